Context: an optimization exercise on an open-source flow, tuned for small area and a short achievable clock period. The choices shown serve that exercise and are no tape-out recipe.
In this exercise RTL edits were held to simulation tests only and were not proved equivalent to the original.
Order is by start time. A run may have started before the one above it ended, and the first run may already hold edits.
Not every run is shown, and edits may drop behaviour that the tests do not exercise.
No driver is modelled on the clock port, so clocking that relies on it looks cheaper here than on a real chip.
No activity file was given, so power comes from the tool's default toggle rates.

[flow/run.sh]
#!/bin/bash
# synth_recipe.tcl (not shown) runs the flow's synth.tcl, then flattens the netlist and writes it again
# the make line also repeats each setting of config.mk as NAME=value (left out here)
make -C /OpenROAD-flow-scripts/flow DESIGN_CONFIG=/design/flow/config.mk WORK_HOME=/design/flow/orfs CLKGATE_MAP_FILE= SYNTH_SCRIPT=/design/flow/synth_recipe.tcl finish
[flow/config.mk]
export PLATFORM = sky130hd
export DESIGN_NAME = imem_pipe
export DESIGN_NICKNAME = imem_pipe
export VERILOG_FILES = /design/flow/design.v
export SDC_FILE = /design/flow/constraint.sdc
export NUM_CORES = 4
export LEC_CHECK = 0
export CAP_MARGIN = 20
export CORE_MARGIN = 2
export CORE_UTILIZATION = 40
export SLEW_MARGIN = 20
[flow/constraint.sdc]
create_clock -name core_clock -period 3.8 [get_ports {clk}]
set_input_delay 0.7600 -clock core_clock [delete_from_list [all_inputs] [get_ports {clk}]]
set_output_delay 0.7600 -clock core_clock [all_outputs]
set_load 0.01 [all_outputs]
[flow/design.v]
package imem_pkg;
  localparam logic [0:0] ST_CLEAR = 1'b0;
  localparam logic [0:0] ST_RUN   = 1'b1;
  localparam logic [31:0] NOP_WORD_DEFAULT = 32'h0000_0000;
  function automatic logic [63:0] word_idx(input logic [63:0] pc);
    word_idx = pc >> 2;
  endfunction
  function automatic logic pc_fault(input logic [63:0] pc, input logic [63:0] depth);
    pc_fault = (pc[1:0] != 2'b00) || (word_idx(pc) >= depth);
  endfunction
endpackage
module imem_ram #(
  parameter int unsigned DATA_W = 32,
  parameter int unsigned DEPTH  = 128,
  parameter int unsigned IDX_W  = 7
) (
  input  logic              clk_i,
  input  logic              we_i,
  input  logic [IDX_W-1:0]  waddr_i,
  input  logic [DATA_W-1:0] wdata_i,
  input  logic              re_i,
  input  logic [IDX_W-1:0]  raddr_i,
  output logic [DATA_W-1:0] rdata_o
);
  logic [DATA_W-1:0] mem_q [DEPTH];
  logic [DATA_W-1:0] rdata_q;
  always_ff @(posedge clk_i) begin
    if (we_i) mem_q[waddr_i] <= wdata_i;
    if (re_i) rdata_q <= mem_q[raddr_i];
  end
  assign rdata_o = rdata_q;
endmodule
module imem_pipe #(
  parameter int unsigned       DATA_W   = 32,
  parameter int unsigned       ADDR_W   = 32,
  parameter int unsigned       DEPTH    = 128,
  parameter logic [DATA_W-1:0] NOP_WORD = DATA_W'(imem_pkg::NOP_WORD_DEFAULT)
) (
  input  logic              clk,
  input  logic              rst_n,
  input  logic              fetch_req,
  input  logic [ADDR_W-1:0] fetch_pc,
  output logic              fetch_ready,
  input  logic              stall,
  input  logic              flush,
  output logic              instr_valid,
  output logic [DATA_W-1:0] instr,
  output logic [ADDR_W-1:0] instr_pc,
  output logic              fault,
  input  logic              load_en,
  input  logic [ADDR_W-3:0] load_addr,
  input  logic [DATA_W-1:0] load_data,
  output logic              load_err,
  output logic              busy
);
  localparam int unsigned IDX_W = (DEPTH > 1) ? $clog2(DEPTH) : 1;
  logic [0:0]        state_q, state_d;
  logic [IDX_W-1:0]  clr_idx_q, clr_idx_d;
  logic              valid_q, valid_d;
  logic              fault_q, fault_d;
  logic              sel_ram_q, sel_ram_d;
  logic              load_err_q, load_err_d;
  logic [ADDR_W-1:0] pc_q, pc_d;
  logic              run, accept, fetch_bad, load_oob;
  logic              ram_we, ram_re;
  logic [IDX_W-1:0]  ram_waddr;
  logic [DATA_W-1:0] ram_wdata, ram_rdata;
  assign run       = (state_q == imem_pkg::ST_RUN);
  assign fetch_bad = imem_pkg::pc_fault(64'(fetch_pc), 64'(DEPTH));
  assign load_oob  = 64'(load_addr) >= 64'(DEPTH);
  assign fetch_ready = run & ~stall & ~flush & ~load_en;
  assign accept      = fetch_req & fetch_ready;
  assign ram_re      = accept & ~fetch_bad;
  always_comb begin
    ram_we    = 1'b0;
    ram_waddr = clr_idx_q;
    ram_wdata = NOP_WORD;
    if (!run) begin
      ram_we = 1'b1;
    end else if (load_en && !load_oob) begin
      ram_we    = 1'b1;
      ram_waddr = load_addr[IDX_W-1:0];
      ram_wdata = load_data;
    end
  end
  always_comb begin
    state_d    = state_q;
    clr_idx_d  = clr_idx_q;
    valid_d    = valid_q;
    fault_d    = fault_q;
    sel_ram_d  = sel_ram_q;
    pc_d       = pc_q;
    load_err_d = 1'b0;
    if (!run) begin
      clr_idx_d = clr_idx_q + 1'b1;
      if (clr_idx_q == IDX_W'(DEPTH - 1)) begin
        state_d   = imem_pkg::ST_RUN;
        clr_idx_d = '0;
      end
    end else begin
      load_err_d = load_en & load_oob;
      if (flush) begin
        valid_d   = 1'b0;
        fault_d   = 1'b0;
        sel_ram_d = 1'b0;
      end else if (stall) begin
        valid_d = valid_q;
      end else if (accept) begin
        valid_d   = 1'b1;
        pc_d      = fetch_pc;
        fault_d   = fetch_bad;
        sel_ram_d = ~fetch_bad;
      end else begin
        valid_d = 1'b0;
      end
    end
  end
  always_ff @(posedge clk) begin
    if (!rst_n) begin
      state_q    <= imem_pkg::ST_CLEAR;
      clr_idx_q  <= '0;
      valid_q    <= 1'b0;
      fault_q    <= 1'b0;
      sel_ram_q  <= 1'b0;
      load_err_q <= 1'b0;
      pc_q       <= '0;
    end else begin
      state_q    <= state_d;
      clr_idx_q  <= clr_idx_d;
      valid_q    <= valid_d;
      fault_q    <= fault_d;
      sel_ram_q  <= sel_ram_d;
      load_err_q <= load_err_d;
      pc_q       <= pc_d;
    end
  end
  imem_ram #(
    .DATA_W (DATA_W),
    .DEPTH  (DEPTH),
    .IDX_W  (IDX_W)
  ) u_ram (
    .clk_i   (clk),
    .we_i    (ram_we),
    .waddr_i (ram_waddr),
    .wdata_i (ram_wdata),
    .re_i    (ram_re),
    .raddr_i (fetch_pc[IDX_W+1:2]),
    .rdata_o (ram_rdata)
  );
  assign instr       = sel_ram_q ? ram_rdata : NOP_WORD;
  assign instr_valid = valid_q;
  assign instr_pc    = pc_q;
  assign fault       = fault_q;
  assign load_err    = load_err_q;
  assign busy        = ~run;
endmodule
==> results of run 1 <==
[cell type report]
type / instances / area [um2] / share of cell area, %
inverter: 9 / 48.8 / 0.0248
multi-input combinational: 2807 / 35600 / 18.1
clock inverter: 269 / 2920 / 1.48
timing repair buffer: 1330 / 16000 / 8.11
sequential: 4172 / 125000 / 63.4
clock buffer: 491 / 10800 / 5.46
tap: 5265 / 6590 / 3.35
antenna: 27 / 67.6 / 0.0343
[logic make-up after synthesis]
logic type / Yosys count / synth area share, %
DFF: 4172 / 77.6
and+or+nand+nor: 731 / 2.32
adders and majority gates: 1 / 0.00777
xor gates and xnor gates: 5 / 0.0272
muxes: 1388 / 15.5
buffers and inverters: 452 / 1.55
AOI/OAI and AO/OA: 682 / 3.09
[synth_stat cells (76+ instances only)]
library cell,instances
nand2_1,266
a22oi_1,124
and2_1,76
o22ai_1,84
mux2i_1,447
nor3_1,82
edfxtp_1,4128
mux4_2,871
nor2_1,86
a21oi_1,89
buf_2,149
clkbuf_1,150
buf_4,90
[sequential cells by signal (all words and copies together), names as in the netlist]
name and cells:
pc_q 32, state_q 1, clr_idx_q 7, sel_ram_q 1, u_ram.mem_q 4096, u_ram.rdata_q 32, valid_q 1, fault_q 1
load_err_q 1
[worst max-delay path: stages (launching register included)]
cell and delay, ns:
dfxtp_2 0.57, buf_4 0.33, and2_1 0.30, clkdlybuf4s50_1 0.59
[placed cells by master, fill, tap and decap left out, types with 81 or more instances in the layout]
cell	n
edfxtp_1	4128
mux4_2	871
buf_4	720
buf_12	443
mux2i_1	435
clkbuf_16	419
nand2_1	264
clkdlybuf4s50_1	160
a22oi_1	124
clkinv_1	103
a21oi_1	89
nor2_1	84
o22ai_1	81
[path summary, 6_finish.rpt]
kind              slack (ns)                          start                          end  cells after the start
setup / recovery        0.26         sel_ram_q$_SDFFE_PN0P_                    instr[14]                      3
hold / removal          0.38                   fetch_pc[16]        pc_q[16]$_SDFFE_PN0P_                      3
setup reg to reg        0.83  u_ram.mem_q[70][22]$_DFFE_PP_  u_ram.rdata_q[22]$_DFFE_PP_                      7
hold reg to reg         0.47           pc_q[2]$_SDFFE_PN0P_         pc_q[2]$_SDFFE_PN0P_                      2
[through the flow]
stage	instances	utilization, %	worst slack, ns
4_1_cts	14343	49.2	0.0438
5_1_grt	14359	49.2	0.207
6_report	14370	49.2	0.258
2_1_floorplan	7431	-	-0.708
3_3_place_gp	13583	45.8	-0.728
3_5_place_dp	13583	45.8	-0.379
[routing by layer]
metal  vias up  global-route usage, %  share of wire, %
li1      34143                      -                 -
met5         -                      0             0.016
met4        12                   9.70               4.4
met1     46042                   33.3                39
met3       750                   4.06               9.0
met2      4519                   38.0                47
[power breakdown]
| group | total [uW] | internal, uW | leakage (uW) | switching [uW] |
|---|---|---|---|---|
| sequential | 49900 | 49900 | 0.0480 | 30.0 |
| clock | 41500 | 24100 | 0.00665 | 17400 |
| combinational | 3710 | 1450 | 0.0190 | 2260 |
[timing repair]
item                       CTS  global route
setup endpoints to repair    2             1
gates resized for setup      1             1
pin swaps                    0             0
==> impl_metrics.toml, run 1 <==
[floorplanning]
die_h_um = 638
core_um2 = 400000
num_rows = 232
initial_core_util_pct = 40.2
io_pins = 169
die_w_um = 638
die-area_um2 = 408000

[global_routing]
grt_overflow = 0
track_usage_pct = 24.0
grt_pass1_wl_um = 684000
antenna_found_initial = 47
grt_pass1_vias = 84025
grt_max_degree = 80

[cells_and_area]
design_area_um2 = 197000
nets = 8834
drive_above_1_share_pct = 32.2
fillers = 31804
synthToLayoutAreaGrowth_pct = 22.3

[timing]
max_slew_margin_pct = 21.9
setup_viol = 0
clock_skew_ns = 0.0611
report.final.slew_viol_count = 0
fin_crit_sh_pct = 93.2
worst_hold_slack_ns = 0.382
tightest_slew_ns = 1.17
hold_viol = 0
period_needed_ns = 3.54
rsz0062_at_grt = "false"
timing.setup.tns_ns = 0
max_freq_ghz = 0.282

[yosys]
ys_warn_count = 2
ys_types = 73
syn_avg_cell_area_um2 = 21.7
synth_top_area_cell = "edfxtp_1"
synthTopCellsByArea = "edfxtp_1, mux4_2, mux2i_1"
synth_top_area_share_pct = 77.0
synthFlopType = "edfxtp_1"
async_flop_share_pct = 0
synth_edf_count = 4128
netlist_area_um2 = 161000
syn_nets = 7532
seq_area_frac_synth_pct = 77.6
syn_inst = 7431
synth-seq-cells = 4172

[place]
dpl_cell_area_um2 = 183000
port_buffers = 168
place.gp.congestion = 0.947
hpwl_um = 338000

[setup_path]
crit_path_start_kind = "register"
cp.arrival_ns = 2.78
cp-end-kind = "output port"
crit_required_ns = 3.04
path_max_fanout = 19
critical_path_class = "register to output port"

[clock_tree]
htreeDepth = 5
cts_setup_buffers = 0
cts_buffers = 413
cts_tree = "built"
path_clk_slew_ns = 0.06
cts-root-buf = "clkbuf_16"
cts_hold_buf = 0
clk_latency_ns = 0.99
cts_sinks = 4172
clockBufferDepth = 4

[routing]
num_vias = 85466
wl_per_cell_um = 34.7
vias_per_cell = 5.95
totalWireLength_um = 499000
ant_nets = 0
first_iter_violations = 12068
drt_first_pass_iters = 8
drcViolationCount = 0

[power]
leakage_uw = 0.0736
power_density_nw_per_um2 = 483
vdd_ir_drop_max_mv = 0.400
total_power_uw = 95100

[run]
cap_violations = 0

[outcome]
outcome = "no timing/DRC/antenna violations"

[hold_path]
worstHoldPathType = "input pin to register"
==> run 2: changes to the inputs <==
==> flow/design.v (replaced) <==
package imem_pkg;
  localparam logic [31:0] NOP_WORD_DEFAULT = 32'h0000_0000;
endpackage
module imem_ram #(
  parameter int unsigned DATA_W = 32,
  parameter int unsigned DEPTH  = 128
) (
  input  logic              clk_i,
  input  logic [DEPTH-1:0]  we_i,      
  input  logic [DATA_W-1:0] wdata_i,
  input  logic              re_i,
  input  logic [DEPTH-1:0]  rsel_i,    
  output logic [DATA_W-1:0] rdata_o
);
  logic [DATA_W-1:0] mem_q [DEPTH];
  logic [DATA_W-1:0] rdata_d, rdata_q;
  for (genvar w = 0; w < DEPTH; w++) begin : g_word
    always_ff @(posedge clk_i) begin
      if (we_i[w]) mem_q[w] <= wdata_i;
    end
  end
  always_comb begin
    rdata_d = '0;
    for (int w = 0; w < DEPTH; w++) rdata_d |= {DATA_W{rsel_i[w]}} & mem_q[w];
  end
  always_ff @(posedge clk_i) begin
    if (re_i) rdata_q <= rdata_d;
  end
  assign rdata_o = rdata_q;
endmodule
module imem_pipe (
  input  logic        clk,
  input  logic        rst_n,
  input  logic        fetch_req,
  input  logic [31:0] fetch_pc,
  output logic        fetch_ready,
  input  logic        stall,
  input  logic        flush,
  output logic        instr_valid,
  output logic [31:0] instr,
  output logic [31:0] instr_pc,
  output logic        fault,
  input  logic        load_en,
  input  logic [29:0] load_addr,
  input  logic [31:0] load_data,
  output logic        load_err,
  output logic        busy
);
  localparam int unsigned DEPTH = 128;
  logic [7:0]   cnt_q;
  logic         valid_q, fault_q, load_err_q;
  logic [31:0]  pc_q;
  logic         run, accept, fetch_bad, load_oob, load_ok;
  logic [DEPTH-1:0] we, rsel;
  logic [31:0]  wdata;
  assign run       = cnt_q[7];
  assign fetch_bad = (fetch_pc[1:0] != 2'b00) || (fetch_pc[31:9] != '0);
  assign load_oob  = (load_addr[29:7] != '0);
  assign load_ok   = run & load_en & ~load_oob;
  assign fetch_ready = run & ~stall & ~flush & ~load_en;
  assign accept      = fetch_req & fetch_ready;
  always_comb begin
    for (int w = 0; w < DEPTH; w++) begin
      we[w]   = ~run | (load_ok & (load_addr[6:0] == 7'(w)));
      rsel[w] = ~fetch_bad & (fetch_pc[8:2] == 7'(w));
    end
  end
  assign wdata = run ? load_data : imem_pkg::NOP_WORD_DEFAULT;
  always_ff @(posedge clk) begin
    if (!rst_n) begin
      cnt_q      <= '0;
      valid_q    <= 1'b0;
      fault_q    <= 1'b0;
      load_err_q <= 1'b0;
    end else begin
      if (!run) cnt_q <= cnt_q + 8'd1;
      load_err_q <= run & load_en & load_oob;
      if (run) begin
        if (flush) begin
          valid_q <= 1'b0;
          fault_q <= 1'b0;
        end else if (!stall) begin
          valid_q <= accept;
          fault_q <= accept & fetch_bad;
        end
      end
    end
  end
  always_ff @(posedge clk) begin
    if (!stall) pc_q <= fetch_pc;
  end
  imem_ram #(
    .DATA_W (32),
    .DEPTH  (DEPTH)
  ) u_ram (
    .clk_i   (clk),
    .we_i    (we),
    .wdata_i (wdata),
    .re_i    (~stall),
    .rsel_i  (rsel),
    .rdata_o (instr)
  );
  assign instr_valid = valid_q;
  assign instr_pc    = pc_q;
  assign fault       = fault_q;
  assign load_err    = load_err_q;
  assign busy        = ~run;
endmodule
==> impl_metrics.toml, run 2 <==
[setup_path]
critical_path_class = "input pin to register"
cp-startpoint = "fetch_pc[8]"
crit_family = "simple AND/OR/NAND/NOR gates"
cpMaxStageDelayCell = "or4_1"
path_max_fanout = 23
cp.arrival_ns = 4.58
rr_worst_depth = 8
cp-end-kind = "register"
cp_common_cell = "buf_4"
crit_required_ns = 4.47
r2r-end = "u_ram.rdata_q[24]$_DFFE_PN_"
worstSetupEndpoint = "u_ram.rdata_q[5]$_DFFE_PN_"
rrSetupSlack_ns = 0.50
critical_path_buf_inv_count = 5
r2r-start = "u_ram.mem_q[30][24]$_DFFE_PP_"
cp.depth = 12
max_stage_delay_ns = 0.80
crit_chain = "clkdlybuf4s50_1 > buf_12 > buf_4 > nor3_1 > nand4_1 > or2_4 > buf_4 > a21oi_1 > or4_1 > nor4_4 > buf_4 > nand4_1"
crit_path_start_kind = "input pin"

[cells_and_area]
largest_reg_flops = 4096
synthToLayoutAreaGrowth_pct = 22.0
final_common_cell = "edfxtp_1"
final_cell_mix = "edfxtp_1, a22oi_1, buf_4"
drive_above_1_share_pct = 21.1
largestRegisters = "u_ram.mem_q: 4096 flops, pc_q: 32 flops, u_ram.rdata_q: 32 flops"
design_area_um2 = 187000
stdcell_count = 14870
final_core_util_pct = 48.9
nets = 9595
multiInputGateArea_um2 = 27700
seq_area_um2 = 125000
max_flop_register = "u_ram.mem_q"
fillers = 31109

[floorplanning]
die_w_um = 623
core_um2 = 382000
initial_core_util_pct = 40.1
die-area_um2 = 388000
io_pins = 169
num_rows = 227
die_h_um = 623

[global_routing]
grt_overflow = 0
track_usage_pct = 25.7
grt_pass1_vias = 88658
grt_max_degree = 129
grt_pass1_wl_um = 709000
antenna_found_initial = 28

[power]
leakage_uw = 0.0711
power_density_nw_per_um2 = 481
vdd_ir_drop_max_mv = 0.489

[place]
dpl_worst_slack_ns = -1.18
place.gp.congestion = 0.969
hpwl_um = 328000
dpl_cell_area_um2 = 174000
port_buffers = 168
dp.cells = 14119

[routing]
first_iter_violations = 15389
totalWireLength_um = 514000
num_vias = 93305
ant_nets = 0
vias_per_cell = 6.27
drt_first_pass_iters = 7
wl_per_cell_um = 34.6
drcViolationCount = 0

[timing]
hold_viol = 0
clock_skew_ns = 0.0564
max_freq_ghz = 0.256
fin_crit_sh_pct = 103
period_needed_ns = 3.91
max_slew_margin_pct = 7.68
worst_hold_slack_ns = 0.273
setup_ws_ns = -0.108
setup_viol = 3
tightest_slew_ns = 1.37
report.final.slew_viol_count = 0
rsz0062_at_grt = "false"

[yosys]
synth-seq-cells = 4171
seq_area_frac_synth_pct = 81.7
netlist_area_um2 = 153000
synthFlopType = "edfxtp_1"
synthTopCellsByArea = "edfxtp_1, a22oi_1, a22o_1"
ys_warn_count = 3
async_flop_share_pct = 0
synth_top_area_cell = "edfxtp_1"
ys_top_cells_by_count = "edfxtp_1, a22oi_1, clkbuf_1"
syn_avg_cell_area_um2 = 18.3
synth_edf_count = 4160
ys_types = 65
synth_top_area_share_pct = 81.6
syn_nets = 8448
post-synth-top-count-cell = "edfxtp_1"
syn_inst = 8347

[clock_tree]
clk_latency_ns = 1.01
cts_hold_buf = 0
cts-root-buf = "clkbuf_16"
htreeDepth = 5
cts_setup_buffers = 0
clockBufferDepth = 4
path_clk_slew_ns = 0.06
cts_buffers = 411
cts_sinks = 4171
cts_tree = "built"

[outcome]
outcome = "complete, but fails checks"
so_faults = "negative setup slack"

[run]
cap_violations = 0

[hold_path]
worstHoldPathType = "input pin to register"
-- run 2: cells by family after synthesis --
| family | synth area share [%] |
|---|---|
| AO/OA/AOI/OAI | 12.5 |
| XOR/XNOR | 0.0286 |
| adder cells (fa/ha/maj) | 0.00817 |
| buffers and inverters | 1.54 |
| flip-flops | 81.7 |
| multiplexers | 0.704 |
| AND/OR/NAND/NOR | 3.44 |
-- run 2: cell type report --
| cell class | instances | share of cell area, % |
|---|---|---|
| clock inverter | 231 | 1.01 |
| timing repair buffer | 1336 | 7.99 |
| clock buffer | 510 | 5.76 |
| tap | 5038 | 3.38 |
| multi-input combinational | 3566 | 14.8 |
| antenna | 10 | 0.0134 |
| inverter | 8 | 0.0167 |
| sequential | 4171 | 67.0 |
-- run 2: tightest hold or removal path: cells and delay by family --
| family | cells | cell delay (ns) |
|---|---|---|
| buf+inv | 3 | 0.39 |
-- run 2: worst min-delay path by stage --
stage                          start                     to  slack (ns)  depth (start not counted)
2_1_floorplan  cnt_q[5]$_SDFFE_PN0N_  cnt_q[5]$_SDFFE_PN0N_        0.46                          2
3_3_place_gp   cnt_q[5]$_SDFFE_PN0N_  cnt_q[5]$_SDFFE_PN0N_        0.48                          2
3_5_place_dp   cnt_q[5]$_SDFFE_PN0N_  cnt_q[5]$_SDFFE_PN0N_        0.51                          2
4_1_cts                  fetch_pc[5]      pc_q[5]$_DFFE_PN_        0.24                          3
6_report                 fetch_pc[5]      pc_q[5]$_DFFE_PN_        0.27                          3
5_1_grt                  fetch_pc[5]      pc_q[5]$_DFFE_PN_        0.26                          3
-- run 2: stage by stage --
step,TNS (ns),power [uW]
after global routing,0,92000
after floorplan,-2408.09,51300
after CTS,0,90200
after detailed placement,-25.92,52100
after global placement,-40.35,52100
final,-0.194,89900
-- run 2: report_power, final --
part | leakage (uW) | switching [uW] | internal (uW)
clock | 0.00617 | 17200 | 21600
combinational | 0.0136 | 816 | 416
sequential | 0.0513 | 46.3 | 49900
total | 0.0711 | 18000 | 71900
-- run 2: metal layers --
layer / track usage (%) / part of all wire, % / wire length (um) / vias up
li1: - / - / - / 37917
met2: 39.1 / 45 / 232000 / 6079
met3: 5.75 / 11 / 58800 / 816
met4: 9.62 / 4.2 / 21700 / 10
met5: 0 / 0.012 / 60 / -
met1: 36.2 / 39 / 201000 / 48483
-- run 2: what timing repair did --
item,4_1_cts,5_1_grt
resized for setup,5,8
pin swaps,0,0
setup endpoints to repair,5,7
==> run 3: changes to the inputs <==
--- a/flow/design.v
+++ b/flow/design.v
@@ -10,3 +10,3 @@
   input  logic [DATA_W-1:0] wdata_i,
-  input  logic              re_i,
+  input  logic              hold_i,    
   input  logic [DEPTH-1:0]  rsel_i,    
@@ -14,4 +14,7 @@
 );
-  logic [DATA_W-1:0] mem_q [DEPTH];
-  logic [DATA_W-1:0] rdata_d, rdata_q;
+  localparam int unsigned N1 = (DEPTH + 2) / 3;    
+  localparam int unsigned N2 = (N1 + 3) / 4;       
+  localparam int unsigned N3 = (N2 + 3) / 4;       
+  logic [DEPTH-1:0][DATA_W-1:0] mem_q;
+  logic [DATA_W-1:0]            rdata_d, rdata_q;
   for (genvar w = 0; w < DEPTH; w++) begin : g_word
@@ -21,10 +24,108 @@
   end
-  always_comb begin
-    rdata_d = '0;
-    for (int w = 0; w < DEPTH; w++) rdata_d |= {DATA_W{rsel_i[w]}} & mem_q[w];
-  end
+  logic [N1-1:0][DATA_W-1:0] l1;
+  logic [N2-1:0][DATA_W-1:0] l2;
+  logic [N3-1:0][DATA_W-1:0] l3;
+  for (genvar g = 0; g < N1; g++) begin : g_l1
+    if (3 * g + 2 < DEPTH) begin : g_3
+      imem_aoi3 #(.W(DATA_W)) u_aoi (
+        .s0(rsel_i[3*g]), .s1(rsel_i[3*g+1]), .s2(rsel_i[3*g+2]),
+        .d0(mem_q[3*g]),  .d1(mem_q[3*g+1]),  .d2(mem_q[3*g+2]),
+        .y (l1[g])
+      );
+    end else if (3 * g + 1 < DEPTH) begin : g_2
+      imem_aoi2 #(.W(DATA_W)) u_aoi (
+        .s0(rsel_i[3*g]), .s1(rsel_i[3*g+1]),
+        .d0(mem_q[3*g]),  .d1(mem_q[3*g+1]),
+        .y (l1[g])
+      );
+    end else begin : g_1
+      imem_nand #(.W(DATA_W), .N(2)) u_nand (
+        .a ({{DATA_W{rsel_i[3*g]}}, mem_q[3*g]}),
+        .y (l1[g])
+      );
+    end
+  end
+  for (genvar g = 0; g < N2; g++) begin : g_l2
+    localparam int unsigned K = (4 * g + 4 <= N1) ? 4 : N1 - 4 * g;
+    imem_nand #(.W(DATA_W), .N(K)) u_nand (
+      .a (l1[4*g +: K]),
+      .y (l2[g])
+    );
+  end
+  for (genvar g = 0; g < N3; g++) begin : g_l3
+    localparam int unsigned K = (4 * g + 4 <= N2) ? 4 : N2 - 4 * g;
+    imem_nor #(.W(DATA_W), .N(K)) u_nor (
+      .a (l2[4*g +: K]),
+      .y (l3[g])
+    );
+  end
+  imem_rdout #(.W(DATA_W), .N(N3)) u_out (
+    .a    (l3),
+    .hold (hold_i),
+    .q    (rdata_q),
+    .y    (rdata_d)
+  );
   always_ff @(posedge clk_i) begin
-    if (re_i) rdata_q <= rdata_d;
+    rdata_q <= rdata_d;
   end
   assign rdata_o = rdata_q;
+endmodule
+module imem_aoi3 #(
+  parameter int unsigned W = 32
+) (
+  input  logic         s0, s1, s2,
+  input  logic [W-1:0] d0, d1, d2,
+  output logic [W-1:0] y
+);
+  assign y = ~(({W{s0}} & d0) | ({W{s1}} & d1) | ({W{s2}} & d2));
+endmodule
+module imem_aoi2 #(
+  parameter int unsigned W = 32
+) (
+  input  logic         s0, s1,
+  input  logic [W-1:0] d0, d1,
+  output logic [W-1:0] y
+);
+  assign y = ~(({W{s0}} & d0) | ({W{s1}} & d1));
+endmodule
+module imem_nand #(
+  parameter int unsigned W = 32,
+  parameter int unsigned N = 4
+) (
+  input  logic [N-1:0][W-1:0] a,
+  output logic [W-1:0]        y
+);
+  always_comb begin
+    y = '1;
+    for (int i = 0; i < N; i++) y &= a[i];
+    y = ~y;
+  end
+endmodule
+module imem_nor #(
+  parameter int unsigned W = 32,
+  parameter int unsigned N = 4
+) (
+  input  logic [N-1:0][W-1:0] a,
+  output logic [W-1:0]        y
+);
+  always_comb begin
+    y = '0;
+    for (int i = 0; i < N; i++) y |= a[i];
+    y = ~y;
+  end
+endmodule
+module imem_rdout #(
+  parameter int unsigned W = 32,
+  parameter int unsigned N = 3
+) (
+  input  logic [N-1:0][W-1:0] a,
+  input  logic                hold,
+  input  logic [W-1:0]        q,
+  output logic [W-1:0]        y
+);
+  always_comb begin
+    y = ~({W{hold}} & q);
+    for (int i = 0; i < N; i++) y &= a[i];
+    y = ~y;
+  end
 endmodule
@@ -50,2 +151,3 @@
   logic [7:0]   cnt_q;
+  logic         run_rdy_q, busy_q;
   logic         valid_q, fault_q, load_err_q;
@@ -59,3 +161,3 @@
   assign load_ok   = run & load_en & ~load_oob;
-  assign fetch_ready = run & ~stall & ~flush & ~load_en;
+  assign fetch_ready = run_rdy_q & ~stall & ~flush & ~load_en;
   assign accept      = fetch_req & fetch_ready;
@@ -64,3 +166,3 @@
       we[w]   = ~run | (load_ok & (load_addr[6:0] == 7'(w)));
-      rsel[w] = ~fetch_bad & (fetch_pc[8:2] == 7'(w));
+      rsel[w] = ~stall & ~fetch_bad & (fetch_pc[8:2] == 7'(w));
     end
@@ -71,2 +173,4 @@
       cnt_q      <= '0;
+      run_rdy_q  <= 1'b0;
+      busy_q     <= 1'b1;
       valid_q    <= 1'b0;
@@ -76,2 +180,6 @@
       if (!run) cnt_q <= cnt_q + 8'd1;
+      if (&cnt_q[6:0]) begin
+        run_rdy_q <= 1'b1;
+        busy_q    <= 1'b0;
+      end
       load_err_q <= run & load_en & load_oob;
@@ -98,3 +206,3 @@
     .wdata_i (wdata),
-    .re_i    (~stall),
+    .hold_i  (stall),
     .rsel_i  (rsel),
@@ -106,3 +214,3 @@
   assign load_err    = load_err_q;
-  assign busy        = ~run;
-endmodule
+  assign busy        = busy_q;
+endmodule
--- a/flow/config.mk
+++ b/flow/config.mk
@@ -9,3 +9,8 @@
 export CORE_MARGIN = 2
-export CORE_UTILIZATION = 40
+export CORE_UTILIZATION = 55
+export CTS_CLUSTER_DIAMETER = 100
+export CTS_CLUSTER_SIZE = 30
+export SETUP_SLACK_MARGIN = 1.6
 export SLEW_MARGIN = 20
+export SYNTH_HIERARCHICAL = 1
+export SYNTH_MINIMUM_KEEP_SIZE = 0
==> impl_metrics.toml, run 3 <==
[yosys]
synthFlopType = "edfxtp_1"
seq_area_frac_synth_pct = 84.1
synthTopCellsByArea = "edfxtp_1, a222oi_1, buf_6"
netlist_area_um2 = 149000
syn_nets = 7024
syn_inst = 6923
ys_top_cells_by_count = "edfxtp_1, a222oi_1, nand4_1"
post-synth-top-count-cell = "edfxtp_1"
ys_types = 41
synth_top_area_cell = "edfxtp_1"
ys_warn_count = 13
async_flop_share_pct = 0
syn_avg_cell_area_um2 = 21.5
synth_top_area_share_pct = 83.5
synth_edf_count = 4128
synth-seq-cells = 4173

[cells_and_area]
largestRegisters = "u_ram.mem_q: 4096 flops, pc_q: 32 flops, u_ram.rdata_q: 32 flops"
final_cell_mix = "edfxtp_1, a222oi_1, buf_4"
design_area_um2 = 178000
nets = 8566
synthToLayoutAreaGrowth_pct = 20.1
final_common_cell = "edfxtp_1"
seq_area_um2 = 125000
fillers = 17182
largest_reg_flops = 4096
multiInputGateArea_um2 = 23100
drive_above_1_share_pct = 28.3
max_flop_register = "u_ram.mem_q"

[setup_path]
cpMaxStageDelayCell = "nor4_4"
crit_chain = "buf_6 > nor3_2 > and3_4 > buf_12 > buf_8 > buf_12 > nand4b_4 > buf_12 > nor2_4 > buf_12 > buf_6 > a222oi_1 > nand4_1 > nor4_4 > nand4_1"
crit_family = "simple AND/OR/NAND/NOR gates"
critical_path_buf_inv_count = 7
cp-end-kind = "register"
cp.arrival_ns = 4.48
cp_common_cell = "buf_12"
r2r-start = "u_ram.mem_q[2599]$_DFFE_PP_"
path_max_fanout = 7
crit_path_start_kind = "input pin"
crit_required_ns = 4.50
max_stage_delay_ns = 1.08
cp-startpoint = "fetch_pc[22]"
critical_path_class = "input pin to register"

[timing]
setup_viol = 0
clock_skew_ns = 0.0362
hold_viol = 0
period_needed_ns = 3.78
tightest_slew_ns = 1.04
max_freq_ghz = 0.265
rsz0062_at_grt = "true"
max_slew_margin_pct = 30.0
report.final.slew_viol_count = 0
fin_crit_sh_pct = 99.5

[clock_tree]
cts_tree = "built"
path_clk_slew_ns = 0.11
cts_buffers = 158
cts_sinks = 4173
cts-root-buf = "clkbuf_16"
clk_latency_ns = 0.86
clockBufferDepth = 3
htreeDepth = 4

[routing]
vias_per_cell = 7.24
first_iter_violations = 21505
drcViolationCount = 0
num_vias = 87607
drt_first_pass_iters = 14
wl_per_cell_um = 40.4
ant_nets = 0
totalWireLength_um = 489000

[floorplanning]
die_h_um = 524
io_pins = 169
die-area_um2 = 274000
core_um2 = 268000
die_w_um = 524
initial_core_util_pct = 55.3
num_rows = 190

[place]
dpl_cell_area_um2 = 169000
hpwl_um = 290000
place.gp.congestion = 0.901
port_buffers = 168

[global_routing]
grt_pass1_vias = 80684
track_usage_pct = 33.7
antenna_found_initial = 24
grt_max_degree = 129
grt_pass1_wl_um = 641000
grt_overflow = 0

[run]
cap_violations = 0

[hold_path]
worstHoldPathType = "input pin to register"
min_from = "fetch_pc[29]"

[outcome]
outcome = "no timing/DRC/antenna violations"
## run 3: changes by cell type after synthesis, sizes merged, moves of 129 or more
cell	change
a222oi	+1220
a22o	-313
a22oi	-1014
nand2	-129
clkbuf	-466
o21ai	-173
nand3	-206
o22ai	-157
nand4	+278
buf	+311
## run 3: path summary, 6_finish.rpt
path	slack (ns)	end	cells after the start
worst max register to register	0.89	u_ram.rdata_q[7]$_DFF_P_	4
worst min register to register	0.46	fault_q$_SDFFE_PN0P_	2
worst max-delay path	0.02	u_ram.rdata_q[7]$_DFF_P_	15
worst min-delay path	0.08	pc_q[29]$_DFFE_PN_	1
## run 3: cells by family (layout without fill, tap and decap cells)
| logic type | after synthesis | after routing | synth area share [%] |
|---|---|---|---|
| buf+inv | 449 | 2052 | 2.62 |
| flops | 4173 | 4173 | 84.1 |
| compound gates | 1512 | 1512 | 9.90 |
| fa+ha+maj | 1 | 1 | 0.00842 |
| other cells | 0 | 13 | 0 |
| xor+xnor | 6 | 6 | 0.0354 |
| mux | 1 | 1 | 0.00674 |
| simple gates | 781 | 790 | 3.36 |
## run 3: final cells by class
type / count / share of cell area, %
inverters: 2 / 0.00421
well taps: 3552 / 2.49
clock buffers: 216 / 2.40
clock inverters: 14 / 0.0926
diodes: 13 / 0.0182
multi-input cells: 2310 / 13.0
flip-flops and latches: 4173 / 70.0
repair buffers: 1820 / 12.0
## run 3: what timing repair did
item                                    in CTS  in global routing
setup buffers                              123                 93
pin swaps                                  152                145
gates cloned                                17                 61
gates resized for setup                    584                205
hold buffers                                 0                  0
endpoints found under the setup margin    5661               6214
## run 3: per-stage QoR
step	std cells	utilization, %	setup TNS [ns]	worst slack (ns)	hold slack, ns
finish	12100	66.5	0	0.0205	0.0764
global route	12090	66.5	0	0.249	0.0311
CTS	11933	65.5	0	0.395	0.0238
global placement	11560	62.9	-35.43	-1.90	0.446
detailed placement	11563	62.9	-31.98	-1.38	0.452
floorplan	6923	-	-1521.13	-0.715	0.450
## run 3: routing by layer
layer / track usage [%] / up-vias / routed length, um / share of wire [%]
met4: 13.2 / 0 / 25200 / 5.1
met1: 48.4 / 45583 / 178000 / 36
li1: - / 34563 / - / -
met3: 5.66 / 739 / 61900 / 13
met5: 0 / - / 0 / 0
met2: 52.1 / 6722 / 224000 / 46
Power of run 3 is not shown: the default activity estimate is doubtful for this run.
==> run 4: changes to the inputs <==
==> flow/flow/run.sh (new file) <==
#!/bin/bash
# The standard layout, with a greedy sizing pass on the worst setup paths after CTS.
set -euo pipefail
W=$(pwd)
bash standard.sh POST_CTS_TCL="$W/flow/post_cts.tcl" finish > "$W/standard_flow.log" 2>&1
==> flow/flow/gsize.tcl (new file) <==
# Greedy sizing of cells on the worst setup paths: try each same-function drive strength.
proc gs_family {master} {
  if {[regexp {^(sky130_fd_sc_hd__[a-z0-9]+)_([0-9]+)$} $master -> fam drv]} { return $fam }
  return ""
}
proc gs_cands {fam} {
  set out {}
  foreach lc [get_lib_cells ${fam}_*] {
    set n [get_name $lc]
    if {[regexp "^${fam}_\[0-9\]+\$" $n]} { lappend out $n }
  }
  return $out
}
proc gs_run {npaths maxiter} {
  set dont {sky130_fd_sc_hd__clkbuf sky130_fd_sc_hd__clkinv sky130_fd_sc_hd__clkinvlp}
  for {set it 0} {$it < $maxiter} {incr it} {
    set ws0 [sta::worst_slack_cmd max]
    set improved 0
    set names {}
    foreach path [find_timing_paths -path_delay max -group_path_count $npaths -sort_by_slack] {
      foreach pt [get_property $path points] {
        set pin [get_property $pt pin]
        if {[get_property $pin direction] ne "output"} continue
        set inst [get_cells -quiet -of_objects $pin]
        if {$inst eq ""} continue
        set iname [get_full_name $inst]
        if {[lsearch -exact $names $iname] < 0} { lappend names $iname }
      }
    }
    foreach iname $names {
        set inst [get_cells $iname]
        set m [get_property $inst ref_name]
        set fam [gs_family $m]
        if {$fam eq "" || [lsearch -exact $dont $fam] >= 0} continue
        set best $m; set bestws [sta::worst_slack_cmd max]
        foreach c [gs_cands $fam] {
          if {$c eq $m} continue
          replace_cell $inst $c
          set w [sta::worst_slack_cmd max]
          if {$w > $bestws + 1e-12} { set best $c; set bestws $w }
        }
        replace_cell $inst $best
        if {$best ne $m} { incr improved; puts "GS $iname $m -> $best ws [format %.3f $bestws]" }
    }
    set ws1 [sta::worst_slack_cmd max]
    puts "GS iter $it ws $ws0 -> $ws1 changes $improved"
    if {$improved == 0} break
  }
}
==> flow/flow/post_cts.tcl (new file) <==
# After CTS: greedy drive-strength sizing of the cells on the worst setup paths, then
# legalize the placement again.
source [file join [file dirname [info script]] gsize.tcl]
estimate_parasitics -placement
report_worst_slack -max
gs_run 20 40
detailed_placement
check_placement -verbose
estimate_parasitics -placement
report_worst_slack -max
report_design_area
==> flow/standard.sh (new file) <==
#!/bin/bash
# synth_recipe.tcl (not shown) runs the flow's synth.tcl, then flattens the netlist and writes it again
# the make line also repeats each setting of config.mk as NAME=value (left out here)
make -C /OpenROAD-flow-scripts/flow DESIGN_CONFIG=/design/flow/config.mk WORK_HOME=/design/flow/orfs CLKGATE_MAP_FILE= SYNTH_SCRIPT=/design/flow/synth_recipe.tcl "${@:-finish}"
--- a/flow/config.mk
+++ b/flow/config.mk
@@ -12,3 +12,3 @@
 export CTS_CLUSTER_SIZE = 30
-export SETUP_SLACK_MARGIN = 1.6
+export SETUP_SLACK_MARGIN = 1.0
 export SLEW_MARGIN = 20
removed: flow/run.sh
==> impl_metrics.toml, run 4 <==
[routing]
vias_per_cell = 7.16
drt_first_pass_iters = 10
drcViolationCount = 0
num_vias = 85771
wl_per_cell_um = 39.2
ant_nets = 0
totalWireLength_um = 469000
first_iter_violations = 20617

[setup_path]
cp.arrival_ns = 4.24
max_stage_delay_ns = 0.88
cp-end-kind = "register"
cpMaxStageDelayCell = "nor4_4"
crit_path_start_kind = "input pin"
critical_path_buf_inv_count = 8
cp_common_cell = "buf_4"
crit_family = "simple AND/OR/NAND/NOR gates"
crit_chain = "dlygate4sd2_1 > buf_4 > buf_4 > nand4b_4 > buf_12 > nor2_4 > buf_6 > buf_12 > buf_4 > a222oi_1 > nand4_2 > buf_6 > nor4_4 > nand4_1"
path_max_fanout = 7
crit_required_ns = 4.50
critical_path_class = "input pin to register"

[global_routing]
track_usage_pct = 33.7
grt_max_degree = 129
grt_overflow = 0
grt_pass1_vias = 80704
antenna_found_initial = 20
grt_pass1_wl_um = 642000

[cells_and_area]
largest_reg_flops = 4096
seq_area_um2 = 125000
nets = 8450
final_common_cell = "edfxtp_1"
fillers = 17430
synthToLayoutAreaGrowth_pct = 18.7
final_cell_mix = "edfxtp_1, a222oi_1, buf_4"
max_flop_register = "u_ram.mem_q"
stdcell_count = 11980
largestRegisters = "u_ram.mem_q: 4096 flops, pc_q: 32 flops, u_ram.rdata_q: 32 flops"
multiInputGateArea_um2 = 23000
drive_above_1_share_pct = 26.3
final_core_util_pct = 65.7

[clock_tree]
cts_sinks = 4173
clk_latency_ns = 0.86
path_clk_slew_ns = 0.12
cts_tree = "built"

[yosys]
synthFlopType = "edfxtp_1"
syn_avg_cell_area_um2 = 21.5
synth_top_area_share_pct = 83.5
ys_warn_count = 13
synth_edf_count = 4128
syn_inst = 6923
seq_area_frac_synth_pct = 84.1
netlist_area_um2 = 149000
synth-seq-cells = 4173
syn_nets = 7024
synth_top_area_cell = "edfxtp_1"
ys_types = 41
async_flop_share_pct = 0
post-synth-top-count-cell = "edfxtp_1"
synthTopCellsByArea = "edfxtp_1, a222oi_1, buf_6"
ys_top_cells_by_count = "edfxtp_1, a222oi_1, nand4_1"

[place]
dp.cells = 11563
port_buffers = 168
hpwl_um = 290000
place.gp.congestion = 0.901

[timing]
timing.setup.tns_ns = 0
max_slew_margin_pct = 31.4
hold_viol = 0
setup_viol = 0
fin_crit_sh_pct = 93.3
worst_hold_slack_ns = 0.0845
max_freq_ghz = 0.282
rsz0062_at_grt = "true"
report.final.slew_viol_count = 0
period_needed_ns = 3.55
clock_skew_ns = 0.0344
tightest_slew_ns = 1.02

[floorplanning]
num_rows = 190
die_w_um = 524
initial_core_util_pct = 55.3
die_h_um = 524
die-area_um2 = 274000
core_um2 = 268000
io_pins = 169

[run]
cap_violations = 0

[hold_path]
worstHoldPathType = "input pin to register"

[outcome]
outcome = "no timing/DRC/antenna violations"
run 4: cell types whose count changed in the layout (fill, tap and decap cells not counted), moves of 16 or more:
cell / before / now
dlymetal6s2s_1: 25 / 1
clkbuf_16: 208 / 165
buf_6: 125 / 92
dfxtp_4: 26 / 4
clkbuf_2: 29 / 0
buf_2: 30 / 8
buf_4: 1019 / 997
clkdlybuf4s50_1: 35 / 122
dfxtp_2: 8 / 24
run 4: logic make-up after synthesis:
family,count (synthesis),synth area share [%]
AO/OA/AOI/OAI,1512,9.90
buffers and inverters,449,2.62
adder cells (fa/ha/maj),1,0.00842
XOR/XNOR,6,0.0354
multiplexers,1,0.00674
AND/OR/NAND/NOR,781,3.36
flip-flops,4173,84.1
run 4: final timing paths:
path	startpoint	to	slack, ns	depth (start not counted)
worst max-delay path	fetch_pc[7]	u_ram.rdata_q[6]$_DFF_P_	0.25	14
worst min-delay path	fetch_pc[27]	pc_q[27]$_DFFE_PN_	0.08	1
worst max register to register	u_ram.mem_q[388]$_DFFE_PP_	u_ram.rdata_q[4]$_DFF_P_	1.09	6
worst min register to register	busy_q$_SDFFE_PN1P_	busy_q$_SDFFE_PN1P_	0.47	1
run 4: layout make-up:
type | count | share of cell area [%]
well taps | 3552 | 2.52
inverters | 2 | 0.00426
clock buffers | 216 | 2.43
repair buffers | 1713 | 11.1
diodes | 9 | 0.0128
flip-flops and latches | 4173 | 70.8
clock inverters | 14 | 0.0936
multi-input cells | 2301 | 13.1
run 4: metal layers:
metal / vias up / track usage [%] / wire (um)
met5: - / 0 / 19
met4: 4 / 13.7 / 22900
met3: 591 / 5.76 / 55300
met2: 5989 / 51.9 / 216000
met1: 44870 / 48.4 / 175000
li1: 34317 / - / -
run 4: per-stage QoR:
stage	area [um2]	worst slack, ns
2_1_floorplan	149000	-0.715
3_3_place_gp	169000	-1.90
3_5_place_dp	169000	-1.38
5_1_grt	176000	0.386
6_report	176000	0.253
Power of run 4 is not shown: the default activity estimate is doubtful for this run.
==> run 5: changes to the inputs <==
==> flow/run.sh (new file) <==
#!/bin/bash
# synth_recipe.tcl (not shown) runs the flow's synth.tcl, then flattens the netlist and writes it again
# the make line also repeats each setting of config.mk as NAME=value (left out here)
make -C /OpenROAD-flow-scripts/flow DESIGN_CONFIG=/design/flow/config.mk WORK_HOME=/design/flow/orfs CLKGATE_MAP_FILE= SYNTH_SCRIPT=/design/flow/synth_recipe.tcl finish
--- a/flow/config.mk
+++ b/flow/config.mk
@@ -7,3 +7,3 @@
 export LEC_CHECK = 0
-export CAP_MARGIN = 20
+export CAP_MARGIN = 70
 export CORE_MARGIN = 2
@@ -12,4 +12,4 @@
 export CTS_CLUSTER_SIZE = 30
-export SETUP_SLACK_MARGIN = 1.0
-export SLEW_MARGIN = 20
+export SETUP_SLACK_MARGIN = 0.3
+export SLEW_MARGIN = 50
 export SYNTH_HIERARCHICAL = 1
removed: flow/flow/run.sh
removed: flow/flow/gsize.tcl
removed: flow/flow/post_cts.tcl
removed: flow/standard.sh
==> impl_metrics.toml, run 5 <==
[clock_tree]
path_clk_slew_ns = 0.11
cts_hold_buf = 0
htreeDepth = 4
cts_sinks = 4173
clk_latency_ns = 0.87
cts_tree = "built"
clockBufferDepth = 3
cts-root-buf = "clkbuf_16"
cts_buffers = 159

[place]
hpwl_um = 294000
port_buffers = 168
place.gp.congestion = 0.897
dp.cells = 11661
dpl_worst_slack_ns = -0.938

[floorplanning]
num_rows = 190
die_w_um = 524
io_pins = 169
die-area_um2 = 274000
core_um2 = 268000
initial_core_util_pct = 55.3
die_h_um = 524

[yosys]
synth_top_area_share_pct = 83.5
seq_area_frac_synth_pct = 84.1
async_flop_share_pct = 0
synth-seq-cells = 4173
synthTopCellsByArea = "edfxtp_1, a222oi_1, buf_6"
syn_avg_cell_area_um2 = 21.5
syn_nets = 7024
netlist_area_um2 = 149000
synth_edf_count = 4128
post-synth-top-count-cell = "edfxtp_1"
ys_types = 41
syn_inst = 6923
ys_top_cells_by_count = "edfxtp_1, a222oi_1, nand4_1"
synth_top_area_cell = "edfxtp_1"
ys_warn_count = 13
synthFlopType = "edfxtp_1"

[cells_and_area]
final_common_cell = "edfxtp_1"
drive_above_1_share_pct = 24.8
multiInputGateArea_um2 = 22500
stdcell_count = 11951
fillers = 17690
largest_reg_flops = 4096
seq_area_um2 = 125000
largestRegisters = "u_ram.mem_q: 4096 flops, pc_q: 32 flops, u_ram.rdata_q: 32 flops"
max_flop_register = "u_ram.mem_q"
final_core_util_pct = 65.3
final_cell_mix = "edfxtp_1, a222oi_1, buf_4"
synthToLayoutAreaGrowth_pct = 17.9
nets = 8396

[timing]
rsz0062_at_grt = "false"
period_needed_ns = 3.58
setup_viol = 0
max_slew_margin_pct = 48.6
report.final.slew_viol_count = 0
fin_crit_sh_pct = 94.1
hold_viol = 0
max_freq_ghz = 0.280
worst_hold_slack_ns = 0.121
tightest_slew_ns = 0.772
clock_skew_ns = 0.0364
setup_ws_ns = 0.224

[routing]
totalWireLength_um = 458000
num_vias = 84873
wl_per_cell_um = 38.3
first_iter_violations = 19122
ant_nets = 0
drt_first_pass_iters = 13
vias_per_cell = 7.10
drcViolationCount = 0

[global_routing]
grt_pass1_wl_um = 629000
grt_pass1_vias = 80266
grt_max_degree = 129
antenna_found_initial = 17
grt_overflow = 0
track_usage_pct = 33.0

[setup_path]
path_max_fanout = 9
cp-startpoint = "fetch_pc[3]"
critical_path_class = "input pin to register"
r2r-end = "u_ram.mem_q[1680]$_DFFE_PP_"
cp.arrival_ns = 4.33
r2r-start = "cnt_q[7]$_SDFF_PN0_"
cp-end-kind = "register"
crit_required_ns = 4.56
rrSetupSlack_ns = 1.40
crit_path_start_kind = "input pin"
worstSetupEndpoint = "u_ram.rdata_q[17]$_DFF_P_"
rr_worst_depth = 5

[outcome]
outcome = "no timing/DRC/antenna violations"

[hold_path]
hold_depth = 1
worstHoldPathType = "input pin to register"

[run]
cap_violations = 0
[run 5: area by class of cell]
cell class                      instances  share of cell area [%]
Timing Repair Buffer                 1658                    10.7
Tap cell                             3552                    2.54
Clock inverter                         19                   0.174
Multi-Input combinational cell       2301                    12.8
Antenna cell                           12                  0.0171
Inverter                                2                 0.00429
Sequential cell                      4173                    71.3
Clock buffer                          234                    2.47
[run 5: what timing repair did]
| action | CTS | global route |
|---|---|---|
| resized for setup | 33 | 26 |
| cloned | 2 | 0 |
| pin swaps | 23 | 25 |
| setup endpoints to repair | 19 | 13 |
| setup buffers | 10 | 5 |
| hold endpoints to repair | 0 | 0 |
[run 5: routing by layer]
layer  part of all wire, %  up-vias  GRT usage (%)
li1                      -    34195              -
met1                    38    44373           46.6
met2                    47     5669           51.8
met3                    11      634           5.46
met4                   4.6        2           13.1
met5                0.0028        -              0
[run 5: cell families after synthesis]
| kind of cell | count (synthesis) | share of synthesized area (%) |
|---|---|---|
| compound gates | 1512 | 9.90 |
| buf+inv | 449 | 2.62 |
| simple gates | 781 | 3.36 |
| flops | 4173 | 84.1 |
| mux | 1 | 0.00674 |
| xor+xnor | 6 | 0.0354 |
| fa+ha+maj | 1 | 0.00842 |
[run 5: through the flow]
step / TNS (ns) / instance area (um2)
detailed placement: -20.96 / 170000
finish: 0 / 175000
global placement: -30.23 / 168000
CTS: 0 / 175000
global route: 0 / 175000
floorplan: -1527.10 / 149000
[run 5: how the worst min path moves through the flow]
stage,startpoint,end,slack (ns)
global placement,fault_q$_SDFFE_PN0P_,fault_q$_SDFFE_PN0P_,0.45
finish,fetch_pc[17],pc_q[17]$_DFFE_PN_,0.12
detailed placement,fault_q$_SDFFE_PN0P_,fault_q$_SDFFE_PN0P_,0.46
floorplan,run_rdy_q$_SDFFE_PN0P_,run_rdy_q$_SDFFE_PN0P_,0.45
CTS,fetch_pc[1],pc_q[1]$_DFFE_PN_,0.18
global route,fetch_pc[22],pc_q[22]$_DFFE_PN_,0.09
[run 5: worst max-delay path, stage by stage]
cell and delay (ns):
clkdlybuf4s50_1 0.45, buf_12 0.17, nor3b_1 0.17, nand2_1 0.32
buf_12 0.26, nor2_4 0.07, buf_12 0.15, buf_4 0.15
a222oi_1 0.48, nand4_1 0.46, nor4_2 0.41, buf_2 0.23
buf_6 0.13, nand4_1 0.09
Power of run 5 is not shown: the default activity estimate is doubtful for this run.
==> run 6: changes to the inputs <==
--- a/flow/design.v
+++ b/flow/design.v
@@ -5,3 +5,3 @@
   parameter int unsigned DATA_W = 32,
-  parameter int unsigned DEPTH  = 128
+  parameter int unsigned DEPTH  = 128      
 ) (
@@ -11,2 +11,3 @@
   input  logic              hold_i,    
+  input  logic              kill_i,    
   input  logic [DEPTH-1:0]  rsel_i,    
@@ -14,5 +15,5 @@
 );
-  localparam int unsigned N1 = (DEPTH + 2) / 3;    
-  localparam int unsigned N2 = (N1 + 3) / 4;       
-  localparam int unsigned N3 = (N2 + 3) / 4;       
+  localparam int unsigned N1 = DEPTH / 2;    
+  localparam int unsigned N2 = N1 / 4;       
+  localparam int unsigned N3 = N2 / 4;       
   logic [DEPTH-1:0][DATA_W-1:0] mem_q;
@@ -28,19 +29,14 @@
   for (genvar g = 0; g < N1; g++) begin : g_l1
-    if (3 * g + 2 < DEPTH) begin : g_3
-      imem_aoi3 #(.W(DATA_W)) u_aoi (
-        .s0(rsel_i[3*g]), .s1(rsel_i[3*g+1]), .s2(rsel_i[3*g+2]),
-        .d0(mem_q[3*g]),  .d1(mem_q[3*g+1]),  .d2(mem_q[3*g+2]),
+    if (g < N1 - 1) begin : g_2
+      imem_aoi2 #(.W(DATA_W)) u_aoi (
+        .s0(rsel_i[2*g]), .s1(rsel_i[2*g+1]),
+        .d0(mem_q[2*g]),  .d1(mem_q[2*g+1]),
         .y (l1[g])
       );
-    end else if (3 * g + 1 < DEPTH) begin : g_2
-      imem_aoi2 #(.W(DATA_W)) u_aoi (
-        .s0(rsel_i[3*g]), .s1(rsel_i[3*g+1]),
-        .d0(mem_q[3*g]),  .d1(mem_q[3*g+1]),
+    end else begin : g_3
+      imem_aoi3 #(.W(DATA_W)) u_aoi (
+        .s0(rsel_i[2*g]), .s1(rsel_i[2*g+1]), .s2(hold_i),
+        .d0(mem_q[2*g]),  .d1(mem_q[2*g+1]),  .d2(rdata_q),
         .y (l1[g])
       );
-    end else begin : g_1
-      imem_nand #(.W(DATA_W), .N(2)) u_nand (
-        .a ({{DATA_W{rsel_i[3*g]}}, mem_q[3*g]}),
-        .y (l1[g])
-      );
     end
@@ -48,5 +44,4 @@
   for (genvar g = 0; g < N2; g++) begin : g_l2
-    localparam int unsigned K = (4 * g + 4 <= N1) ? 4 : N1 - 4 * g;
-    imem_nand #(.W(DATA_W), .N(K)) u_nand (
-      .a (l1[4*g +: K]),
+    imem_nand #(.W(DATA_W), .N(4)) u_nand (
+      .a (l1[4*g +: 4]),
       .y (l2[g])
@@ -55,5 +50,4 @@
   for (genvar g = 0; g < N3; g++) begin : g_l3
-    localparam int unsigned K = (4 * g + 4 <= N2) ? 4 : N2 - 4 * g;
-    imem_nor #(.W(DATA_W), .N(K)) u_nor (
-      .a (l2[4*g +: K]),
+    imem_nor #(.W(DATA_W), .N(4)) u_nor (
+      .a (l2[4*g +: 4]),
       .y (l3[g])
@@ -63,4 +57,3 @@
     .a    (l3),
-    .hold (hold_i),
-    .q    (rdata_q),
+    .kill (kill_i),
     .y    (rdata_d)
@@ -118,7 +111,6 @@
   parameter int unsigned W = 32,
-  parameter int unsigned N = 3
+  parameter int unsigned N = 4
 ) (
   input  logic [N-1:0][W-1:0] a,
-  input  logic                hold,
-  input  logic [W-1:0]        q,
+  input  logic                kill,
   output logic [W-1:0]        y
@@ -126,5 +118,5 @@
   always_comb begin
-    y = ~({W{hold}} & q);
+    y = '1;
     for (int i = 0; i < N; i++) y &= a[i];
-    y = ~y;
+    y = ~(y | {W{kill}});
   end
@@ -166,3 +158,3 @@
       we[w]   = ~run | (load_ok & (load_addr[6:0] == 7'(w)));
-      rsel[w] = ~stall & ~fetch_bad & (fetch_pc[8:2] == 7'(w));
+      rsel[w] = ~stall & (fetch_pc[8:2] == 7'(w));
     end
@@ -207,2 +199,3 @@
     .hold_i  (stall),
+    .kill_i  (~stall & fetch_bad),
     .rsel_i  (rsel),
==> flow/flow/run.sh (new file) <==
#!/bin/bash
# The standard layout, with a per-endpoint sizing and buffering pass on the slowest setup
# paths after CTS (flow/post_cts.tcl). The make output goes to standard_flow.log; each ORFS
# step keeps its own log under orfs/logs.
set -euo pipefail
W=$(pwd)
bash standard.sh POST_CTS_TCL="$W/flow/post_cts.tcl" finish > "$W/standard_flow.log" 2>&1
==> flow/flow/epopt.tcl (new file) <==
# Per-endpoint repair of the slowest paths: for each endpoint, try on each driver of its worst
# path a larger or smaller drive strength or a buffer after the driver. A move is kept only if
# it improves that endpoint's slack without lowering the design's worst slack. Every trial is
# timed with parasitics estimated again for the whole placement.
proc ep_family {master} {
  if {[regexp {^(sky130_fd_sc_hd__[a-z0-9]+)_([0-9]+)$} $master -> fam drv]} { return $fam }
  return ""
}
proc ep_cands {fam} {
  set out {}
  if {[regexp {__(clkdlybuf4s[0-9]+|dlygate4sd[0-9]+|dlymetal6s[0-9]+s|buf)$} $fam]} {
    foreach n {buf_2 buf_4 buf_6 buf_8 buf_12} { lappend out sky130_fd_sc_hd__$n }
    return $out
  }
  foreach lc [get_lib_cells ${fam}_*] {
    set n [get_name $lc]
    if {[regexp "^${fam}_\[0-9\]+\$" $n]} { lappend out $n }
  }
  return $out
}
set ::ep_mindelay 0.28
proc ep_bigger {c m} {
  regexp {_([0-9]+)$} $c -> a; regexp {_([0-9]+)$} $m -> b
  return [expr {$a > $b}]
}
proc ep_est {} { estimate_parasitics -placement }
proc ep_ws {} { return [expr {[sta::worst_slack_cmd max] * 1e9}] }
proc ep_obj {ep} {
  set p [get_pins -quiet $ep]
  if {$p eq ""} { set p [get_ports $ep] }
  return $p
}
proc ep_slack {ep} { return [get_property [find_timing_paths -to [ep_obj $ep] -path_delay max] slack] }
proc ep_drivers {ep mindelay} {
  # Drivers on the endpoint's worst path whose stage (cell plus wire to the next pin) is slow.
  set out {}
  set path [find_timing_paths -to [ep_obj $ep] -path_delay max]
  set pts [get_property $path points]
  set n [llength $pts]
  for {set i 0} {$i < $n - 1} {incr i} {
    set pin [get_property [lindex $pts $i] pin]
    if {[get_property $pin direction] ne "output"} continue
    if {[get_cells -quiet -of_objects $pin] eq ""} continue
    set tin [get_property [lindex $pts [expr {max($i-1, 0)}]] arrival]
    if {$i == 0} { set tin [expr {$tin - $mindelay}] }
    set tnext [get_property [lindex $pts [expr {$i+1}]] arrival]
    if {$tnext - $tin >= $mindelay} { lappend out [get_full_name $pin] }
  }
  return $out
}
# One endpoint: walk its worst path from the end and keep the best move per driver.
proc ep_fix_endpoint {ep thresh} {
  set skip {sky130_fd_sc_hd__clkbuf sky130_fd_sc_hd__clkinv sky130_fd_sc_hd__clkinvlp sky130_fd_sc_hd__edfxtp}
  set moves 0
  foreach dp [lreverse [ep_drivers $ep $::ep_mindelay]] {
    set s0 [ep_slack $ep]
    if {$s0 > $thresh} break
    set w0 [ep_ws]
    set iname [get_full_name [get_cells -of_objects [get_pins $dp]]]
    set inst [get_cells $iname]
    set m [get_property $inst ref_name]
    set fam [ep_family $m]
    set best ""; set bests $s0
    # sizing
    if {$fam ne "" && [lsearch -exact $skip $fam] < 0} {
      foreach c [ep_cands $fam] {
        if {$c eq $m} continue
        if {[ep_family $c] eq $fam && ![ep_bigger $c $m]} continue
        replace_cell $inst $c; ep_est
        set s [ep_slack $ep]; set w [ep_ws]
        if {$s > $bests + 0.003 && $w >= $w0 - 1e-6} { set best "size $c"; set bests $s }
      }
      replace_cell $inst $m; ep_est
    }
    # buffering right after the driver
    if {[string match "*dfxtp*" $m] == 0 || 1} {
      set db [sta::sta_to_db_inst $inst]
      set b [$db getBBox]
      set loc [list [expr {[$b xMin]/1000.0}] [expr {[$b yMin]/1000.0}]]
      foreach bc {sky130_fd_sc_hd__buf_4 sky130_fd_sc_hd__buf_8} {
        set nb [insert_buffer -buffer_cell $bc -net [get_full_name [get_nets -of_objects [get_pins $dp]]] -location $loc]
        ep_est
        set s [ep_slack $ep]; set w [ep_ws]
        remove_buffers [get_cells $nb]; ep_est
        if {$s > $bests + 0.003 && $w >= $w0 - 1e-6} { set best "buf $bc"; set bests $s }
      }
    }
    if {$best ne ""} {
      lassign $best kind cell
      if {$kind eq "size"} {
        replace_cell $inst $cell
      } else {
        insert_buffer -buffer_cell $cell -net [get_full_name [get_nets -of_objects [get_pins $dp]]] -location $loc
      }
      ep_est
      incr moves
      puts "EP $ep $dp $kind $cell slack [format %.3f $s0] -> [format %.3f [ep_slack $ep]] ws [format %.3f [ep_ws]]"
    }
  }
  return $moves
}
# Repair the endpoints whose slack is below the worst slack plus window, worst first.
proc ep_run {passes window maxeps budget_s} {
  set t0 [clock seconds]
  ep_est
  for {set p 0} {$p < $passes} {incr p} {
    set ws [ep_ws]
    set thresh [expr {$ws + $window}]
    set eps {}
    foreach path [find_timing_paths -path_delay max -group_path_count $maxeps -endpoint_path_count 1 -sort_by_slack] {
      if {[get_property $path slack] > $thresh} break
      lappend eps [get_full_name [get_property $path endpoint]]
    }
    set total 0
    foreach ep $eps {
      if {[clock seconds] - $t0 > $budget_s} break
      if {[catch {ep_obj $ep}]} continue
      if {[catch {ep_fix_endpoint $ep [expr {[ep_ws] + $window}]} n]} {
        puts "EP $ep failed: $n"
        ep_est
      } else {
        incr total $n
      }
    }
    puts "EP pass $p ws [format %.3f $ws] -> [format %.3f [ep_ws]] endpoints [llength $eps] moves $total"
    if {$total == 0 || [clock seconds] - $t0 > $budget_s} break
  }
}
==> flow/flow/post_cts.tcl (new file) <==
# After CTS: per-endpoint sizing and buffering of the slowest setup paths (epopt.tcl), then
# legalize the placement again.
source [file join [file dirname [info script]] epopt.tcl]
estimate_parasitics -placement
report_worst_slack -max
report_design_area
if {[catch {ep_run 8 0.25 64 900} err]} { puts "ep_run failed: $err"; estimate_parasitics -placement }
detailed_placement
check_placement -verbose
estimate_parasitics -placement
report_worst_slack -max
report_design_area
==> flow/standard.sh (new file) <==
#!/bin/bash
# synth_recipe.tcl (not shown) runs the flow's synth.tcl, then flattens the netlist and writes it again
# the make line also repeats each setting of config.mk as NAME=value (left out here)
make -C /OpenROAD-flow-scripts/flow DESIGN_CONFIG=/design/flow/config.mk WORK_HOME=/design/flow/orfs CLKGATE_MAP_FILE= SYNTH_SCRIPT=/design/flow/synth_recipe.tcl "${@:-finish}"
removed: flow/run.sh
==> impl_metrics.toml, run 6 <==
[floorplanning]
io_pins = 169
die_h_um = 529
num_rows = 192
die-area_um2 = 280000
core_um2 = 274000
die_w_um = 529
initial_core_util_pct = 55.3

[clock_tree]
clk_latency_ns = 0.92
cts_sinks = 4173
path_clk_slew_ns = 0.11
cts_tree = "built"

[outcome]
outcome = "no timing/DRC/antenna violations"

[yosys]
synth_top_area_share_pct = 81.8
synthMuxAreaShare_pct = 0.00661
post-synth-top-count-cell = "edfxtp_1"
ys_top_cells_by_count = "edfxtp_1, a22oi_1, nand4_1"
synthTopCellsByArea = "edfxtp_1, a22oi_1, nand4_1"
synth_comb_area_leader = "compound AO/OA/AOI/OAI gates"
syn_avg_cell_area_um2 = 19.5
seq_area_frac_synth_pct = 82.4
yosys.area_share.adder_pct = 0.00826
synth-simple-area-share_pct = 3.99
async_flop_share_pct = 0
synth-compound-area-share_pct = 11.2
synth-seq-cells = 4173
ys_types = 37
synth_top_area_cell = "edfxtp_1"
synth_edf_count = 4128
syn_inst = 7764
synthFlopType = "edfxtp_1"
ys_warn_count = 11
synth_xor_area_share_pct = 0.0289
syn_nets = 7865
netlist_area_um2 = 152000

[timing]
report.final.slew_viol_count = 0
clock_skew_ns = 0.0489
fin_crit_sh_pct = 82.5
worst_hold_slack_ns = 0.141
rsz0062_at_grt = "false"
max_slew_margin_pct = 54.9
setup_viol = 0
period_needed_ns = 3.14
max_freq_ghz = 0.319
hold_viol = 0
timing.setup.tns_ns = 0
tightest_slew_ns = 0.677

[setup_path]
critical_path_class = "input pin to register"
crit_path_start_kind = "input pin"
crit_required_ns = 4.60
path_max_fanout = 27
cp-end-kind = "register"
cp.arrival_ns = 3.94
rrSetupSlack_ns = 1.56

[global_routing]
gr-usage-met1_pct = 46.6
antenna_found_initial = 10
grt_pass1_wl_um = 652000
grt_pass1_vias = 82599
track_usage_pct = 33.5
met3_usage_pct = 5.56
busiest_layer = "met2"
grt_overflow = 0
grtUsageMet2_pct = 52.9
grt_max_degree = 129

[routing]
ant_nets = 0
vias_per_cell = 6.85
drt_first_pass_iters = 8
totalWireLength_um = 475000
num_vias = 87901
first_iter_violations = 13417
wl_per_cell_um = 37.0
drcViolationCount = 0

[cells_and_area]
final_cell_mix = "edfxtp_1, a22oi_1, buf_4"
largestRegisters = "u_ram.mem_q: 4096 flops, pc_q: 32 flops, u_ram.rdata_q: 32 flops"
drive_above_1_share_pct = 24.1
synthToLayoutAreaGrowth_pct = 18.4
nets = 9254
fillers = 18267
largest_reg_flops = 4096
max_flop_register = "u_ram.mem_q"
final_common_cell = "edfxtp_1"
final_core_util_pct = 65.5

[place]
place.gp.congestion = 0.892
hpwl_um = 310000
port_buffers = 168

[run]
cap_violations = 0

[hold_path]
worstHoldPathType = "input pin to register"
-- run 6: final cells by class, clock buffers not listed --
type	count	area, um2	area share [%]
inverters	3	11.3	0.00628
repair buffers	1679	18900	10.5
multi-input cells	3131	26300	14.7
clock inverters	24	307	0.171
flip-flops and latches	4173	125000	69.6
well taps	3589	4490	2.50
diodes	13	32.5	0.0181
-- run 6: worst paths after layout --
path                                     startpoint                           to  depth (start not counted)
worst max-delay path                          stall    u_ram.rdata_q[17]$_DFF_P_                         17
worst min-delay path                    fetch_pc[8]            pc_q[8]$_DFFE_PN_                          2
worst max register to register  cnt_q[7]$_SDFF_PN0_  u_ram.mem_q[3106]$_DFFE_PP_                          4
worst min register to register  busy_q$_SDFFE_PN1P_          busy_q$_SDFFE_PN1P_                          1
-- run 6: stage by stage --
step	cell area, um2	instances	setup slack, ns
finish	179000	12827	0.664
global route	179000	12819	0.708
detailed placement	174000	12536	-0.882
global placement	171000	12296	-1.79
floorplan	152000	7764	-0.715
-- run 6: kinds of logic (layout without fill, tap and decap cells) --
| group | after synthesis | in the layout |
|---|---|---|
| AOI/OAI and AO/OA | 2217 | 2217 |
| xor gates and xnor gates | 5 | 5 |
| adders and majority gates | 1 | 1 |
| buffers and inverters | 460 | 1921 |
| DFF | 4173 | 4173 |
| muxes | 1 | 1 |
| other | 0 | 13 |
| and+or+nand+nor | 907 | 907 |
-- run 6: metal layers --
| metal | vias up | routed length (um) |
|---|---|---|
| met5 | - | 13 |
| met1 | 46173 | 181000 |
| met4 | 2 | 23800 |
| li1 | 35945 | - |
| met2 | 5101 | 224000 |
| met3 | 680 | 46200 |
-- run 6: critical path: stages --
cell	delay [ns]
buf_2	0.24
nor2_1	0.08
buf_4	0.15
buf_4	0.13
nand4_1	0.23
buf_4	0.19
buf_4	0.20
nor2_4	0.05
buf_12	0.16
buf_4	0.16
a22oi_1	0.21
nand4_1	0.29
nor4_4	0.38
buf_2	0.26
buf_6	0.16
buf_6	0.14
a41oi_2	0.11
Power of run 6 is not shown: the default activity estimate is doubtful for this run.
==> run 7: changes to the inputs <==
--- a/flow/config.mk
+++ b/flow/config.mk
@@ -9,3 +9,3 @@
 export CORE_MARGIN = 2
-export CORE_UTILIZATION = 55
+export CORE_UTILIZATION = 62
 export CTS_CLUSTER_DIAMETER = 100
==> impl_metrics.toml, run 7 <==
[floorplanning]
die_w_um = 498
io_pins = 169
core_um2 = 243000
die-area_um2 = 248000
die_h_um = 498
initial_core_util_pct = 62.3
num_rows = 181

[cells_and_area]
nets = 9033
final_cell_mix = "edfxtp_1, a22oi_1, buf_4"
max_flop_register = "u_ram.mem_q"
drive_above_1_share_pct = 22.1
largest_reg_flops = 4096
synthToLayoutAreaGrowth_pct = 16.1
final_core_util_pct = 72.4
largestRegisters = "u_ram.mem_q: 4096 flops, pc_q: 32 flops, u_ram.rdata_q: 32 flops"
fillers = 14825
final_common_cell = "edfxtp_1"

[hold_path]
worstHoldPathType = "input pin to register"
holdPathEnd = "pc_q[3]$_DFFE_PN_"
min_from = "fetch_pc[3]"
hold_depth = 2

[yosys]
synth-seq-cells = 4173
synthTopCellsByArea = "edfxtp_1, a22oi_1, nand4_1"
syn_inst = 7764
async_flop_share_pct = 0
synth_top_area_share_pct = 81.8
ys_top_cells_by_count = "edfxtp_1, a22oi_1, nand4_1"
synth_top_area_cell = "edfxtp_1"
ys_warn_count = 11
ys_types = 37
netlist_area_um2 = 152000
syn_avg_cell_area_um2 = 19.5
syn_nets = 7865
synthFlopType = "edfxtp_1"
synth_edf_count = 4128
seq_area_frac_synth_pct = 82.4
post-synth-top-count-cell = "edfxtp_1"

[global_routing]
grt_overflow = 0
antenna_found_initial = 21
track_usage_pct = 38.1
grt_pass1_wl_um = 658000
grt_pass1_vias = 83060
grt_max_degree = 129

[timing]
max_freq_ghz = 0.320
rsz0062_at_grt = "false"
period_needed_ns = 3.12
report.final.slew_viol_count = 0
fin_crit_sh_pct = 82.1
hold_viol = 0
setup_viol = 0
max_slew_margin_pct = 49.4
tightest_slew_ns = 0.759
clock_skew_ns = 0.0320

[setup_path]
cpMaxStageDelayCell = "nor4_4"
crit_path_start_kind = "input pin"
rr_worst_depth = 4
max_stage_delay_ns = 0.24
crit_required_ns = 4.55
cp.arrival_ns = 3.88
r2r-start = "cnt_q[7]$_SDFF_PN0_"
cp_common_cell = "buf_4"
cp-end-kind = "register"
critical_path_class = "input pin to register"
path_max_fanout = 8
rrSetupSlack_ns = 1.59
crit_chain = "buf_2 > buf_4 > nor2b_1 > buf_4 > nand3_2 > buf_4 > buf_4 > nor2_4 > buf_6 > buf_8 > buf_4 > a22oi_1 > nand4_1 > buf_4 > nor4_4 > buf_4 > buf_4 > buf_6 > a41oi_2"
r2r-end = "u_ram.mem_q[3651]$_DFFE_PP_"

[routing]
drcViolationCount = 0
wl_per_cell_um = 39.1
first_iter_violations = 15130
totalWireLength_um = 477000
vias_per_cell = 7.23
ant_nets = 0
num_vias = 88358
drt_first_pass_iters = 7

[place]
place.gp.congestion = 0.941
hpwl_um = 311000
port_buffers = 168

[run]
cap_violations = 0

[clock_tree]
cts_sinks = 4173
path_clk_slew_ns = 0.12
cts_tree = "built"
clk_latency_ns = 0.90

[outcome]
outcome = "no timing/DRC/antenna violations"
run 7: cell counts after synthesis:
Identical to the previous run, type by type.
run 7: per-layer routing:
metal | global-route usage, % | part of all wire [%]
met2 | 57.9 | 46
met1 | 54.2 | 37
met5 | 0.405 | 0.036
met4 | 17.4 | 5.5
met3 | 7.81 | 11
run 7: critical path: cells and delay by family:
family | cells | cell delay (ns)
buffers and inverters | 12 | 2.01
AO/OA/AOI/OAI | 2 | 0.34
AND/OR/NAND/NOR | 5 | 0.74
run 7: kinds of logic (layout without fill, tap and decap cells):
kind of cell,after synthesis,in the layout,synth area share (%)
DFF,4173,4173,82.4
and+or+nand+nor,907,907,3.99
other,0,9,0
muxes,1,1,0.00661
AOI/OAI and AO/OA,2217,2217,11.2
buffers and inverters,460,1705,2.34
xor gates and xnor gates,5,5,0.0289
adders and majority gates,1,1,0.00826
run 7: area by class of cell, clock buffers not listed:
cell class	instances	area, um2	share of cell area, %
sequential	4173	125000	71.0
multi-input combinational	3131	26200	14.9
timing repair buffer	1464	16200	9.21
tap	3202	4010	2.28
clock inverter	14	186	0.106
antenna	9	22.5	0.0128
inverter	3	11.3	0.00640
run 7: worst max path at each step:
stage	end	slack, ns	from
after global placement	u_ram.rdata_q[12]$_DFF_P_	-1.45	fetch_pc[2]
after global routing	u_ram.rdata_q[18]$_DFF_P_	0.70	fetch_pc[3]
final	u_ram.rdata_q[18]$_DFF_P_	0.68	fetch_pc[3]
after floorplan	u_ram.mem_q[2592]$_DFFE_PP_	-0.72	load_addr[17]
after detailed placement	u_ram.rdata_q[18]$_DFF_P_	-0.71	fetch_pc[2]
run 7: stage by stage:
step	TNS (ns)	std cells	area (um2)	worst slack [ns]	hold WS [ns]
global route	0	12214	176000	0.702	0.176
floorplan	-1753.85	7764	152000	-0.715	0.429
finish	0	12220	176000	0.679	0.212
detailed placement	-13.66	11940	171000	-0.706	0.458
global placement	-23.85	11736	168000	-1.45	0.449
Power of run 7 is not shown: the default activity estimate is doubtful for this run.
==> run 8: changes to the inputs <==
--- a/flow/flow/post_cts.tcl
+++ b/flow/flow/post_cts.tcl
@@ -6,3 +6,7 @@
 report_design_area
-if {[catch {ep_run 8 0.25 64 900} err]} { puts "ep_run failed: $err"; estimate_parasitics -placement }
+# First the slow stages only, then every stage of the worst paths.
+set ::ep_mindelay 0.28
+if {[catch {ep_run 8 0.25 64 360} err]} { puts "ep_run failed: $err"; estimate_parasitics -placement }
+set ::ep_mindelay 0.12
+if {[catch {ep_run 8 0.25 64 420} err]} { puts "ep_run failed: $err"; estimate_parasitics -placement }
 detailed_placement
==> impl_metrics.toml, run 8 <==
[setup_path]
cp-startpoint = "fetch_pc[3]"
rr_worst_depth = 4
r2r-start = "cnt_q[7]$_SDFF_PN0_"
crit_path_start_kind = "input pin"
rrSetupSlack_ns = 1.57
cp-end-kind = "register"
path_max_fanout = 25
r2r-end = "u_ram.mem_q[2019]$_DFFE_PP_"
crit_required_ns = 4.60
cp.arrival_ns = 3.82
critical_path_class = "input pin to register"

[yosys]
post-synth-top-count-cell = "edfxtp_1"
synth-seq-cells = 4173
synthFlopType = "edfxtp_1"
ys_top_cells_by_count = "edfxtp_1, a22oi_1, nand4_1"
synth_top_area_share_pct = 81.8
synth_top_area_cell = "edfxtp_1"
synthTopCellsByArea = "edfxtp_1, a22oi_1, nand4_1"
seq_area_frac_synth_pct = 82.4
ys_warn_count = 11
syn_inst = 7764
synth_edf_count = 4128
netlist_area_um2 = 152000
syn_avg_cell_area_um2 = 19.5
syn_nets = 7865
async_flop_share_pct = 0
ys_types = 37

[global_routing]
track_usage_pct = 38.2
grt_pass1_wl_um = 659000
grt_overflow = 0
grt_max_degree = 129
antenna_found_initial = 23
grt_pass1_vias = 83117

[cells_and_area]
largestRegisters = "u_ram.mem_q: 4096 flops, pc_q: 32 flops, u_ram.rdata_q: 32 flops"
fillers = 14799
final_common_cell = "edfxtp_1"
final_core_util_pct = 72.4
drive_above_1_share_pct = 22.2
stdcell_count = 12215
nets = 9030
multiInputGateArea_um2 = 26300
seq_area_um2 = 125000
largest_reg_flops = 4096
final_cell_mix = "edfxtp_1, a22oi_1, buf_4"
max_flop_register = "u_ram.mem_q"
synthToLayoutAreaGrowth_pct = 16.2

[floorplanning]
die_w_um = 498
num_rows = 181
initial_core_util_pct = 62.3
die-area_um2 = 248000
io_pins = 169
core_um2 = 243000
die_h_um = 498

[timing]
worst_hold_slack_ns = 0.196
clock_skew_ns = 0.0391
hold_viol = 0
setup_viol = 0
fin_crit_sh_pct = 79.5
period_needed_ns = 3.02
max_slew_margin_pct = 48.6
setup_ws_ns = 0.780
rsz0062_at_grt = "false"
tightest_slew_ns = 0.771
max_freq_ghz = 0.331
report.final.slew_viol_count = 0

[clock_tree]
cts_tree = "built"
path_clk_slew_ns = 0.11
clk_latency_ns = 0.90
cts_sinks = 4173

[place]
port_buffers = 168
place.gp.congestion = 0.941
dp.cells = 11940
hpwl_um = 311000
dpl_worst_slack_ns = -0.706

[routing]
first_iter_violations = 14592
drcViolationCount = 0
vias_per_cell = 7.25
num_vias = 88573
ant_nets = 0
drt_first_pass_iters = 11
totalWireLength_um = 478000
wl_per_cell_um = 39.1

[hold_path]
worstHoldPathType = "input pin to register"
hold_depth = 2
min_from = "fetch_pc[3]"
holdPathEnd = "pc_q[3]$_DFFE_PN_"

[outcome]
outcome = "no timing/DRC/antenna violations"

[run]
cap_violations = 0
run 8: worst max path at each step:
stage,endpoint,slack [ns],depth (start not counted)
6_report,u_ram.rdata_q[12]$_DFF_P_,0.78,16
5_1_grt,u_ram.rdata_q[12]$_DFF_P_,0.81,16
3_5_place_dp,u_ram.rdata_q[18]$_DFF_P_,-0.71,18
3_3_place_gp,u_ram.rdata_q[12]$_DFF_P_,-1.45,13
2_1_floorplan,u_ram.mem_q[2592]$_DFFE_PP_,-0.72,6
run 8: worst max-delay path, cell delays in order:
cell and delay, ns:
buf_2 0.10, buf_6 0.12, nor3_1 0.26, nand3_1 0.20, buf_12 0.20, buf_12 0.15, buf_4 0.16, nor2_4 0.28
buf_4 0.44, a22oi_1 0.15, nand4_1 0.29, nor4_4 0.06, buf_6 0.14, buf_8 0.14, buf_12 0.13, a41oi_2 0.17
run 8: kinds of logic after synthesis:
| kind of cell | count (synthesis) | synth area share [%] |
|---|---|---|
| flops | 4173 | 82.4 |
| compound gates | 2217 | 11.2 |
| simple gates | 907 | 3.99 |
| buf+inv | 460 | 2.34 |
| xor+xnor | 5 | 0.0289 |
| mux | 1 | 0.00661 |
| fa+ha+maj | 1 | 0.00826 |
run 8: through the flow:
| stage | TNS (ns) | cell area (um2) |
|---|---|---|
| 6_report | 0 | 176000 |
| 5_1_grt | 0 | 176000 |
| 3_5_place_dp | -13.66 | 171000 |
| 3_3_place_gp | -23.85 | 168000 |
| 2_1_floorplan | -1753.85 | 152000 |
run 8: final cells by class, clock buffers not listed:
type,count,share of cell area (%)
Sequential cell,4173,70.9
Multi-Input combinational cell,3131,14.9
Timing Repair Buffer,1461,9.26
Tap cell,3202,2.28
Inverter,3,0.00640
Antenna cell,7,0.00995
Clock inverter,14,0.106
run 8: per-layer routing:
layer / wire, um / up-vias / GRT usage (%) / part of all wire, %
li1: - / 35477 / - / -
met2: 219000 / 6008 / 57.4 / 46
met3: 54400 / 819 / 8.26 / 11
met1: 177000 / 46259 / 53.9 / 37
met4: 27500 / 10 / 18.4 / 5.7
met5: 140 / - / 0.270 / 0.029
Power of run 8 is not shown: the default activity estimate is doubtful for this run.

-- port drivers added, routing unchanged --
The results above use ideal ports. As a check the final layouts listed here were re-extracted and re-timed, cells and wires unchanged.
Step 1 (the two cells are an assumption about what drives the block):
set clk [get_ports {clk}]
set_driving_cell -lib_cell sky130_fd_sc_hd__clkbuf_16 $clk
set_driving_cell -lib_cell sky130_fd_sc_hd__buf_2 [delete_from_list [all_inputs] $clk]
Step 2, shift: input delay + t, output delay - t, t = (earliest + latest rising clock arrival at the registers) / 2. This alone moves slack from input paths to output paths.
Slacks: no drivers / after step 1 / after step 2; pairs: no drivers / after step 1.
| run | t, ns | setup WS [ns] | worst setup path at the end | worst register clock-pin slew, ns |
|---|---|---|---|---|
| run 1 | 1.060 | 0.258 / 0.159 / -0.525 | input to register | 0.07 / 0.07 |
| run 2 | 1.082 | -0.108 / -0.039 / -1.121 | input to register | 0.07 / 0.07 |
| run 3 | 0.950 | 0.020 / 0.070 / -0.880 | input to register | 0.12 / 0.12 |
| run 4 | 0.936 | 0.253 / 0.297 / -0.639 | input to register | 0.12 / 0.12 |
| run 5 | 0.951 | 0.224 / 0.296 / -0.655 | input to register | 0.12 / 0.12 |
| run 6 | 1.000 | 0.664 / 0.733 / -0.266 | input to register | 0.12 / 0.12 |
| run 7 | 0.988 | 0.679 / 0.758 / -0.230 | input to register | 0.12 / 0.12 |
| run 8 | 0.981 | 0.780 / 0.859 / -0.122 | input to register | 0.12 / 0.12 |
With both steps, setup timing fails in 7 of these runs, where it was met with ideal ports. The setup slack of run 2, which loses most, moves by +0.069 ns with the drivers and by -1.013 ns with both steps.
